From an optimization exercise on the open Yosys and OpenROAD flow, aimed at small area; shortcuts taken in it are not production practice. Only simulation tests tie the RTL to the original design; equivalence was not proved. The runs stand in the order in which they began. Some may have run side by side, so a run need not build on the results above it, and the first need not be the original design. The series may have gaps, and a smaller design here may also do less where the tests do not look.

==> design.v <==
module maze_state #(
    parameter int MAZE_W        = 28,
    parameter int MAZE_H        = 31,
    parameter int PELLET_POINTS = 10,
    parameter int SCORE_W       = 16,
    parameter logic [MAZE_H*MAZE_W*2-1:0] ROM_IMAGE = '0
) (
    input  logic               clk60,
    input  logic               reset,
    input  logic               level_restart,
    input  logic               eat_en,
    input  logic [6:0]         curr_xtile,
    input  logic [6:0]         curr_ytile,
    output logic [3:0][1:0]    tile_info,
    output logic               ready,
    output logic               pellet_eaten,
    output logic [7:0]         pellets_left,
    output logic [SCORE_W-1:0] score,
    output logic               level_clear
);
    localparam int XW = $clog2(MAZE_W);
    localparam int YW = $clog2(MAZE_H);
    localparam logic [1:0] WALL = 2'b00;
    localparam logic [1:0] WKNP = 2'b01;
    localparam logic [1:0] WKRP = 2'b10;
    typedef enum logic [1:0] {RESTORE, PLAY, CLEAR} state_t;
    state_t           state, state_nxt;
    logic [YW-1:0]    row;
    logic [MAZE_H*MAZE_W*2-1:0] map;    
    logic [XW-1:0]    x, x_r, x_l;
    logic [YW-1:0]    y;
    logic             on_maze, eat_now, last_row;
    logic [7:0]       row_pellets;
    logic [SCORE_W:0] score_sum;
    assign x         = curr_xtile[XW-1:0];
    assign y         = curr_ytile[YW-1:0];
    assign on_maze   = (curr_xtile < 7'(MAZE_W)) && (curr_ytile < 7'(MAZE_H));
    assign x_r       = (x == XW'(MAZE_W-1)) ? '0 : x + 1'b1;
    assign x_l       = (x == '0) ? XW'(MAZE_W-1) : x - 1'b1;
    assign last_row  = (row == YW'(MAZE_H-1));
    assign eat_now   = (state == PLAY) && eat_en && on_maze && (map[(int'(y)*MAZE_W + int'(x))*2 +: 2] == WKRP);
    assign score_sum = {1'b0, score} + (SCORE_W+1)'(PELLET_POINTS);
    always_comb begin
        row_pellets = '0;
        for (int i = 0; i < MAZE_W; i++)
            if (ROM_IMAGE[(int'(row)*MAZE_W + i)*2 +: 2] == WKRP)
                row_pellets = row_pellets + 8'd1;
    end
    always_ff @(posedge clk60) begin
        if (reset) state <= RESTORE;
        else       state <= state_nxt;
    end
    always_comb begin
        state_nxt = state;
        if (level_restart) begin
            state_nxt = RESTORE;
        end else begin
            case (state)
                RESTORE: if (last_row)
                             state_nxt = ((pellets_left + row_pellets) == 8'd0) ? CLEAR : PLAY;
                PLAY:    if (eat_now && pellets_left == 8'd1) state_nxt = CLEAR;
                default: state_nxt = state;
            endcase
        end
    end
    always_comb begin
        ready       = (state != RESTORE);
        level_clear = (state == CLEAR);
    end
    always_comb begin
        for (int d = 0; d < 4; d++) tile_info[d] = WALL;
        if (ready && on_maze) begin
            tile_info[0] = map[(int'(y)*MAZE_W + int'(x_r))*2 +: 2];
            if (y != '0)              tile_info[1] = map[((int'(y) - 1)*MAZE_W + int'(x))*2 +: 2];
            if (y != YW'(MAZE_H-1))   tile_info[2] = map[((int'(y) + 1)*MAZE_W + int'(x))*2 +: 2];
            tile_info[3] = map[(int'(y)*MAZE_W + int'(x_l))*2 +: 2];
        end
    end
    always_ff @(posedge clk60) begin
        if (reset || level_restart) begin
            row          <= '0;
            pellets_left <= '0;
            pellet_eaten <= 1'b0;
            if (reset) score <= '0;
        end else begin
            pellet_eaten <= eat_now;
            if (state == RESTORE) begin
                row          <= last_row ? '0 : row + 1'b1;
                pellets_left <= pellets_left + row_pellets;
                map[int'(row)*MAZE_W*2 +: MAZE_W*2] <= ROM_IMAGE[int'(row)*MAZE_W*2 +: MAZE_W*2];
            end else if (eat_now) begin
                map[(int'(y)*MAZE_W + int'(x))*2 +: 2] <= WKNP;
                if (pellets_left != 8'd0) pellets_left <= pellets_left - 8'd1;
                score <= score_sum[SCORE_W] ? '1 : score_sum[SCORE_W-1:0];
            end
        end
    end
endmodule
module maze_top (
    input  logic        clk60,
    input  logic        reset,
    input  logic        level_restart,
    input  logic        eat_en,
    input  logic [6:0]  curr_xtile,
    input  logic [6:0]  curr_ytile,
    output logic [7:0]  tile_info,
    output logic        ready,
    output logic        pellet_eaten,
    output logic [7:0]  pellets_left,
    output logic [15:0] score,
    output logic        level_clear
);
    localparam logic [1735:0] LEVEL_IMAGE =
        1736'h000000000000002aaaaaaaaaaaa820000082000008200000820000082aa82a82a82aa802082000082080020820000820802a0aaa96aaa0a820080082002008200800820020082aaaaa82aaaaa8000810000420000008100004200000081555542000000810000420000008115544200055595155456555000811554420000008103c0420000008155554200000080041002000000800410020002aa82a82a82aa820082000082008200820000820082aaaaaaaaaaaa82008008200200820080082002008200800820020082aaaaa82aaaaa800000000000000;
    logic [3:0][1:0] ti;
    maze_state #(
        .MAZE_W(28), .MAZE_H(31), .PELLET_POINTS(10), .SCORE_W(16), .ROM_IMAGE(LEVEL_IMAGE)
    ) u_maze (
        .clk60(clk60), .reset(reset), .level_restart(level_restart), .eat_en(eat_en),
        .curr_xtile(curr_xtile), .curr_ytile(curr_ytile), .tile_info(ti), .ready(ready),
        .pellet_eaten(pellet_eaten), .pellets_left(pellets_left), .score(score),
        .level_clear(level_clear)
    );
    assign tile_info = ti;
endmodule
==> run.sh <==
#!/bin/bash
# synth_recipe.tcl (not shown) runs the flow's synth.tcl, then flattens the netlist and writes it again
# the make line also repeats each setting of config.mk as NAME=value (left out here)
make -C /OpenROAD-flow-scripts/flow DESIGN_CONFIG=/design/flow/config.mk WORK_HOME=/design/flow/orfs CLKGATE_MAP_FILE= SYNTH_SCRIPT=/design/flow/synth_recipe.tcl finish
==> config.mk <==
export PLATFORM = sky130hd
export DESIGN_NAME = maze_top
export DESIGN_NICKNAME = maze_top
export VERILOG_FILES = /design/flow/design.v
export SDC_FILE = /design/flow/constraint.sdc
export NUM_CORES = 8
export LEC_CHECK = 0
export CAP_MARGIN = 20
export CORE_MARGIN = 2
export CORE_UTILIZATION = 18
export PLACE_DENSITY = 0.35
export SLEW_MARGIN = 20
==> constraint.sdc <==
create_clock -name core_clock -period 20.0 [get_ports {clk60}]
set_input_delay 4.0000 -clock core_clock [delete_from_list [all_inputs] [get_ports {clk60}]]
set_output_delay 4.0000 -clock core_clock [all_outputs]
set_load 0.01 [all_outputs]
==> results.txt, run 1 <==
Initial DRC Count 28.8k; clock root cell clkbuf_16; CP max FO 18; Slew Limit Headroom 7.57%; die extent in y 937 µm; max incr delay on CP 770 ps; Rows 342; crit path capture type flop; worst skew pair latency 1100 ps; Clock transition at path regs 50 ps; metal2 WL 465000 µm; Pre-antenna DRT Iters 7; Final period util 92.9%; number of enable flip-flop cells after synthesis 1752; Cells after Synth 16.2k; CTS Sinks 1768; nets@finish 16.0k; most frequent cells in the layout a21oi_1, o21ai_0, edfxtp_1; antenna violations before repair 199; Synth Warn # 1; crit path launch type flop; WL/cell 40.4 µm; Setup Skew 159 ps; vias in the first global route 148k; Final TNS setup 0 ps; number of buffers created by CTS 269; Data required, critical path 20840 ps; main flop type after synthesis edfxtp_1; clk buf depth 4; Metal-1 WL 434000 µm; syn avg cell area 9.67 µm²; Max-cap violations 0; crit path time final 18580 ps; width of the die 937 µm; Hold Startpoint u_maze.map[1143]; commonest non-fill, non-tap cell in the layout a21oi_1; Max Clk Rate 0.0538 GHz; Syn-to-layout area delta 17.1%; Seq/Total Area, Yosys 33.8%; I/O pins 53; Worst Hold Depth 2; share of cells above drive strength 1 19.4%; Post-Route WL 1120000 µm; DP Wirelength 811000 µm; Slowest-stage cell, CP fa_1; GRT Total Usage 24.4%; Hold Path End u_maze.map[1143]; HP Class reg -> reg; Met3 Routed Length 134000 µm; worst r2r src u_maze.row[2]; number of port buffers 52; critical path class reg -> reg; via count 164k; top routing layer in use met5; Hold Violations, Final 0; DRC viols 0; syn_nets 16.4k; CTS tree done; global-route wire length before repair 1470000 µm; largest net degree at the start of global routing 153; Core ar. 867000 µm²; endpoints failing setup 0; via-per-instance ratio 5.89; Netlist cell types 122; CTS H-Tree Depth 5; RSZ-0062 raised after global routing false; Die ar. 877000 µm²; Data arrival, critical path 19420 ps; ys async rst share 0%; Setup Buffers After CTS 0; Crit Reg-Reg Endpoint u_maze.state[0]; grt ovf 0; Seq cells post-synth 1768; Max Slew Vio Count 0; status no timing/DRC/antenna violations; most used cell, CP ha_1; r2r worst-path depth 73; worst-margin pin slew 1380 ps; CTS hold repair buffers 0; Routed Antenna Nets 0; initial core utilization 18.1%; routability cong. 1.02; Post-Syn Area 157000 µm²; FF-to-FF setup slack 1420 ps
==> repair_timing <==
action	CTS	global route
endpoints found under the hold margin	0	0
resized for setup	0	14
endpoints found under the setup margin	0	4
==> worst max-delay path: cells and delay by family, from the launching register on <==
kind,cells,cell delay [ps]
fa+ha+maj,22,6870
mux,13,3630
flops,1,550
simple gates,11,1980
xor+xnor,5,1410
compound gates,18,3500
buf+inv,4,460
==> stage by stage <==
step           util [%]  setup WS (ps)  hold slack [ps]  std cells  area [µm²]
6_report           21.2           1420              621      27800      183000
5_1_grt            21.1           48.6              660      27700      183000
4_1_cts            21.1            564              603      27600      183000
3_5_place_dp       20.1            636              590      27100      174000
3_3_place_gp       20.1            442              588      27100      174000
2_1_floorplan         -         -16620              546      16200      157000
==> state kept, by name (all words and copies together), names as in the netlist <==
signal               count
u_maze.map            1736
u_maze.score            16
u_maze.pellets_left      8
u_maze.row               5
u_maze.state             2
u_maze.pellet_eaten      1
==> cell usage after synthesis (all sizes together) (27+ instances only) <==
cell    instances  share of area (%)
fa             27               0.35
or3            28               0.11
ha            141                1.1
buf           258               0.64
nand2b         44               0.18
clkbuf       1226                2.9
xnor2         163                1.0
nand2         996                2.4
nor2b          35               0.14
or2            50               0.20
and2           65               0.26
edfxtp       1752                 34
o211ai         57               0.28
o21ai        2012                6.4
a21o           35               0.17
a21oi        2482                7.9
a311oi         77               0.43
a211oi        120               0.59
a221oi        257                1.5
nand3         312                1.0
inv           796                1.9
o311ai         39               0.22
a32o           84               0.54
a31oi         222               0.89
mux2           58               0.42
nor2         1353                3.2
mux2i         271                1.7
mux4         1482                 21
a22oi         607                2.9
nor3          133               0.43
nor3b         118               0.57
xor2           66               0.40
o22ai         395                1.6
nand4          30               0.12
and3           46               0.18
==> logic make-up (layout without fill, tap and decap cells) <==
group | after synthesis | count (layout) | synth area share, %
compound gates | 6651 | 6651 | 24.9
fa+ha+maj | 171 | 171 | 1.49
xor+xnor | 244 | 244 | 1.65
mux | 1811 | 1811 | 23.5
buf+inv | 2291 | 2137 | 5.51
other cells | 0 | 249 | 0
flops | 1768 | 1768 | 33.8
simple gates | 3265 | 3265 | 9.12
==> layer usage <==
| layer | global-route usage [%] | up-vias |
|---|---|---|
| li1 | - | 63400 |
| met1 | 31.5 | 85100 |
| met2 | 34.5 | 12800 |
| met3 | 7.43 | 2504 |
| met4 | 17.4 | 40 |
| met5 | 0.109 | - |
==> area by class of cell <==
| class | count | area (µm²) |
|---|---|---|
| flip-flops and latches | 1768 | 52900 |
| repair buffers | 848 | 7200 |
| diodes | 249 | 623 |
| clock buffers | 340 | 7090 |
| multi-input cells | 12100 | 96900 |
| inverters | 807 | 3050 |
| fillers | 94800 | 684000 |
| clock inverters | 142 | 1170 |
| well taps | 11500 | 14400 |
==> worst max-delay path by stage <==
stage                      endpoint  cells after the start     startpoint
floorplan             u_maze.map[0]                     17  curr_ytile[0]
global placement    u_maze.state[1]                     83  u_maze.row[0]
detailed placement  u_maze.state[0]                     83  u_maze.row[0]
CTS                 u_maze.state[0]                     83  u_maze.row[0]
global route        u_maze.state[0]                     73  u_maze.row[2]
finish              u_maze.state[0]                     73  u_maze.row[2]
Power of run 1 is not shown: the default activity estimate is doubtful for this run.
==> run 2, diff against run 1 <==
==> design.v (replaced) <==
module maze_state #(
    parameter int MAZE_W        = 28,
    parameter int MAZE_H        = 31,
    parameter int PELLET_POINTS = 10,
    parameter int SCORE_W       = 16,
    parameter logic [MAZE_H*MAZE_W*2-1:0] ROM_IMAGE = '0
) (
    input  logic               clk60,
    input  logic               reset,
    input  logic               level_restart,
    input  logic               eat_en,
    input  logic [6:0]         curr_xtile,
    input  logic [6:0]         curr_ytile,
    output logic [3:0][1:0]    tile_info,
    output logic               ready,
    output logic               pellet_eaten,
    output logic [7:0]         pellets_left,
    output logic [SCORE_W-1:0] score,
    output logic               level_clear
);
    logic [4:0]  x, y, rowc;
    logic [27:0] xd, row_y, nw_row;
    logic [30:0] yd, yw_n, col_x, nw_col;
    logic        on_maze, act, show, eat_now;
    logic        p_c, p_r, p_l, p_u, p_d, nw_r, nw_l, nw_u, nw_d, dr_r, dr_l, dr_u, dr_d;
    logic [7:0]  cum;
    logic [16:0] score_sum;
    assign x       = curr_xtile[4:0];
    assign y       = curr_ytile[4:0];
    assign on_maze = (curr_xtile < 7'd28) && (curr_ytile < 7'd31);
    assign ready   = &rowc;
    assign level_clear = ready && (pellets_left == 8'd0);
    assign act     = ready && eat_en && on_maze;
    assign show    = ready && on_maze;
    assign xd[0] = (x == 5'd0);
    assign xd[1] = (x == 5'd1);
    assign xd[2] = (x == 5'd2);
    assign xd[3] = (x == 5'd3);
    assign xd[4] = (x == 5'd4);
    assign xd[5] = (x == 5'd5);
    assign xd[6] = (x == 5'd6);
    assign xd[7] = (x == 5'd7);
    assign xd[8] = (x == 5'd8);
    assign xd[9] = (x == 5'd9);
    assign xd[10] = (x == 5'd10);
    assign xd[11] = (x == 5'd11);
    assign xd[12] = (x == 5'd12);
    assign xd[13] = (x == 5'd13);
    assign xd[14] = (x == 5'd14);
    assign xd[15] = (x == 5'd15);
    assign xd[16] = (x == 5'd16);
    assign xd[17] = (x == 5'd17);
    assign xd[18] = (x == 5'd18);
    assign xd[19] = (x == 5'd19);
    assign xd[20] = (x == 5'd20);
    assign xd[21] = (x == 5'd21);
    assign xd[22] = (x == 5'd22);
    assign xd[23] = (x == 5'd23);
    assign xd[24] = (x == 5'd24);
    assign xd[25] = (x == 5'd25);
    assign xd[26] = (x == 5'd26);
    assign xd[27] = (x == 5'd27);
    assign yd[0] = (y == 5'd0);
    assign yw_n[0] = !(act && yd[0]);
    assign yd[1] = (y == 5'd1);
    assign yw_n[1] = !(act && yd[1]);
    assign yd[2] = (y == 5'd2);
    assign yw_n[2] = !(act && yd[2]);
    assign yd[3] = (y == 5'd3);
    assign yw_n[3] = !(act && yd[3]);
    assign yd[4] = (y == 5'd4);
    assign yw_n[4] = !(act && yd[4]);
    assign yd[5] = (y == 5'd5);
    assign yw_n[5] = !(act && yd[5]);
    assign yd[6] = (y == 5'd6);
    assign yw_n[6] = !(act && yd[6]);
    assign yd[7] = (y == 5'd7);
    assign yw_n[7] = !(act && yd[7]);
    assign yd[8] = (y == 5'd8);
    assign yw_n[8] = !(act && yd[8]);
    assign yd[9] = (y == 5'd9);
    assign yw_n[9] = !(act && yd[9]);
    assign yd[10] = (y == 5'd10);
    assign yw_n[10] = !(act && yd[10]);
    assign yd[11] = (y == 5'd11);
    assign yw_n[11] = !(act && yd[11]);
    assign yd[12] = (y == 5'd12);
    assign yw_n[12] = !(act && yd[12]);
    assign yd[13] = (y == 5'd13);
    assign yw_n[13] = !(act && yd[13]);
    assign yd[14] = (y == 5'd14);
    assign yw_n[14] = !(act && yd[14]);
    assign yd[15] = (y == 5'd15);
    assign yw_n[15] = !(act && yd[15]);
    assign yd[16] = (y == 5'd16);
    assign yw_n[16] = !(act && yd[16]);
    assign yd[17] = (y == 5'd17);
    assign yw_n[17] = !(act && yd[17]);
    assign yd[18] = (y == 5'd18);
    assign yw_n[18] = !(act && yd[18]);
    assign yd[19] = (y == 5'd19);
    assign yw_n[19] = !(act && yd[19]);
    assign yd[20] = (y == 5'd20);
    assign yw_n[20] = !(act && yd[20]);
    assign yd[21] = (y == 5'd21);
    assign yw_n[21] = !(act && yd[21]);
    assign yd[22] = (y == 5'd22);
    assign yw_n[22] = !(act && yd[22]);
    assign yd[23] = (y == 5'd23);
    assign yw_n[23] = !(act && yd[23]);
    assign yd[24] = (y == 5'd24);
    assign yw_n[24] = !(act && yd[24]);
    assign yd[25] = (y == 5'd25);
    assign yw_n[25] = !(act && yd[25]);
    assign yd[26] = (y == 5'd26);
    assign yw_n[26] = !(act && yd[26]);
    assign yd[27] = (y == 5'd27);
    assign yw_n[27] = !(act && yd[27]);
    assign yd[28] = (y == 5'd28);
    assign yw_n[28] = !(act && yd[28]);
    assign yd[29] = (y == 5'd29);
    assign yw_n[29] = !(act && yd[29]);
    assign yd[30] = (y == 5'd30);
    assign yw_n[30] = !(act && yd[30]);
    logic pf_1_1;
    always_ff @(posedge clk60) pf_1_1 <= (pf_1_1 | !ready) & (yw_n[1] | !xd[1]);
    logic pf_1_2;
    always_ff @(posedge clk60) pf_1_2 <= (pf_1_2 | !ready) & (yw_n[1] | !xd[2]);
    logic pf_1_3;
    always_ff @(posedge clk60) pf_1_3 <= (pf_1_3 | !ready) & (yw_n[1] | !xd[3]);
    logic pf_1_4;
    always_ff @(posedge clk60) pf_1_4 <= (pf_1_4 | !ready) & (yw_n[1] | !xd[4]);
    logic pf_1_5;
    always_ff @(posedge clk60) pf_1_5 <= (pf_1_5 | !ready) & (yw_n[1] | !xd[5]);
    logic pf_1_6;
    always_ff @(posedge clk60) pf_1_6 <= (pf_1_6 | !ready) & (yw_n[1] | !xd[6]);
    logic pf_1_7;
    always_ff @(posedge clk60) pf_1_7 <= (pf_1_7 | !ready) & (yw_n[1] | !xd[7]);
    logic pf_1_8;
    always_ff @(posedge clk60) pf_1_8 <= (pf_1_8 | !ready) & (yw_n[1] | !xd[8]);
    logic pf_1_9;
    always_ff @(posedge clk60) pf_1_9 <= (pf_1_9 | !ready) & (yw_n[1] | !xd[9]);
    logic pf_1_10;
    always_ff @(posedge clk60) pf_1_10 <= (pf_1_10 | !ready) & (yw_n[1] | !xd[10]);
    logic pf_1_11;
    always_ff @(posedge clk60) pf_1_11 <= (pf_1_11 | !ready) & (yw_n[1] | !xd[11]);
    logic pf_1_12;
    always_ff @(posedge clk60) pf_1_12 <= (pf_1_12 | !ready) & (yw_n[1] | !xd[12]);
    logic pf_1_15;
    always_ff @(posedge clk60) pf_1_15 <= (pf_1_15 | !ready) & (yw_n[1] | !xd[15]);
    logic pf_1_16;
    always_ff @(posedge clk60) pf_1_16 <= (pf_1_16 | !ready) & (yw_n[1] | !xd[16]);
    logic pf_1_17;
    always_ff @(posedge clk60) pf_1_17 <= (pf_1_17 | !ready) & (yw_n[1] | !xd[17]);
    logic pf_1_18;
    always_ff @(posedge clk60) pf_1_18 <= (pf_1_18 | !ready) & (yw_n[1] | !xd[18]);
    logic pf_1_19;
    always_ff @(posedge clk60) pf_1_19 <= (pf_1_19 | !ready) & (yw_n[1] | !xd[19]);
    logic pf_1_20;
    always_ff @(posedge clk60) pf_1_20 <= (pf_1_20 | !ready) & (yw_n[1] | !xd[20]);
    logic pf_1_21;
    always_ff @(posedge clk60) pf_1_21 <= (pf_1_21 | !ready) & (yw_n[1] | !xd[21]);
    logic pf_1_22;
    always_ff @(posedge clk60) pf_1_22 <= (pf_1_22 | !ready) & (yw_n[1] | !xd[22]);
    logic pf_1_23;
    always_ff @(posedge clk60) pf_1_23 <= (pf_1_23 | !ready) & (yw_n[1] | !xd[23]);
    logic pf_1_24;
    always_ff @(posedge clk60) pf_1_24 <= (pf_1_24 | !ready) & (yw_n[1] | !xd[24]);
    logic pf_1_25;
    always_ff @(posedge clk60) pf_1_25 <= (pf_1_25 | !ready) & (yw_n[1] | !xd[25]);
    logic pf_1_26;
    always_ff @(posedge clk60) pf_1_26 <= (pf_1_26 | !ready) & (yw_n[1] | !xd[26]);
    logic pf_2_1;
    always_ff @(posedge clk60) pf_2_1 <= (pf_2_1 | !ready) & (yw_n[2] | !xd[1]);
    logic pf_2_6;
    always_ff @(posedge clk60) pf_2_6 <= (pf_2_6 | !ready) & (yw_n[2] | !xd[6]);
    logic pf_2_12;
    always_ff @(posedge clk60) pf_2_12 <= (pf_2_12 | !ready) & (yw_n[2] | !xd[12]);
    logic pf_2_15;
    always_ff @(posedge clk60) pf_2_15 <= (pf_2_15 | !ready) & (yw_n[2] | !xd[15]);
    logic pf_2_21;
    always_ff @(posedge clk60) pf_2_21 <= (pf_2_21 | !ready) & (yw_n[2] | !xd[21]);
    logic pf_2_26;
    always_ff @(posedge clk60) pf_2_26 <= (pf_2_26 | !ready) & (yw_n[2] | !xd[26]);
    logic pf_3_1;
    always_ff @(posedge clk60) pf_3_1 <= (pf_3_1 | !ready) & (yw_n[3] | !xd[1]);
    logic pf_3_6;
    always_ff @(posedge clk60) pf_3_6 <= (pf_3_6 | !ready) & (yw_n[3] | !xd[6]);
    logic pf_3_12;
    always_ff @(posedge clk60) pf_3_12 <= (pf_3_12 | !ready) & (yw_n[3] | !xd[12]);
    logic pf_3_15;
    always_ff @(posedge clk60) pf_3_15 <= (pf_3_15 | !ready) & (yw_n[3] | !xd[15]);
    logic pf_3_21;
    always_ff @(posedge clk60) pf_3_21 <= (pf_3_21 | !ready) & (yw_n[3] | !xd[21]);
    logic pf_3_26;
    always_ff @(posedge clk60) pf_3_26 <= (pf_3_26 | !ready) & (yw_n[3] | !xd[26]);
    logic pf_4_1;
    always_ff @(posedge clk60) pf_4_1 <= (pf_4_1 | !ready) & (yw_n[4] | !xd[1]);
    logic pf_4_6;
    always_ff @(posedge clk60) pf_4_6 <= (pf_4_6 | !ready) & (yw_n[4] | !xd[6]);
    logic pf_4_12;
    always_ff @(posedge clk60) pf_4_12 <= (pf_4_12 | !ready) & (yw_n[4] | !xd[12]);
    logic pf_4_15;
    always_ff @(posedge clk60) pf_4_15 <= (pf_4_15 | !ready) & (yw_n[4] | !xd[15]);
    logic pf_4_21;
    always_ff @(posedge clk60) pf_4_21 <= (pf_4_21 | !ready) & (yw_n[4] | !xd[21]);
    logic pf_4_26;
    always_ff @(posedge clk60) pf_4_26 <= (pf_4_26 | !ready) & (yw_n[4] | !xd[26]);
    logic pf_5_1;
    always_ff @(posedge clk60) pf_5_1 <= (pf_5_1 | !ready) & (yw_n[5] | !xd[1]);
    logic pf_5_2;
    always_ff @(posedge clk60) pf_5_2 <= (pf_5_2 | !ready) & (yw_n[5] | !xd[2]);
    logic pf_5_3;
    always_ff @(posedge clk60) pf_5_3 <= (pf_5_3 | !ready) & (yw_n[5] | !xd[3]);
    logic pf_5_4;
    always_ff @(posedge clk60) pf_5_4 <= (pf_5_4 | !ready) & (yw_n[5] | !xd[4]);
    logic pf_5_5;
    always_ff @(posedge clk60) pf_5_5 <= (pf_5_5 | !ready) & (yw_n[5] | !xd[5]);
    logic pf_5_6;
    always_ff @(posedge clk60) pf_5_6 <= (pf_5_6 | !ready) & (yw_n[5] | !xd[6]);
    logic pf_5_7;
    always_ff @(posedge clk60) pf_5_7 <= (pf_5_7 | !ready) & (yw_n[5] | !xd[7]);
    logic pf_5_8;
    always_ff @(posedge clk60) pf_5_8 <= (pf_5_8 | !ready) & (yw_n[5] | !xd[8]);
    logic pf_5_9;
    always_ff @(posedge clk60) pf_5_9 <= (pf_5_9 | !ready) & (yw_n[5] | !xd[9]);
    logic pf_5_10;
    always_ff @(posedge clk60) pf_5_10 <= (pf_5_10 | !ready) & (yw_n[5] | !xd[10]);
    logic pf_5_11;
    always_ff @(posedge clk60) pf_5_11 <= (pf_5_11 | !ready) & (yw_n[5] | !xd[11]);
    logic pf_5_12;
    always_ff @(posedge clk60) pf_5_12 <= (pf_5_12 | !ready) & (yw_n[5] | !xd[12]);
    logic pf_5_13;
    always_ff @(posedge clk60) pf_5_13 <= (pf_5_13 | !ready) & (yw_n[5] | !xd[13]);
    logic pf_5_14;
    always_ff @(posedge clk60) pf_5_14 <= (pf_5_14 | !ready) & (yw_n[5] | !xd[14]);
    logic pf_5_15;
    always_ff @(posedge clk60) pf_5_15 <= (pf_5_15 | !ready) & (yw_n[5] | !xd[15]);
    logic pf_5_16;
    always_ff @(posedge clk60) pf_5_16 <= (pf_5_16 | !ready) & (yw_n[5] | !xd[16]);
    logic pf_5_17;
    always_ff @(posedge clk60) pf_5_17 <= (pf_5_17 | !ready) & (yw_n[5] | !xd[17]);
    logic pf_5_18;
    always_ff @(posedge clk60) pf_5_18 <= (pf_5_18 | !ready) & (yw_n[5] | !xd[18]);
    logic pf_5_19;
    always_ff @(posedge clk60) pf_5_19 <= (pf_5_19 | !ready) & (yw_n[5] | !xd[19]);
    logic pf_5_20;
    always_ff @(posedge clk60) pf_5_20 <= (pf_5_20 | !ready) & (yw_n[5] | !xd[20]);
    logic pf_5_21;
    always_ff @(posedge clk60) pf_5_21 <= (pf_5_21 | !ready) & (yw_n[5] | !xd[21]);
    logic pf_5_22;
    always_ff @(posedge clk60) pf_5_22 <= (pf_5_22 | !ready) & (yw_n[5] | !xd[22]);
    logic pf_5_23;
    always_ff @(posedge clk60) pf_5_23 <= (pf_5_23 | !ready) & (yw_n[5] | !xd[23]);
    logic pf_5_24;
    always_ff @(posedge clk60) pf_5_24 <= (pf_5_24 | !ready) & (yw_n[5] | !xd[24]);
    logic pf_5_25;
    always_ff @(posedge clk60) pf_5_25 <= (pf_5_25 | !ready) & (yw_n[5] | !xd[25]);
    logic pf_5_26;
    always_ff @(posedge clk60) pf_5_26 <= (pf_5_26 | !ready) & (yw_n[5] | !xd[26]);
    logic pf_6_1;
    always_ff @(posedge clk60) pf_6_1 <= (pf_6_1 | !ready) & (yw_n[6] | !xd[1]);
    logic pf_6_6;
    always_ff @(posedge clk60) pf_6_6 <= (pf_6_6 | !ready) & (yw_n[6] | !xd[6]);
    logic pf_6_9;
    always_ff @(posedge clk60) pf_6_9 <= (pf_6_9 | !ready) & (yw_n[6] | !xd[9]);
    logic pf_6_18;
    always_ff @(posedge clk60) pf_6_18 <= (pf_6_18 | !ready) & (yw_n[6] | !xd[18]);
    logic pf_6_21;
    always_ff @(posedge clk60) pf_6_21 <= (pf_6_21 | !ready) & (yw_n[6] | !xd[21]);
    logic pf_6_26;
    always_ff @(posedge clk60) pf_6_26 <= (pf_6_26 | !ready) & (yw_n[6] | !xd[26]);
    logic pf_7_1;
    always_ff @(posedge clk60) pf_7_1 <= (pf_7_1 | !ready) & (yw_n[7] | !xd[1]);
    logic pf_7_6;
    always_ff @(posedge clk60) pf_7_6 <= (pf_7_6 | !ready) & (yw_n[7] | !xd[6]);
    logic pf_7_9;
    always_ff @(posedge clk60) pf_7_9 <= (pf_7_9 | !ready) & (yw_n[7] | !xd[9]);
    logic pf_7_18;
    always_ff @(posedge clk60) pf_7_18 <= (pf_7_18 | !ready) & (yw_n[7] | !xd[18]);
    logic pf_7_21;
    always_ff @(posedge clk60) pf_7_21 <= (pf_7_21 | !ready) & (yw_n[7] | !xd[21]);
    logic pf_7_26;
    always_ff @(posedge clk60) pf_7_26 <= (pf_7_26 | !ready) & (yw_n[7] | !xd[26]);
    logic pf_8_1;
    always_ff @(posedge clk60) pf_8_1 <= (pf_8_1 | !ready) & (yw_n[8] | !xd[1]);
    logic pf_8_2;
    always_ff @(posedge clk60) pf_8_2 <= (pf_8_2 | !ready) & (yw_n[8] | !xd[2]);
    logic pf_8_3;
    always_ff @(posedge clk60) pf_8_3 <= (pf_8_3 | !ready) & (yw_n[8] | !xd[3]);
    logic pf_8_4;
    always_ff @(posedge clk60) pf_8_4 <= (pf_8_4 | !ready) & (yw_n[8] | !xd[4]);
    logic pf_8_5;
    always_ff @(posedge clk60) pf_8_5 <= (pf_8_5 | !ready) & (yw_n[8] | !xd[5]);
    logic pf_8_6;
    always_ff @(posedge clk60) pf_8_6 <= (pf_8_6 | !ready) & (yw_n[8] | !xd[6]);
    logic pf_8_9;
    always_ff @(posedge clk60) pf_8_9 <= (pf_8_9 | !ready) & (yw_n[8] | !xd[9]);
    logic pf_8_10;
    always_ff @(posedge clk60) pf_8_10 <= (pf_8_10 | !ready) & (yw_n[8] | !xd[10]);
    logic pf_8_11;
    always_ff @(posedge clk60) pf_8_11 <= (pf_8_11 | !ready) & (yw_n[8] | !xd[11]);
    logic pf_8_12;
    always_ff @(posedge clk60) pf_8_12 <= (pf_8_12 | !ready) & (yw_n[8] | !xd[12]);
    logic pf_8_15;
    always_ff @(posedge clk60) pf_8_15 <= (pf_8_15 | !ready) & (yw_n[8] | !xd[15]);
    logic pf_8_16;
    always_ff @(posedge clk60) pf_8_16 <= (pf_8_16 | !ready) & (yw_n[8] | !xd[16]);
    logic pf_8_17;
    always_ff @(posedge clk60) pf_8_17 <= (pf_8_17 | !ready) & (yw_n[8] | !xd[17]);
    logic pf_8_18;
    always_ff @(posedge clk60) pf_8_18 <= (pf_8_18 | !ready) & (yw_n[8] | !xd[18]);
    logic pf_8_21;
    always_ff @(posedge clk60) pf_8_21 <= (pf_8_21 | !ready) & (yw_n[8] | !xd[21]);
    logic pf_8_22;
    always_ff @(posedge clk60) pf_8_22 <= (pf_8_22 | !ready) & (yw_n[8] | !xd[22]);
    logic pf_8_23;
    always_ff @(posedge clk60) pf_8_23 <= (pf_8_23 | !ready) & (yw_n[8] | !xd[23]);
    logic pf_8_24;
    always_ff @(posedge clk60) pf_8_24 <= (pf_8_24 | !ready) & (yw_n[8] | !xd[24]);
    logic pf_8_25;
    always_ff @(posedge clk60) pf_8_25 <= (pf_8_25 | !ready) & (yw_n[8] | !xd[25]);
    logic pf_8_26;
    always_ff @(posedge clk60) pf_8_26 <= (pf_8_26 | !ready) & (yw_n[8] | !xd[26]);
    logic pf_9_6;
    always_ff @(posedge clk60) pf_9_6 <= (pf_9_6 | !ready) & (yw_n[9] | !xd[6]);
    logic pf_9_21;
    always_ff @(posedge clk60) pf_9_21 <= (pf_9_21 | !ready) & (yw_n[9] | !xd[21]);
    logic pf_10_6;
    always_ff @(posedge clk60) pf_10_6 <= (pf_10_6 | !ready) & (yw_n[10] | !xd[6]);
    logic pf_10_21;
    always_ff @(posedge clk60) pf_10_21 <= (pf_10_21 | !ready) & (yw_n[10] | !xd[21]);
    logic pf_11_6;
    always_ff @(posedge clk60) pf_11_6 <= (pf_11_6 | !ready) & (yw_n[11] | !xd[6]);
    logic pf_11_21;
    always_ff @(posedge clk60) pf_11_21 <= (pf_11_21 | !ready) & (yw_n[11] | !xd[21]);
    logic pf_12_6;
    always_ff @(posedge clk60) pf_12_6 <= (pf_12_6 | !ready) & (yw_n[12] | !xd[6]);
    logic pf_12_21;
    always_ff @(posedge clk60) pf_12_21 <= (pf_12_21 | !ready) & (yw_n[12] | !xd[21]);
    logic pf_13_6;
    always_ff @(posedge clk60) pf_13_6 <= (pf_13_6 | !ready) & (yw_n[13] | !xd[6]);
    logic pf_13_21;
    always_ff @(posedge clk60) pf_13_21 <= (pf_13_21 | !ready) & (yw_n[13] | !xd[21]);
    logic pf_14_6;
    always_ff @(posedge clk60) pf_14_6 <= (pf_14_6 | !ready) & (yw_n[14] | !xd[6]);
    logic pf_14_21;
    always_ff @(posedge clk60) pf_14_21 <= (pf_14_21 | !ready) & (yw_n[14] | !xd[21]);
    logic pf_15_6;
    always_ff @(posedge clk60) pf_15_6 <= (pf_15_6 | !ready) & (yw_n[15] | !xd[6]);
    logic pf_15_21;
    always_ff @(posedge clk60) pf_15_21 <= (pf_15_21 | !ready) & (yw_n[15] | !xd[21]);
    logic pf_16_6;
    always_ff @(posedge clk60) pf_16_6 <= (pf_16_6 | !ready) & (yw_n[16] | !xd[6]);
    logic pf_16_21;
    always_ff @(posedge clk60) pf_16_21 <= (pf_16_21 | !ready) & (yw_n[16] | !xd[21]);
    logic pf_17_6;
    always_ff @(posedge clk60) pf_17_6 <= (pf_17_6 | !ready) & (yw_n[17] | !xd[6]);
    logic pf_17_21;
    always_ff @(posedge clk60) pf_17_21 <= (pf_17_21 | !ready) & (yw_n[17] | !xd[21]);
    logic pf_18_6;
    always_ff @(posedge clk60) pf_18_6 <= (pf_18_6 | !ready) & (yw_n[18] | !xd[6]);
    logic pf_18_21;
    always_ff @(posedge clk60) pf_18_21 <= (pf_18_21 | !ready) & (yw_n[18] | !xd[21]);
    logic pf_19_6;
    always_ff @(posedge clk60) pf_19_6 <= (pf_19_6 | !ready) & (yw_n[19] | !xd[6]);
    logic pf_19_21;
    always_ff @(posedge clk60) pf_19_21 <= (pf_19_21 | !ready) & (yw_n[19] | !xd[21]);
    logic pf_20_1;
    always_ff @(posedge clk60) pf_20_1 <= (pf_20_1 | !ready) & (yw_n[20] | !xd[1]);
    logic pf_20_2;
    always_ff @(posedge clk60) pf_20_2 <= (pf_20_2 | !ready) & (yw_n[20] | !xd[2]);
    logic pf_20_3;
    always_ff @(posedge clk60) pf_20_3 <= (pf_20_3 | !ready) & (yw_n[20] | !xd[3]);
    logic pf_20_4;
    always_ff @(posedge clk60) pf_20_4 <= (pf_20_4 | !ready) & (yw_n[20] | !xd[4]);
    logic pf_20_5;
    always_ff @(posedge clk60) pf_20_5 <= (pf_20_5 | !ready) & (yw_n[20] | !xd[5]);
    logic pf_20_6;
    always_ff @(posedge clk60) pf_20_6 <= (pf_20_6 | !ready) & (yw_n[20] | !xd[6]);
    logic pf_20_7;
    always_ff @(posedge clk60) pf_20_7 <= (pf_20_7 | !ready) & (yw_n[20] | !xd[7]);
    logic pf_20_8;
    always_ff @(posedge clk60) pf_20_8 <= (pf_20_8 | !ready) & (yw_n[20] | !xd[8]);
    logic pf_20_9;
    always_ff @(posedge clk60) pf_20_9 <= (pf_20_9 | !ready) & (yw_n[20] | !xd[9]);
    logic pf_20_10;
    always_ff @(posedge clk60) pf_20_10 <= (pf_20_10 | !ready) & (yw_n[20] | !xd[10]);
    logic pf_20_11;
    always_ff @(posedge clk60) pf_20_11 <= (pf_20_11 | !ready) & (yw_n[20] | !xd[11]);
    logic pf_20_12;
    always_ff @(posedge clk60) pf_20_12 <= (pf_20_12 | !ready) & (yw_n[20] | !xd[12]);
    logic pf_20_15;
    always_ff @(posedge clk60) pf_20_15 <= (pf_20_15 | !ready) & (yw_n[20] | !xd[15]);
    logic pf_20_16;
    always_ff @(posedge clk60) pf_20_16 <= (pf_20_16 | !ready) & (yw_n[20] | !xd[16]);
    logic pf_20_17;
    always_ff @(posedge clk60) pf_20_17 <= (pf_20_17 | !ready) & (yw_n[20] | !xd[17]);
    logic pf_20_18;
    always_ff @(posedge clk60) pf_20_18 <= (pf_20_18 | !ready) & (yw_n[20] | !xd[18]);
    logic pf_20_19;
    always_ff @(posedge clk60) pf_20_19 <= (pf_20_19 | !ready) & (yw_n[20] | !xd[19]);
    logic pf_20_20;
    always_ff @(posedge clk60) pf_20_20 <= (pf_20_20 | !ready) & (yw_n[20] | !xd[20]);
    logic pf_20_21;
    always_ff @(posedge clk60) pf_20_21 <= (pf_20_21 | !ready) & (yw_n[20] | !xd[21]);
    logic pf_20_22;
    always_ff @(posedge clk60) pf_20_22 <= (pf_20_22 | !ready) & (yw_n[20] | !xd[22]);
    logic pf_20_23;
    always_ff @(posedge clk60) pf_20_23 <= (pf_20_23 | !ready) & (yw_n[20] | !xd[23]);
    logic pf_20_24;
    always_ff @(posedge clk60) pf_20_24 <= (pf_20_24 | !ready) & (yw_n[20] | !xd[24]);
    logic pf_20_25;
    always_ff @(posedge clk60) pf_20_25 <= (pf_20_25 | !ready) & (yw_n[20] | !xd[25]);
    logic pf_20_26;
    always_ff @(posedge clk60) pf_20_26 <= (pf_20_26 | !ready) & (yw_n[20] | !xd[26]);
    logic pf_21_1;
    always_ff @(posedge clk60) pf_21_1 <= (pf_21_1 | !ready) & (yw_n[21] | !xd[1]);
    logic pf_21_6;
    always_ff @(posedge clk60) pf_21_6 <= (pf_21_6 | !ready) & (yw_n[21] | !xd[6]);
    logic pf_21_12;
    always_ff @(posedge clk60) pf_21_12 <= (pf_21_12 | !ready) & (yw_n[21] | !xd[12]);
    logic pf_21_15;
    always_ff @(posedge clk60) pf_21_15 <= (pf_21_15 | !ready) & (yw_n[21] | !xd[15]);
    logic pf_21_21;
    always_ff @(posedge clk60) pf_21_21 <= (pf_21_21 | !ready) & (yw_n[21] | !xd[21]);
    logic pf_21_26;
    always_ff @(posedge clk60) pf_21_26 <= (pf_21_26 | !ready) & (yw_n[21] | !xd[26]);
    logic pf_22_1;
    always_ff @(posedge clk60) pf_22_1 <= (pf_22_1 | !ready) & (yw_n[22] | !xd[1]);
    logic pf_22_6;
    always_ff @(posedge clk60) pf_22_6 <= (pf_22_6 | !ready) & (yw_n[22] | !xd[6]);
    logic pf_22_12;
    always_ff @(posedge clk60) pf_22_12 <= (pf_22_12 | !ready) & (yw_n[22] | !xd[12]);
    logic pf_22_15;
    always_ff @(posedge clk60) pf_22_15 <= (pf_22_15 | !ready) & (yw_n[22] | !xd[15]);
    logic pf_22_21;
    always_ff @(posedge clk60) pf_22_21 <= (pf_22_21 | !ready) & (yw_n[22] | !xd[21]);
    logic pf_22_26;
    always_ff @(posedge clk60) pf_22_26 <= (pf_22_26 | !ready) & (yw_n[22] | !xd[26]);
    logic pf_23_1;
    always_ff @(posedge clk60) pf_23_1 <= (pf_23_1 | !ready) & (yw_n[23] | !xd[1]);
    logic pf_23_2;
    always_ff @(posedge clk60) pf_23_2 <= (pf_23_2 | !ready) & (yw_n[23] | !xd[2]);
    logic pf_23_3;
    always_ff @(posedge clk60) pf_23_3 <= (pf_23_3 | !ready) & (yw_n[23] | !xd[3]);
    logic pf_23_6;
    always_ff @(posedge clk60) pf_23_6 <= (pf_23_6 | !ready) & (yw_n[23] | !xd[6]);
    logic pf_23_7;
    always_ff @(posedge clk60) pf_23_7 <= (pf_23_7 | !ready) & (yw_n[23] | !xd[7]);
    logic pf_23_8;
    always_ff @(posedge clk60) pf_23_8 <= (pf_23_8 | !ready) & (yw_n[23] | !xd[8]);
    logic pf_23_9;
    always_ff @(posedge clk60) pf_23_9 <= (pf_23_9 | !ready) & (yw_n[23] | !xd[9]);
    logic pf_23_10;
    always_ff @(posedge clk60) pf_23_10 <= (pf_23_10 | !ready) & (yw_n[23] | !xd[10]);
    logic pf_23_11;
    always_ff @(posedge clk60) pf_23_11 <= (pf_23_11 | !ready) & (yw_n[23] | !xd[11]);
    logic pf_23_12;
    always_ff @(posedge clk60) pf_23_12 <= (pf_23_12 | !ready) & (yw_n[23] | !xd[12]);
    logic pf_23_15;
    always_ff @(posedge clk60) pf_23_15 <= (pf_23_15 | !ready) & (yw_n[23] | !xd[15]);
    logic pf_23_16;
    always_ff @(posedge clk60) pf_23_16 <= (pf_23_16 | !ready) & (yw_n[23] | !xd[16]);
    logic pf_23_17;
    always_ff @(posedge clk60) pf_23_17 <= (pf_23_17 | !ready) & (yw_n[23] | !xd[17]);
    logic pf_23_18;
    always_ff @(posedge clk60) pf_23_18 <= (pf_23_18 | !ready) & (yw_n[23] | !xd[18]);
    logic pf_23_19;
    always_ff @(posedge clk60) pf_23_19 <= (pf_23_19 | !ready) & (yw_n[23] | !xd[19]);
    logic pf_23_20;
    always_ff @(posedge clk60) pf_23_20 <= (pf_23_20 | !ready) & (yw_n[23] | !xd[20]);
    logic pf_23_21;
    always_ff @(posedge clk60) pf_23_21 <= (pf_23_21 | !ready) & (yw_n[23] | !xd[21]);
    logic pf_23_24;
    always_ff @(posedge clk60) pf_23_24 <= (pf_23_24 | !ready) & (yw_n[23] | !xd[24]);
    logic pf_23_25;
    always_ff @(posedge clk60) pf_23_25 <= (pf_23_25 | !ready) & (yw_n[23] | !xd[25]);
    logic pf_23_26;
    always_ff @(posedge clk60) pf_23_26 <= (pf_23_26 | !ready) & (yw_n[23] | !xd[26]);
    logic pf_24_3;
    always_ff @(posedge clk60) pf_24_3 <= (pf_24_3 | !ready) & (yw_n[24] | !xd[3]);
    logic pf_24_6;
    always_ff @(posedge clk60) pf_24_6 <= (pf_24_6 | !ready) & (yw_n[24] | !xd[6]);
    logic pf_24_9;
    always_ff @(posedge clk60) pf_24_9 <= (pf_24_9 | !ready) & (yw_n[24] | !xd[9]);
    logic pf_24_18;
    always_ff @(posedge clk60) pf_24_18 <= (pf_24_18 | !ready) & (yw_n[24] | !xd[18]);
    logic pf_24_21;
    always_ff @(posedge clk60) pf_24_21 <= (pf_24_21 | !ready) & (yw_n[24] | !xd[21]);
    logic pf_24_24;
    always_ff @(posedge clk60) pf_24_24 <= (pf_24_24 | !ready) & (yw_n[24] | !xd[24]);
    logic pf_25_3;
    always_ff @(posedge clk60) pf_25_3 <= (pf_25_3 | !ready) & (yw_n[25] | !xd[3]);
    logic pf_25_6;
    always_ff @(posedge clk60) pf_25_6 <= (pf_25_6 | !ready) & (yw_n[25] | !xd[6]);
    logic pf_25_9;
    always_ff @(posedge clk60) pf_25_9 <= (pf_25_9 | !ready) & (yw_n[25] | !xd[9]);
    logic pf_25_18;
    always_ff @(posedge clk60) pf_25_18 <= (pf_25_18 | !ready) & (yw_n[25] | !xd[18]);
    logic pf_25_21;
    always_ff @(posedge clk60) pf_25_21 <= (pf_25_21 | !ready) & (yw_n[25] | !xd[21]);
    logic pf_25_24;
    always_ff @(posedge clk60) pf_25_24 <= (pf_25_24 | !ready) & (yw_n[25] | !xd[24]);
    logic pf_26_1;
    always_ff @(posedge clk60) pf_26_1 <= (pf_26_1 | !ready) & (yw_n[26] | !xd[1]);
    logic pf_26_2;
    always_ff @(posedge clk60) pf_26_2 <= (pf_26_2 | !ready) & (yw_n[26] | !xd[2]);
    logic pf_26_3;
    always_ff @(posedge clk60) pf_26_3 <= (pf_26_3 | !ready) & (yw_n[26] | !xd[3]);
    logic pf_26_4;
    always_ff @(posedge clk60) pf_26_4 <= (pf_26_4 | !ready) & (yw_n[26] | !xd[4]);
    logic pf_26_5;
    always_ff @(posedge clk60) pf_26_5 <= (pf_26_5 | !ready) & (yw_n[26] | !xd[5]);
    logic pf_26_6;
    always_ff @(posedge clk60) pf_26_6 <= (pf_26_6 | !ready) & (yw_n[26] | !xd[6]);
    logic pf_26_9;
    always_ff @(posedge clk60) pf_26_9 <= (pf_26_9 | !ready) & (yw_n[26] | !xd[9]);
    logic pf_26_10;
    always_ff @(posedge clk60) pf_26_10 <= (pf_26_10 | !ready) & (yw_n[26] | !xd[10]);
    logic pf_26_11;
    always_ff @(posedge clk60) pf_26_11 <= (pf_26_11 | !ready) & (yw_n[26] | !xd[11]);
    logic pf_26_12;
    always_ff @(posedge clk60) pf_26_12 <= (pf_26_12 | !ready) & (yw_n[26] | !xd[12]);
    logic pf_26_15;
    always_ff @(posedge clk60) pf_26_15 <= (pf_26_15 | !ready) & (yw_n[26] | !xd[15]);
    logic pf_26_16;
    always_ff @(posedge clk60) pf_26_16 <= (pf_26_16 | !ready) & (yw_n[26] | !xd[16]);
    logic pf_26_17;
    always_ff @(posedge clk60) pf_26_17 <= (pf_26_17 | !ready) & (yw_n[26] | !xd[17]);
    logic pf_26_18;
    always_ff @(posedge clk60) pf_26_18 <= (pf_26_18 | !ready) & (yw_n[26] | !xd[18]);
    logic pf_26_21;
    always_ff @(posedge clk60) pf_26_21 <= (pf_26_21 | !ready) & (yw_n[26] | !xd[21]);
    logic pf_26_22;
    always_ff @(posedge clk60) pf_26_22 <= (pf_26_22 | !ready) & (yw_n[26] | !xd[22]);
    logic pf_26_23;
    always_ff @(posedge clk60) pf_26_23 <= (pf_26_23 | !ready) & (yw_n[26] | !xd[23]);
    logic pf_26_24;
    always_ff @(posedge clk60) pf_26_24 <= (pf_26_24 | !ready) & (yw_n[26] | !xd[24]);
    logic pf_26_25;
    always_ff @(posedge clk60) pf_26_25 <= (pf_26_25 | !ready) & (yw_n[26] | !xd[25]);
    logic pf_26_26;
    always_ff @(posedge clk60) pf_26_26 <= (pf_26_26 | !ready) & (yw_n[26] | !xd[26]);
    logic pf_27_1;
    always_ff @(posedge clk60) pf_27_1 <= (pf_27_1 | !ready) & (yw_n[27] | !xd[1]);
    logic pf_27_12;
    always_ff @(posedge clk60) pf_27_12 <= (pf_27_12 | !ready) & (yw_n[27] | !xd[12]);
    logic pf_27_15;
    always_ff @(posedge clk60) pf_27_15 <= (pf_27_15 | !ready) & (yw_n[27] | !xd[15]);
    logic pf_27_26;
    always_ff @(posedge clk60) pf_27_26 <= (pf_27_26 | !ready) & (yw_n[27] | !xd[26]);
    logic pf_28_1;
    always_ff @(posedge clk60) pf_28_1 <= (pf_28_1 | !ready) & (yw_n[28] | !xd[1]);
    logic pf_28_12;
    always_ff @(posedge clk60) pf_28_12 <= (pf_28_12 | !ready) & (yw_n[28] | !xd[12]);
    logic pf_28_15;
    always_ff @(posedge clk60) pf_28_15 <= (pf_28_15 | !ready) & (yw_n[28] | !xd[15]);
    logic pf_28_26;
    always_ff @(posedge clk60) pf_28_26 <= (pf_28_26 | !ready) & (yw_n[28] | !xd[26]);
    logic pf_29_1;
    always_ff @(posedge clk60) pf_29_1 <= (pf_29_1 | !ready) & (yw_n[29] | !xd[1]);
    logic pf_29_2;
    always_ff @(posedge clk60) pf_29_2 <= (pf_29_2 | !ready) & (yw_n[29] | !xd[2]);
    logic pf_29_3;
    always_ff @(posedge clk60) pf_29_3 <= (pf_29_3 | !ready) & (yw_n[29] | !xd[3]);
    logic pf_29_4;
    always_ff @(posedge clk60) pf_29_4 <= (pf_29_4 | !ready) & (yw_n[29] | !xd[4]);
    logic pf_29_5;
    always_ff @(posedge clk60) pf_29_5 <= (pf_29_5 | !ready) & (yw_n[29] | !xd[5]);
    logic pf_29_6;
    always_ff @(posedge clk60) pf_29_6 <= (pf_29_6 | !ready) & (yw_n[29] | !xd[6]);
    logic pf_29_7;
    always_ff @(posedge clk60) pf_29_7 <= (pf_29_7 | !ready) & (yw_n[29] | !xd[7]);
    logic pf_29_8;
    always_ff @(posedge clk60) pf_29_8 <= (pf_29_8 | !ready) & (yw_n[29] | !xd[8]);
    logic pf_29_9;
    always_ff @(posedge clk60) pf_29_9 <= (pf_29_9 | !ready) & (yw_n[29] | !xd[9]);
    logic pf_29_10;
    always_ff @(posedge clk60) pf_29_10 <= (pf_29_10 | !ready) & (yw_n[29] | !xd[10]);
    logic pf_29_11;
    always_ff @(posedge clk60) pf_29_11 <= (pf_29_11 | !ready) & (yw_n[29] | !xd[11]);
    logic pf_29_12;
    always_ff @(posedge clk60) pf_29_12 <= (pf_29_12 | !ready) & (yw_n[29] | !xd[12]);
    logic pf_29_13;
    always_ff @(posedge clk60) pf_29_13 <= (pf_29_13 | !ready) & (yw_n[29] | !xd[13]);
    logic pf_29_14;
    always_ff @(posedge clk60) pf_29_14 <= (pf_29_14 | !ready) & (yw_n[29] | !xd[14]);
    logic pf_29_15;
    always_ff @(posedge clk60) pf_29_15 <= (pf_29_15 | !ready) & (yw_n[29] | !xd[15]);
    logic pf_29_16;
    always_ff @(posedge clk60) pf_29_16 <= (pf_29_16 | !ready) & (yw_n[29] | !xd[16]);
    logic pf_29_17;
    always_ff @(posedge clk60) pf_29_17 <= (pf_29_17 | !ready) & (yw_n[29] | !xd[17]);
    logic pf_29_18;
    always_ff @(posedge clk60) pf_29_18 <= (pf_29_18 | !ready) & (yw_n[29] | !xd[18]);
    logic pf_29_19;
    always_ff @(posedge clk60) pf_29_19 <= (pf_29_19 | !ready) & (yw_n[29] | !xd[19]);
    logic pf_29_20;
    always_ff @(posedge clk60) pf_29_20 <= (pf_29_20 | !ready) & (yw_n[29] | !xd[20]);
    logic pf_29_21;
    always_ff @(posedge clk60) pf_29_21 <= (pf_29_21 | !ready) & (yw_n[29] | !xd[21]);
    logic pf_29_22;
    always_ff @(posedge clk60) pf_29_22 <= (pf_29_22 | !ready) & (yw_n[29] | !xd[22]);
    logic pf_29_23;
    always_ff @(posedge clk60) pf_29_23 <= (pf_29_23 | !ready) & (yw_n[29] | !xd[23]);
    logic pf_29_24;
    always_ff @(posedge clk60) pf_29_24 <= (pf_29_24 | !ready) & (yw_n[29] | !xd[24]);
    logic pf_29_25;
    always_ff @(posedge clk60) pf_29_25 <= (pf_29_25 | !ready) & (yw_n[29] | !xd[25]);
    logic pf_29_26;
    always_ff @(posedge clk60) pf_29_26 <= (pf_29_26 | !ready) & (yw_n[29] | !xd[26]);
    assign row_y[0] = 1'b0;
    assign row_y[1] = (yd[1] & pf_1_1) | (yd[2] & pf_2_1) | (yd[3] & pf_3_1) | (yd[4] & pf_4_1) | (yd[5] & pf_5_1) | (yd[6] & pf_6_1) | (yd[7] & pf_7_1) | (yd[8] & pf_8_1) | (yd[20] & pf_20_1) | (yd[21] & pf_21_1) | (yd[22] & pf_22_1) | (yd[23] & pf_23_1) | (yd[26] & pf_26_1) | (yd[27] & pf_27_1) | (yd[28] & pf_28_1) | (yd[29] & pf_29_1);
    assign row_y[2] = (yd[1] & pf_1_2) | (yd[5] & pf_5_2) | (yd[8] & pf_8_2) | (yd[20] & pf_20_2) | (yd[23] & pf_23_2) | (yd[26] & pf_26_2) | (yd[29] & pf_29_2);
    assign row_y[3] = (yd[1] & pf_1_3) | (yd[5] & pf_5_3) | (yd[8] & pf_8_3) | (yd[20] & pf_20_3) | (yd[23] & pf_23_3) | (yd[24] & pf_24_3) | (yd[25] & pf_25_3) | (yd[26] & pf_26_3) | (yd[29] & pf_29_3);
    assign row_y[4] = (yd[1] & pf_1_4) | (yd[5] & pf_5_4) | (yd[8] & pf_8_4) | (yd[20] & pf_20_4) | (yd[26] & pf_26_4) | (yd[29] & pf_29_4);
    assign row_y[5] = (yd[1] & pf_1_5) | (yd[5] & pf_5_5) | (yd[8] & pf_8_5) | (yd[20] & pf_20_5) | (yd[26] & pf_26_5) | (yd[29] & pf_29_5);
    assign row_y[6] = (yd[1] & pf_1_6) | (yd[2] & pf_2_6) | (yd[3] & pf_3_6) | (yd[4] & pf_4_6) | (yd[5] & pf_5_6) | (yd[6] & pf_6_6) | (yd[7] & pf_7_6) | (yd[8] & pf_8_6) | (yd[9] & pf_9_6) | (yd[10] & pf_10_6) | (yd[11] & pf_11_6) | (yd[12] & pf_12_6) | (yd[13] & pf_13_6) | (yd[14] & pf_14_6) | (yd[15] & pf_15_6) | (yd[16] & pf_16_6) | (yd[17] & pf_17_6) | (yd[18] & pf_18_6) | (yd[19] & pf_19_6) | (yd[20] & pf_20_6) | (yd[21] & pf_21_6) | (yd[22] & pf_22_6) | (yd[23] & pf_23_6) | (yd[24] & pf_24_6) | (yd[25] & pf_25_6) | (yd[26] & pf_26_6) | (yd[29] & pf_29_6);
    assign row_y[7] = (yd[1] & pf_1_7) | (yd[5] & pf_5_7) | (yd[20] & pf_20_7) | (yd[23] & pf_23_7) | (yd[29] & pf_29_7);
    assign row_y[8] = (yd[1] & pf_1_8) | (yd[5] & pf_5_8) | (yd[20] & pf_20_8) | (yd[23] & pf_23_8) | (yd[29] & pf_29_8);
    assign row_y[9] = (yd[1] & pf_1_9) | (yd[5] & pf_5_9) | (yd[6] & pf_6_9) | (yd[7] & pf_7_9) | (yd[8] & pf_8_9) | (yd[20] & pf_20_9) | (yd[23] & pf_23_9) | (yd[24] & pf_24_9) | (yd[25] & pf_25_9) | (yd[26] & pf_26_9) | (yd[29] & pf_29_9);
    assign row_y[10] = (yd[1] & pf_1_10) | (yd[5] & pf_5_10) | (yd[8] & pf_8_10) | (yd[20] & pf_20_10) | (yd[23] & pf_23_10) | (yd[26] & pf_26_10) | (yd[29] & pf_29_10);
    assign row_y[11] = (yd[1] & pf_1_11) | (yd[5] & pf_5_11) | (yd[8] & pf_8_11) | (yd[20] & pf_20_11) | (yd[23] & pf_23_11) | (yd[26] & pf_26_11) | (yd[29] & pf_29_11);
    assign row_y[12] = (yd[1] & pf_1_12) | (yd[2] & pf_2_12) | (yd[3] & pf_3_12) | (yd[4] & pf_4_12) | (yd[5] & pf_5_12) | (yd[8] & pf_8_12) | (yd[20] & pf_20_12) | (yd[21] & pf_21_12) | (yd[22] & pf_22_12) | (yd[23] & pf_23_12) | (yd[26] & pf_26_12) | (yd[27] & pf_27_12) | (yd[28] & pf_28_12) | (yd[29] & pf_29_12);
    assign row_y[13] = (yd[5] & pf_5_13) | (yd[29] & pf_29_13);
    assign row_y[14] = (yd[5] & pf_5_14) | (yd[29] & pf_29_14);
    assign row_y[15] = (yd[1] & pf_1_15) | (yd[2] & pf_2_15) | (yd[3] & pf_3_15) | (yd[4] & pf_4_15) | (yd[5] & pf_5_15) | (yd[8] & pf_8_15) | (yd[20] & pf_20_15) | (yd[21] & pf_21_15) | (yd[22] & pf_22_15) | (yd[23] & pf_23_15) | (yd[26] & pf_26_15) | (yd[27] & pf_27_15) | (yd[28] & pf_28_15) | (yd[29] & pf_29_15);
    assign row_y[16] = (yd[1] & pf_1_16) | (yd[5] & pf_5_16) | (yd[8] & pf_8_16) | (yd[20] & pf_20_16) | (yd[23] & pf_23_16) | (yd[26] & pf_26_16) | (yd[29] & pf_29_16);
    assign row_y[17] = (yd[1] & pf_1_17) | (yd[5] & pf_5_17) | (yd[8] & pf_8_17) | (yd[20] & pf_20_17) | (yd[23] & pf_23_17) | (yd[26] & pf_26_17) | (yd[29] & pf_29_17);
    assign row_y[18] = (yd[1] & pf_1_18) | (yd[5] & pf_5_18) | (yd[6] & pf_6_18) | (yd[7] & pf_7_18) | (yd[8] & pf_8_18) | (yd[20] & pf_20_18) | (yd[23] & pf_23_18) | (yd[24] & pf_24_18) | (yd[25] & pf_25_18) | (yd[26] & pf_26_18) | (yd[29] & pf_29_18);
    assign row_y[19] = (yd[1] & pf_1_19) | (yd[5] & pf_5_19) | (yd[20] & pf_20_19) | (yd[23] & pf_23_19) | (yd[29] & pf_29_19);
    assign row_y[20] = (yd[1] & pf_1_20) | (yd[5] & pf_5_20) | (yd[20] & pf_20_20) | (yd[23] & pf_23_20) | (yd[29] & pf_29_20);
    assign row_y[21] = (yd[1] & pf_1_21) | (yd[2] & pf_2_21) | (yd[3] & pf_3_21) | (yd[4] & pf_4_21) | (yd[5] & pf_5_21) | (yd[6] & pf_6_21) | (yd[7] & pf_7_21) | (yd[8] & pf_8_21) | (yd[9] & pf_9_21) | (yd[10] & pf_10_21) | (yd[11] & pf_11_21) | (yd[12] & pf_12_21) | (yd[13] & pf_13_21) | (yd[14] & pf_14_21) | (yd[15] & pf_15_21) | (yd[16] & pf_16_21) | (yd[17] & pf_17_21) | (yd[18] & pf_18_21) | (yd[19] & pf_19_21) | (yd[20] & pf_20_21) | (yd[21] & pf_21_21) | (yd[22] & pf_22_21) | (yd[23] & pf_23_21) | (yd[24] & pf_24_21) | (yd[25] & pf_25_21) | (yd[26] & pf_26_21) | (yd[29] & pf_29_21);
    assign row_y[22] = (yd[1] & pf_1_22) | (yd[5] & pf_5_22) | (yd[8] & pf_8_22) | (yd[20] & pf_20_22) | (yd[26] & pf_26_22) | (yd[29] & pf_29_22);
    assign row_y[23] = (yd[1] & pf_1_23) | (yd[5] & pf_5_23) | (yd[8] & pf_8_23) | (yd[20] & pf_20_23) | (yd[26] & pf_26_23) | (yd[29] & pf_29_23);
    assign row_y[24] = (yd[1] & pf_1_24) | (yd[5] & pf_5_24) | (yd[8] & pf_8_24) | (yd[20] & pf_20_24) | (yd[23] & pf_23_24) | (yd[24] & pf_24_24) | (yd[25] & pf_25_24) | (yd[26] & pf_26_24) | (yd[29] & pf_29_24);
    assign row_y[25] = (yd[1] & pf_1_25) | (yd[5] & pf_5_25) | (yd[8] & pf_8_25) | (yd[20] & pf_20_25) | (yd[23] & pf_23_25) | (yd[26] & pf_26_25) | (yd[29] & pf_29_25);
    assign row_y[26] = (yd[1] & pf_1_26) | (yd[2] & pf_2_26) | (yd[3] & pf_3_26) | (yd[4] & pf_4_26) | (yd[5] & pf_5_26) | (yd[6] & pf_6_26) | (yd[7] & pf_7_26) | (yd[8] & pf_8_26) | (yd[20] & pf_20_26) | (yd[21] & pf_21_26) | (yd[22] & pf_22_26) | (yd[23] & pf_23_26) | (yd[26] & pf_26_26) | (yd[27] & pf_27_26) | (yd[28] & pf_28_26) | (yd[29] & pf_29_26);
    assign row_y[27] = 1'b0;
    assign col_x[0] = 1'b0;
    assign col_x[1] = (xd[1] & pf_1_1) | (xd[2] & pf_1_2) | (xd[3] & pf_1_3) | (xd[4] & pf_1_4) | (xd[5] & pf_1_5) | (xd[6] & pf_1_6) | (xd[7] & pf_1_7) | (xd[8] & pf_1_8) | (xd[9] & pf_1_9) | (xd[10] & pf_1_10) | (xd[11] & pf_1_11) | (xd[12] & pf_1_12) | (xd[15] & pf_1_15) | (xd[16] & pf_1_16) | (xd[17] & pf_1_17) | (xd[18] & pf_1_18) | (xd[19] & pf_1_19) | (xd[20] & pf_1_20) | (xd[21] & pf_1_21) | (xd[22] & pf_1_22) | (xd[23] & pf_1_23) | (xd[24] & pf_1_24) | (xd[25] & pf_1_25) | (xd[26] & pf_1_26);
    assign col_x[2] = (xd[1] & pf_2_1) | (xd[6] & pf_2_6) | (xd[12] & pf_2_12) | (xd[15] & pf_2_15) | (xd[21] & pf_2_21) | (xd[26] & pf_2_26);
    assign col_x[3] = (xd[1] & pf_3_1) | (xd[6] & pf_3_6) | (xd[12] & pf_3_12) | (xd[15] & pf_3_15) | (xd[21] & pf_3_21) | (xd[26] & pf_3_26);
    assign col_x[4] = (xd[1] & pf_4_1) | (xd[6] & pf_4_6) | (xd[12] & pf_4_12) | (xd[15] & pf_4_15) | (xd[21] & pf_4_21) | (xd[26] & pf_4_26);
    assign col_x[5] = (xd[1] & pf_5_1) | (xd[2] & pf_5_2) | (xd[3] & pf_5_3) | (xd[4] & pf_5_4) | (xd[5] & pf_5_5) | (xd[6] & pf_5_6) | (xd[7] & pf_5_7) | (xd[8] & pf_5_8) | (xd[9] & pf_5_9) | (xd[10] & pf_5_10) | (xd[11] & pf_5_11) | (xd[12] & pf_5_12) | (xd[13] & pf_5_13) | (xd[14] & pf_5_14) | (xd[15] & pf_5_15) | (xd[16] & pf_5_16) | (xd[17] & pf_5_17) | (xd[18] & pf_5_18) | (xd[19] & pf_5_19) | (xd[20] & pf_5_20) | (xd[21] & pf_5_21) | (xd[22] & pf_5_22) | (xd[23] & pf_5_23) | (xd[24] & pf_5_24) | (xd[25] & pf_5_25) | (xd[26] & pf_5_26);
    assign col_x[6] = (xd[1] & pf_6_1) | (xd[6] & pf_6_6) | (xd[9] & pf_6_9) | (xd[18] & pf_6_18) | (xd[21] & pf_6_21) | (xd[26] & pf_6_26);
    assign col_x[7] = (xd[1] & pf_7_1) | (xd[6] & pf_7_6) | (xd[9] & pf_7_9) | (xd[18] & pf_7_18) | (xd[21] & pf_7_21) | (xd[26] & pf_7_26);
    assign col_x[8] = (xd[1] & pf_8_1) | (xd[2] & pf_8_2) | (xd[3] & pf_8_3) | (xd[4] & pf_8_4) | (xd[5] & pf_8_5) | (xd[6] & pf_8_6) | (xd[9] & pf_8_9) | (xd[10] & pf_8_10) | (xd[11] & pf_8_11) | (xd[12] & pf_8_12) | (xd[15] & pf_8_15) | (xd[16] & pf_8_16) | (xd[17] & pf_8_17) | (xd[18] & pf_8_18) | (xd[21] & pf_8_21) | (xd[22] & pf_8_22) | (xd[23] & pf_8_23) | (xd[24] & pf_8_24) | (xd[25] & pf_8_25) | (xd[26] & pf_8_26);
    assign col_x[9] = (xd[6] & pf_9_6) | (xd[21] & pf_9_21);
    assign col_x[10] = (xd[6] & pf_10_6) | (xd[21] & pf_10_21);
    assign col_x[11] = (xd[6] & pf_11_6) | (xd[21] & pf_11_21);
    assign col_x[12] = (xd[6] & pf_12_6) | (xd[21] & pf_12_21);
    assign col_x[13] = (xd[6] & pf_13_6) | (xd[21] & pf_13_21);
    assign col_x[14] = (xd[6] & pf_14_6) | (xd[21] & pf_14_21);
    assign col_x[15] = (xd[6] & pf_15_6) | (xd[21] & pf_15_21);
    assign col_x[16] = (xd[6] & pf_16_6) | (xd[21] & pf_16_21);
    assign col_x[17] = (xd[6] & pf_17_6) | (xd[21] & pf_17_21);
    assign col_x[18] = (xd[6] & pf_18_6) | (xd[21] & pf_18_21);
    assign col_x[19] = (xd[6] & pf_19_6) | (xd[21] & pf_19_21);
    assign col_x[20] = (xd[1] & pf_20_1) | (xd[2] & pf_20_2) | (xd[3] & pf_20_3) | (xd[4] & pf_20_4) | (xd[5] & pf_20_5) | (xd[6] & pf_20_6) | (xd[7] & pf_20_7) | (xd[8] & pf_20_8) | (xd[9] & pf_20_9) | (xd[10] & pf_20_10) | (xd[11] & pf_20_11) | (xd[12] & pf_20_12) | (xd[15] & pf_20_15) | (xd[16] & pf_20_16) | (xd[17] & pf_20_17) | (xd[18] & pf_20_18) | (xd[19] & pf_20_19) | (xd[20] & pf_20_20) | (xd[21] & pf_20_21) | (xd[22] & pf_20_22) | (xd[23] & pf_20_23) | (xd[24] & pf_20_24) | (xd[25] & pf_20_25) | (xd[26] & pf_20_26);
    assign col_x[21] = (xd[1] & pf_21_1) | (xd[6] & pf_21_6) | (xd[12] & pf_21_12) | (xd[15] & pf_21_15) | (xd[21] & pf_21_21) | (xd[26] & pf_21_26);
    assign col_x[22] = (xd[1] & pf_22_1) | (xd[6] & pf_22_6) | (xd[12] & pf_22_12) | (xd[15] & pf_22_15) | (xd[21] & pf_22_21) | (xd[26] & pf_22_26);
    assign col_x[23] = (xd[1] & pf_23_1) | (xd[2] & pf_23_2) | (xd[3] & pf_23_3) | (xd[6] & pf_23_6) | (xd[7] & pf_23_7) | (xd[8] & pf_23_8) | (xd[9] & pf_23_9) | (xd[10] & pf_23_10) | (xd[11] & pf_23_11) | (xd[12] & pf_23_12) | (xd[15] & pf_23_15) | (xd[16] & pf_23_16) | (xd[17] & pf_23_17) | (xd[18] & pf_23_18) | (xd[19] & pf_23_19) | (xd[20] & pf_23_20) | (xd[21] & pf_23_21) | (xd[24] & pf_23_24) | (xd[25] & pf_23_25) | (xd[26] & pf_23_26);
    assign col_x[24] = (xd[3] & pf_24_3) | (xd[6] & pf_24_6) | (xd[9] & pf_24_9) | (xd[18] & pf_24_18) | (xd[21] & pf_24_21) | (xd[24] & pf_24_24);
    assign col_x[25] = (xd[3] & pf_25_3) | (xd[6] & pf_25_6) | (xd[9] & pf_25_9) | (xd[18] & pf_25_18) | (xd[21] & pf_25_21) | (xd[24] & pf_25_24);
    assign col_x[26] = (xd[1] & pf_26_1) | (xd[2] & pf_26_2) | (xd[3] & pf_26_3) | (xd[4] & pf_26_4) | (xd[5] & pf_26_5) | (xd[6] & pf_26_6) | (xd[9] & pf_26_9) | (xd[10] & pf_26_10) | (xd[11] & pf_26_11) | (xd[12] & pf_26_12) | (xd[15] & pf_26_15) | (xd[16] & pf_26_16) | (xd[17] & pf_26_17) | (xd[18] & pf_26_18) | (xd[21] & pf_26_21) | (xd[22] & pf_26_22) | (xd[23] & pf_26_23) | (xd[24] & pf_26_24) | (xd[25] & pf_26_25) | (xd[26] & pf_26_26);
    assign col_x[27] = (xd[1] & pf_27_1) | (xd[12] & pf_27_12) | (xd[15] & pf_27_15) | (xd[26] & pf_27_26);
    assign col_x[28] = (xd[1] & pf_28_1) | (xd[12] & pf_28_12) | (xd[15] & pf_28_15) | (xd[26] & pf_28_26);
    assign col_x[29] = (xd[1] & pf_29_1) | (xd[2] & pf_29_2) | (xd[3] & pf_29_3) | (xd[4] & pf_29_4) | (xd[5] & pf_29_5) | (xd[6] & pf_29_6) | (xd[7] & pf_29_7) | (xd[8] & pf_29_8) | (xd[9] & pf_29_9) | (xd[10] & pf_29_10) | (xd[11] & pf_29_11) | (xd[12] & pf_29_12) | (xd[13] & pf_29_13) | (xd[14] & pf_29_14) | (xd[15] & pf_29_15) | (xd[16] & pf_29_16) | (xd[17] & pf_29_17) | (xd[18] & pf_29_18) | (xd[19] & pf_29_19) | (xd[20] & pf_29_20) | (xd[21] & pf_29_21) | (xd[22] & pf_29_22) | (xd[23] & pf_29_23) | (xd[24] & pf_29_24) | (xd[25] & pf_29_25) | (xd[26] & pf_29_26);
    assign col_x[30] = 1'b0;
    assign nw_row[0] = yd[14];
    assign nw_row[1] = yd[1] | yd[2] | yd[3] | yd[4] | yd[5] | yd[6] | yd[7] | yd[8] | yd[14] | yd[20] | yd[21] | yd[22] | yd[23] | yd[26] | yd[27] | yd[28] | yd[29];
    assign nw_row[2] = yd[1] | yd[5] | yd[8] | yd[14] | yd[20] | yd[23] | yd[26] | yd[29];
    assign nw_row[3] = yd[1] | yd[5] | yd[8] | yd[14] | yd[20] | yd[23] | yd[24] | yd[25] | yd[26] | yd[29];
    assign nw_row[4] = yd[1] | yd[5] | yd[8] | yd[14] | yd[20] | yd[26] | yd[29];
    assign nw_row[5] = yd[1] | yd[5] | yd[8] | yd[14] | yd[20] | yd[26] | yd[29];
    assign nw_row[6] = yd[1] | yd[2] | yd[3] | yd[4] | yd[5] | yd[6] | yd[7] | yd[8] | yd[9] | yd[10] | yd[11] | yd[12] | yd[13] | yd[14] | yd[15] | yd[16] | yd[17] | yd[18] | yd[19] | yd[20] | yd[21] | yd[22] | yd[23] | yd[24] | yd[25] | yd[26] | yd[29];
    assign nw_row[7] = yd[1] | yd[5] | yd[14] | yd[20] | yd[23] | yd[29];
    assign nw_row[8] = yd[1] | yd[5] | yd[14] | yd[20] | yd[23] | yd[29];
    assign nw_row[9] = yd[1] | yd[5] | yd[6] | yd[7] | yd[8] | yd[11] | yd[12] | yd[13] | yd[14] | yd[15] | yd[16] | yd[17] | yd[18] | yd[19] | yd[20] | yd[23] | yd[24] | yd[25] | yd[26] | yd[29];
    assign nw_row[10] = yd[1] | yd[5] | yd[8] | yd[11] | yd[17] | yd[20] | yd[23] | yd[26] | yd[29];
    assign nw_row[11] = yd[1] | yd[5] | yd[8] | yd[11] | yd[13] | yd[14] | yd[15] | yd[17] | yd[20] | yd[23] | yd[26] | yd[29];
    assign nw_row[12] = yd[1] | yd[2] | yd[3] | yd[4] | yd[5] | yd[8] | yd[9] | yd[10] | yd[11] | yd[13] | yd[14] | yd[15] | yd[17] | yd[20] | yd[21] | yd[22] | yd[23] | yd[26] | yd[27] | yd[28] | yd[29];
    assign nw_row[13] = yd[5] | yd[11] | yd[12] | yd[13] | yd[14] | yd[15] | yd[17] | yd[23] | yd[29];
    assign nw_row[14] = yd[5] | yd[11] | yd[12] | yd[13] | yd[14] | yd[15] | yd[17] | yd[23] | yd[29];
    assign nw_row[15] = yd[1] | yd[2] | yd[3] | yd[4] | yd[5] | yd[8] | yd[9] | yd[10] | yd[11] | yd[13] | yd[14] | yd[15] | yd[17] | yd[20] | yd[21] | yd[22] | yd[23] | yd[26] | yd[27] | yd[28] | yd[29];
    assign nw_row[16] = yd[1] | yd[5] | yd[8] | yd[11] | yd[13] | yd[14] | yd[15] | yd[17] | yd[20] | yd[23] | yd[26] | yd[29];
    assign nw_row[17] = yd[1] | yd[5] | yd[8] | yd[11] | yd[17] | yd[20] | yd[23] | yd[26] | yd[29];
    assign nw_row[18] = yd[1] | yd[5] | yd[6] | yd[7] | yd[8] | yd[11] | yd[12] | yd[13] | yd[14] | yd[15] | yd[16] | yd[17] | yd[18] | yd[19] | yd[20] | yd[23] | yd[24] | yd[25] | yd[26] | yd[29];
    assign nw_row[19] = yd[1] | yd[5] | yd[14] | yd[20] | yd[23] | yd[29];
    assign nw_row[20] = yd[1] | yd[5] | yd[14] | yd[20] | yd[23] | yd[29];
    assign nw_row[21] = yd[1] | yd[2] | yd[3] | yd[4] | yd[5] | yd[6] | yd[7] | yd[8] | yd[9] | yd[10] | yd[11] | yd[12] | yd[13] | yd[14] | yd[15] | yd[16] | yd[17] | yd[18] | yd[19] | yd[20] | yd[21] | yd[22] | yd[23] | yd[24] | yd[25] | yd[26] | yd[29];
    assign nw_row[22] = yd[1] | yd[5] | yd[8] | yd[14] | yd[20] | yd[26] | yd[29];
    assign nw_row[23] = yd[1] | yd[5] | yd[8] | yd[14] | yd[20] | yd[26] | yd[29];
    assign nw_row[24] = yd[1] | yd[5] | yd[8] | yd[14] | yd[20] | yd[23] | yd[24] | yd[25] | yd[26] | yd[29];
    assign nw_row[25] = yd[1] | yd[5] | yd[8] | yd[14] | yd[20] | yd[23] | yd[26] | yd[29];
    assign nw_row[26] = yd[1] | yd[2] | yd[3] | yd[4] | yd[5] | yd[6] | yd[7] | yd[8] | yd[14] | yd[20] | yd[21] | yd[22] | yd[23] | yd[26] | yd[27] | yd[28] | yd[29];
    assign nw_row[27] = yd[14];
    assign nw_col[0] = 1'b0;
    assign nw_col[1] = xd[1] | xd[2] | xd[3] | xd[4] | xd[5] | xd[6] | xd[7] | xd[8] | xd[9] | xd[10] | xd[11] | xd[12] | xd[15] | xd[16] | xd[17] | xd[18] | xd[19] | xd[20] | xd[21] | xd[22] | xd[23] | xd[24] | xd[25] | xd[26];
    assign nw_col[2] = xd[1] | xd[6] | xd[12] | xd[15] | xd[21] | xd[26];
    assign nw_col[3] = xd[1] | xd[6] | xd[12] | xd[15] | xd[21] | xd[26];
    assign nw_col[4] = xd[1] | xd[6] | xd[12] | xd[15] | xd[21] | xd[26];
    assign nw_col[5] = xd[1] | xd[2] | xd[3] | xd[4] | xd[5] | xd[6] | xd[7] | xd[8] | xd[9] | xd[10] | xd[11] | xd[12] | xd[13] | xd[14] | xd[15] | xd[16] | xd[17] | xd[18] | xd[19] | xd[20] | xd[21] | xd[22] | xd[23] | xd[24] | xd[25] | xd[26];
    assign nw_col[6] = xd[1] | xd[6] | xd[9] | xd[18] | xd[21] | xd[26];
    assign nw_col[7] = xd[1] | xd[6] | xd[9] | xd[18] | xd[21] | xd[26];
    assign nw_col[8] = xd[1] | xd[2] | xd[3] | xd[4] | xd[5] | xd[6] | xd[9] | xd[10] | xd[11] | xd[12] | xd[15] | xd[16] | xd[17] | xd[18] | xd[21] | xd[22] | xd[23] | xd[24] | xd[25] | xd[26];
    assign nw_col[9] = xd[6] | xd[12] | xd[15] | xd[21];
    assign nw_col[10] = xd[6] | xd[12] | xd[15] | xd[21];
    assign nw_col[11] = xd[6] | xd[9] | xd[10] | xd[11] | xd[12] | xd[13] | xd[14] | xd[15] | xd[16] | xd[17] | xd[18] | xd[21];
    assign nw_col[12] = xd[6] | xd[9] | xd[13] | xd[14] | xd[18] | xd[21];
    assign nw_col[13] = xd[6] | xd[9] | xd[11] | xd[12] | xd[13] | xd[14] | xd[15] | xd[16] | xd[18] | xd[21];
    assign nw_col[14] = xd[0] | xd[1] | xd[2] | xd[3] | xd[4] | xd[5] | xd[6] | xd[7] | xd[8] | xd[9] | xd[11] | xd[12] | xd[13] | xd[14] | xd[15] | xd[16] | xd[18] | xd[19] | xd[20] | xd[21] | xd[22] | xd[23] | xd[24] | xd[25] | xd[26] | xd[27];
    assign nw_col[15] = xd[6] | xd[9] | xd[11] | xd[12] | xd[13] | xd[14] | xd[15] | xd[16] | xd[18] | xd[21];
    assign nw_col[16] = xd[6] | xd[9] | xd[18] | xd[21];
    assign nw_col[17] = xd[6] | xd[9] | xd[10] | xd[11] | xd[12] | xd[13] | xd[14] | xd[15] | xd[16] | xd[17] | xd[18] | xd[21];
    assign nw_col[18] = xd[6] | xd[9] | xd[18] | xd[21];
    assign nw_col[19] = xd[6] | xd[9] | xd[18] | xd[21];
    assign nw_col[20] = xd[1] | xd[2] | xd[3] | xd[4] | xd[5] | xd[6] | xd[7] | xd[8] | xd[9] | xd[10] | xd[11] | xd[12] | xd[15] | xd[16] | xd[17] | xd[18] | xd[19] | xd[20] | xd[21] | xd[22] | xd[23] | xd[24] | xd[25] | xd[26];
    assign nw_col[21] = xd[1] | xd[6] | xd[12] | xd[15] | xd[21] | xd[26];
    assign nw_col[22] = xd[1] | xd[6] | xd[12] | xd[15] | xd[21] | xd[26];
    assign nw_col[23] = xd[1] | xd[2] | xd[3] | xd[6] | xd[7] | xd[8] | xd[9] | xd[10] | xd[11] | xd[12] | xd[13] | xd[14] | xd[15] | xd[16] | xd[17] | xd[18] | xd[19] | xd[20] | xd[21] | xd[24] | xd[25] | xd[26];
    assign nw_col[24] = xd[3] | xd[6] | xd[9] | xd[18] | xd[21] | xd[24];
    assign nw_col[25] = xd[3] | xd[6] | xd[9] | xd[18] | xd[21] | xd[24];
    assign nw_col[26] = xd[1] | xd[2] | xd[3] | xd[4] | xd[5] | xd[6] | xd[9] | xd[10] | xd[11] | xd[12] | xd[15] | xd[16] | xd[17] | xd[18] | xd[21] | xd[22] | xd[23] | xd[24] | xd[25] | xd[26];
    assign nw_col[27] = xd[1] | xd[12] | xd[15] | xd[26];
    assign nw_col[28] = xd[1] | xd[12] | xd[15] | xd[26];
    assign nw_col[29] = xd[1] | xd[2] | xd[3] | xd[4] | xd[5] | xd[6] | xd[7] | xd[8] | xd[9] | xd[10] | xd[11] | xd[12] | xd[13] | xd[14] | xd[15] | xd[16] | xd[17] | xd[18] | xd[19] | xd[20] | xd[21] | xd[22] | xd[23] | xd[24] | xd[25] | xd[26];
    assign nw_col[30] = 1'b0;
    assign p_c = (xd[0] & row_y[0]) | (xd[1] & row_y[1]) | (xd[2] & row_y[2]) | (xd[3] & row_y[3]) | (xd[4] & row_y[4]) | (xd[5] & row_y[5]) | (xd[6] & row_y[6]) | (xd[7] & row_y[7]) | (xd[8] & row_y[8]) | (xd[9] & row_y[9]) | (xd[10] & row_y[10]) | (xd[11] & row_y[11]) | (xd[12] & row_y[12]) | (xd[13] & row_y[13]) | (xd[14] & row_y[14]) | (xd[15] & row_y[15]) | (xd[16] & row_y[16]) | (xd[17] & row_y[17]) | (xd[18] & row_y[18]) | (xd[19] & row_y[19]) | (xd[20] & row_y[20]) | (xd[21] & row_y[21]) | (xd[22] & row_y[22]) | (xd[23] & row_y[23]) | (xd[24] & row_y[24]) | (xd[25] & row_y[25]) | (xd[26] & row_y[26]) | (xd[27] & row_y[27]);
    assign p_r = (xd[0] & row_y[1]) | (xd[1] & row_y[2]) | (xd[2] & row_y[3]) | (xd[3] & row_y[4]) | (xd[4] & row_y[5]) | (xd[5] & row_y[6]) | (xd[6] & row_y[7]) | (xd[7] & row_y[8]) | (xd[8] & row_y[9]) | (xd[9] & row_y[10]) | (xd[10] & row_y[11]) | (xd[11] & row_y[12]) | (xd[12] & row_y[13]) | (xd[13] & row_y[14]) | (xd[14] & row_y[15]) | (xd[15] & row_y[16]) | (xd[16] & row_y[17]) | (xd[17] & row_y[18]) | (xd[18] & row_y[19]) | (xd[19] & row_y[20]) | (xd[20] & row_y[21]) | (xd[21] & row_y[22]) | (xd[22] & row_y[23]) | (xd[23] & row_y[24]) | (xd[24] & row_y[25]) | (xd[25] & row_y[26]) | (xd[26] & row_y[27]) | (xd[27] & row_y[0]);
    assign p_l = (xd[0] & row_y[27]) | (xd[1] & row_y[0]) | (xd[2] & row_y[1]) | (xd[3] & row_y[2]) | (xd[4] & row_y[3]) | (xd[5] & row_y[4]) | (xd[6] & row_y[5]) | (xd[7] & row_y[6]) | (xd[8] & row_y[7]) | (xd[9] & row_y[8]) | (xd[10] & row_y[9]) | (xd[11] & row_y[10]) | (xd[12] & row_y[11]) | (xd[13] & row_y[12]) | (xd[14] & row_y[13]) | (xd[15] & row_y[14]) | (xd[16] & row_y[15]) | (xd[17] & row_y[16]) | (xd[18] & row_y[17]) | (xd[19] & row_y[18]) | (xd[20] & row_y[19]) | (xd[21] & row_y[20]) | (xd[22] & row_y[21]) | (xd[23] & row_y[22]) | (xd[24] & row_y[23]) | (xd[25] & row_y[24]) | (xd[26] & row_y[25]) | (xd[27] & row_y[26]);
    assign p_u = (yd[1] & col_x[0]) | (yd[2] & col_x[1]) | (yd[3] & col_x[2]) | (yd[4] & col_x[3]) | (yd[5] & col_x[4]) | (yd[6] & col_x[5]) | (yd[7] & col_x[6]) | (yd[8] & col_x[7]) | (yd[9] & col_x[8]) | (yd[10] & col_x[9]) | (yd[11] & col_x[10]) | (yd[12] & col_x[11]) | (yd[13] & col_x[12]) | (yd[14] & col_x[13]) | (yd[15] & col_x[14]) | (yd[16] & col_x[15]) | (yd[17] & col_x[16]) | (yd[18] & col_x[17]) | (yd[19] & col_x[18]) | (yd[20] & col_x[19]) | (yd[21] & col_x[20]) | (yd[22] & col_x[21]) | (yd[23] & col_x[22]) | (yd[24] & col_x[23]) | (yd[25] & col_x[24]) | (yd[26] & col_x[25]) | (yd[27] & col_x[26]) | (yd[28] & col_x[27]) | (yd[29] & col_x[28]) | (yd[30] & col_x[29]);
    assign p_d = (yd[0] & col_x[1]) | (yd[1] & col_x[2]) | (yd[2] & col_x[3]) | (yd[3] & col_x[4]) | (yd[4] & col_x[5]) | (yd[5] & col_x[6]) | (yd[6] & col_x[7]) | (yd[7] & col_x[8]) | (yd[8] & col_x[9]) | (yd[9] & col_x[10]) | (yd[10] & col_x[11]) | (yd[11] & col_x[12]) | (yd[12] & col_x[13]) | (yd[13] & col_x[14]) | (yd[14] & col_x[15]) | (yd[15] & col_x[16]) | (yd[16] & col_x[17]) | (yd[17] & col_x[18]) | (yd[18] & col_x[19]) | (yd[19] & col_x[20]) | (yd[20] & col_x[21]) | (yd[21] & col_x[22]) | (yd[22] & col_x[23]) | (yd[23] & col_x[24]) | (yd[24] & col_x[25]) | (yd[25] & col_x[26]) | (yd[26] & col_x[27]) | (yd[27] & col_x[28]) | (yd[28] & col_x[29]) | (yd[29] & col_x[30]);
    assign nw_r = (xd[0] & nw_row[1]) | (xd[1] & nw_row[2]) | (xd[2] & nw_row[3]) | (xd[3] & nw_row[4]) | (xd[4] & nw_row[5]) | (xd[5] & nw_row[6]) | (xd[6] & nw_row[7]) | (xd[7] & nw_row[8]) | (xd[8] & nw_row[9]) | (xd[9] & nw_row[10]) | (xd[10] & nw_row[11]) | (xd[11] & nw_row[12]) | (xd[12] & nw_row[13]) | (xd[13] & nw_row[14]) | (xd[14] & nw_row[15]) | (xd[15] & nw_row[16]) | (xd[16] & nw_row[17]) | (xd[17] & nw_row[18]) | (xd[18] & nw_row[19]) | (xd[19] & nw_row[20]) | (xd[20] & nw_row[21]) | (xd[21] & nw_row[22]) | (xd[22] & nw_row[23]) | (xd[23] & nw_row[24]) | (xd[24] & nw_row[25]) | (xd[25] & nw_row[26]) | (xd[26] & nw_row[27]) | (xd[27] & nw_row[0]);
    assign nw_l = (xd[0] & nw_row[27]) | (xd[1] & nw_row[0]) | (xd[2] & nw_row[1]) | (xd[3] & nw_row[2]) | (xd[4] & nw_row[3]) | (xd[5] & nw_row[4]) | (xd[6] & nw_row[5]) | (xd[7] & nw_row[6]) | (xd[8] & nw_row[7]) | (xd[9] & nw_row[8]) | (xd[10] & nw_row[9]) | (xd[11] & nw_row[10]) | (xd[12] & nw_row[11]) | (xd[13] & nw_row[12]) | (xd[14] & nw_row[13]) | (xd[15] & nw_row[14]) | (xd[16] & nw_row[15]) | (xd[17] & nw_row[16]) | (xd[18] & nw_row[17]) | (xd[19] & nw_row[18]) | (xd[20] & nw_row[19]) | (xd[21] & nw_row[20]) | (xd[22] & nw_row[21]) | (xd[23] & nw_row[22]) | (xd[24] & nw_row[23]) | (xd[25] & nw_row[24]) | (xd[26] & nw_row[25]) | (xd[27] & nw_row[26]);
    assign nw_u = (yd[1] & nw_col[0]) | (yd[2] & nw_col[1]) | (yd[3] & nw_col[2]) | (yd[4] & nw_col[3]) | (yd[5] & nw_col[4]) | (yd[6] & nw_col[5]) | (yd[7] & nw_col[6]) | (yd[8] & nw_col[7]) | (yd[9] & nw_col[8]) | (yd[10] & nw_col[9]) | (yd[11] & nw_col[10]) | (yd[12] & nw_col[11]) | (yd[13] & nw_col[12]) | (yd[14] & nw_col[13]) | (yd[15] & nw_col[14]) | (yd[16] & nw_col[15]) | (yd[17] & nw_col[16]) | (yd[18] & nw_col[17]) | (yd[19] & nw_col[18]) | (yd[20] & nw_col[19]) | (yd[21] & nw_col[20]) | (yd[22] & nw_col[21]) | (yd[23] & nw_col[22]) | (yd[24] & nw_col[23]) | (yd[25] & nw_col[24]) | (yd[26] & nw_col[25]) | (yd[27] & nw_col[26]) | (yd[28] & nw_col[27]) | (yd[29] & nw_col[28]) | (yd[30] & nw_col[29]);
    assign nw_d = (yd[0] & nw_col[1]) | (yd[1] & nw_col[2]) | (yd[2] & nw_col[3]) | (yd[3] & nw_col[4]) | (yd[4] & nw_col[5]) | (yd[5] & nw_col[6]) | (yd[6] & nw_col[7]) | (yd[7] & nw_col[8]) | (yd[8] & nw_col[9]) | (yd[9] & nw_col[10]) | (yd[10] & nw_col[11]) | (yd[11] & nw_col[12]) | (yd[12] & nw_col[13]) | (yd[13] & nw_col[14]) | (yd[14] & nw_col[15]) | (yd[15] & nw_col[16]) | (yd[16] & nw_col[17]) | (yd[17] & nw_col[18]) | (yd[18] & nw_col[19]) | (yd[19] & nw_col[20]) | (yd[20] & nw_col[21]) | (yd[21] & nw_col[22]) | (yd[22] & nw_col[23]) | (yd[23] & nw_col[24]) | (yd[24] & nw_col[25]) | (yd[25] & nw_col[26]) | (yd[26] & nw_col[27]) | (yd[27] & nw_col[28]) | (yd[28] & nw_col[29]) | (yd[29] & nw_col[30]);
    assign dr_r = (yd[12] & xd[12]) | (yd[12] & xd[13]);
    assign dr_l = (yd[12] & xd[14]) | (yd[12] & xd[15]);
    assign dr_u = (yd[13] & xd[13]) | (yd[13] & xd[14]);
    assign dr_d = (yd[11] & xd[13]) | (yd[11] & xd[14]);
    assign tile_info[0] = show ? {dr_r | p_r, nw_r & !p_r} : 2'b00;
    assign tile_info[1] = show ? {dr_u | p_u, nw_u & !p_u} : 2'b00;
    assign tile_info[2] = show ? {dr_d | p_d, nw_d & !p_d} : 2'b00;
    assign tile_info[3] = show ? {dr_l | p_l, nw_l & !p_l} : 2'b00;
    assign eat_now = act && p_c;
    always_comb begin
        case (rowc)
            5'd0: cum = 8'd0;
            5'd1: cum = 8'd24;
            5'd2: cum = 8'd30;
            5'd3: cum = 8'd36;
            5'd4: cum = 8'd42;
            5'd5: cum = 8'd68;
            5'd6: cum = 8'd74;
            5'd7: cum = 8'd80;
            5'd8: cum = 8'd100;
            5'd9: cum = 8'd102;
            5'd10: cum = 8'd104;
            5'd11: cum = 8'd106;
            5'd12: cum = 8'd108;
            5'd13: cum = 8'd110;
            5'd14: cum = 8'd112;
            5'd15: cum = 8'd114;
            5'd16: cum = 8'd116;
            5'd17: cum = 8'd118;
            5'd18: cum = 8'd120;
            5'd19: cum = 8'd122;
            5'd20: cum = 8'd146;
            5'd21: cum = 8'd152;
            5'd22: cum = 8'd158;
            5'd23: cum = 8'd178;
            5'd24: cum = 8'd184;
            5'd25: cum = 8'd190;
            5'd26: cum = 8'd210;
            5'd27: cum = 8'd214;
            5'd28: cum = 8'd218;
            5'd29: cum = 8'd244;
            5'd30: cum = 8'd244;
            default: cum = 8'd0;
        endcase
    end
    assign score_sum = {1'b0, score} + 17'(PELLET_POINTS);
    always_ff @(posedge clk60) begin
        if (reset || level_restart) begin
            rowc         <= '0;
            pellets_left <= '0;
            pellet_eaten <= 1'b0;
            if (reset) score <= '0;
        end else begin
            pellet_eaten <= eat_now;
            if (!ready) begin
                rowc         <= rowc + 1'b1;
                pellets_left <= cum;
            end else if (eat_now) begin
                pellets_left <= pellets_left - 8'd1;
                score <= score_sum[16] ? '1 : score_sum[15:0];
            end
        end
    end
endmodule
module maze_top (
    input  logic        clk60,
    input  logic        reset,
    input  logic        level_restart,
    input  logic        eat_en,
    input  logic [6:0]  curr_xtile,
    input  logic [6:0]  curr_ytile,
    output logic [7:0]  tile_info,
    output logic        ready,
    output logic        pellet_eaten,
    output logic [7:0]  pellets_left,
    output logic [15:0] score,
    output logic        level_clear
);
    localparam logic [1735:0] LEVEL_IMAGE =
        1736'h000000000000002aaaaaaaaaaaa820000082000008200000820000082aa82a82a82aa802082000082080020820000820802a0aaa96aaa0a820080082002008200800820020082aaaaa82aaaaa8000810000420000008100004200000081555542000000810000420000008115544200055595155456555000811554420000008103c0420000008155554200000080041002000000800410020002aa82a82a82aa820082000082008200820000820082aaaaaaaaaaaa82008008200200820080082002008200800820020082aaaaa82aaaaa800000000000000;
    logic [3:0][1:0] ti;
    maze_state #(
        .MAZE_W(28), .MAZE_H(31), .PELLET_POINTS(10), .SCORE_W(16), .ROM_IMAGE(LEVEL_IMAGE)
    ) u_maze (
        .clk60(clk60), .reset(reset), .level_restart(level_restart), .eat_en(eat_en),
        .curr_xtile(curr_xtile), .curr_ytile(curr_ytile), .tile_info(ti), .ready(ready),
        .pellet_eaten(pellet_eaten), .pellets_left(pellets_left), .score(score),
        .level_clear(level_clear)
    );
    assign tile_info = ti;
endmodule
--- a/config.mk
+++ b/config.mk
@@ -5,6 +5,7 @@
 export SDC_FILE = /design/flow/constraint.sdc
 export NUM_CORES = 8
 export LEC_CHECK = 0
+export ABC_AREA = 1
 export CAP_MARGIN = 20
 export CORE_MARGIN = 2
 export CORE_UTILIZATION = 18
==> run 2 against run 1 <==
Largest cell class unchanged. Cell area down 90%. Die area down 90%. Still clean on timing, DRC and antenna. Wire length down 92%.
==> results.txt, run 2 <==
Routed Antenna Nets 0 (unchanged); Rows 109 (was 342); largest net degree at the start of global routing 160 (was 153); multi-input gate area in the final layout 8400 µm² (was 96900 µm²); crit path time final 13860 ps (was 18580 ps); DRC viols 0 (unchanged); vias in the first global route 17.4k (was 148k); Max Clk Rate 0.0722 GHz (was 0.0538 GHz); via-per-instance ratio 4.90 (was 5.89); cell taking the most area after synthesis dfxtp_1 (was edfxtp_1); Max-cap violations 0 (unchanged); share of cells above drive strength 1 6.41% (was 19.4%); Final period util 69.3% (was 92.9%); I/O pins 53 (unchanged); top cells by area, synth dfxtp_1, nand2_1, inv_1, nor2_1, o22ai_1 (was edfxtp_1, mux4_2, a21oi_1, o21ai_0, nor2_1); CTS Sinks 281 (was 1768); Synth Warn # 1 (unchanged); most frequent cells in the layout nand2_1, inv_1, nor2_1 (was a21oi_1, o21ai_0, edfxtp_1); number of port buffers 52 (unchanged); RSZ-0062 raised after global routing false (unchanged); nets@finish 2483 (was 16.0k); FF-to-FF setup slack 15640 ps (was 1420 ps); Crit Reg-Reg Endpoint u_maze.cum[3] (was u_maze.state[0]); Final TNS setup 0 ps (unchanged); Post-CTS Resized 0 (unchanged); Slew Limit Headroom 24.7% (was 7.57%); setup slack after layout 6140 ps (was 1420 ps); HP Class reg -> reg (unchanged); Setup Skew 33.4 ps (was 159 ps); width of the die 303 µm (was 937 µm); worst r2r src u_maze.rowc[0] (was u_maze.row[2]); Initial DRC Count 2072 (was 28.8k); Fillers 10.0k (was 94.8k); DP Wirelength 66400 µm (was 811000 µm); number of buffers created by CTS 39 (was 269); Post-Syn Area 16000 µm² (was 157000 µm²); clk buf depth 3 (was 4); CTS tree done (unchanged); top-count cell post-synth nand2_1 (was a21oi_1); crit path launch type input pin (was flop); Hold Path End u_maze.pf_26_22 (was u_maze.map[1143]); syn avg cell area 6.58 µm² (was 9.67 µm²); worst-margin pin slew 1120 ps (was 1380 ps); Data required, critical path 16000 ps (was 20840 ps); Hold Startpoint u_maze.pf_26_22 (was u_maze.map[1143]); syn_nets 2470 (was 16.4k); top cell type's share of synthesized area 33.1% (was 33.6%); Netlist cell types 48 (was 122); die extent in y 303 µm (was 937 µm); main flop type after synthesis dfxtp_1 (was edfxtp_1); Final Util 21.8% (was 21.2%); Clock transition at path regs 50 ps (about the same); crit path capture type primary output (was flop); ys async rst share 0% (unchanged); max FFs per register 16 (was 1736); CP max FO 19 (was 18); CTS H-Tree Depth 2 (was 5); clock root cell clkbuf_16 (unchanged); endpoints failing setup 0 (unchanged); worst skew pair latency 600 ps (was 1100 ps); Seq cells post-synth 281 (was 1768); Seq/Total Area, Yosys 36.0% (was 33.8%); FF+latch area 5790 µm² (was 52900 µm²); global-route wire length before repair 131000 µm (was 1470000 µm); critical path class in -> out (was reg -> reg); grt ovf 0 (unchanged); GRT Total Usage 20.0% (was 24.4%); antenna violations before repair 2 (was 199); status no timing/DRC/antenna violations (unchanged); r2r worst-path depth 14 (was 73); Max Slew Vio Count 0 (unchanged); Hold Violations, Final 0 (unchanged); top post-synthesis cells by count nand2_1, inv_1, nor2_1, dfxtp_1, o22ai_1 (was a21oi_1, o21ai_0, edfxtp_1, mux4_2, nor2_1); CTS hold repair buffers 0 (unchanged); Post-Route WL 93300 µm (was 1120000 µm); Setup Buffers After CTS 0 (unchanged); initial core utilization 18.2% (was 18.1%); Pre-antenna DRT Iters 6 (was 7); via count 17.9k (was 164k); Post-Place Setup Slack 6360 ps (was 636 ps); Cells after Synth 2439 (was 16.2k); routability cong. 0.936 (was 1.02); commonest non-fill, non-tap cell in the layout nand2_1 (was a21oi_1); Die ar. 91600 µm² (was 877000 µm²); Biggest register u_maze.score (was u_maze.map); WL/cell 25.6 µm (was 40.4 µm); Core ar. 88400 µm² (was 867000 µm²); Syn-to-layout area delta 19.9% (was 17.1%); number of enable flip-flop cells after synthesis 16 (was 1752); Data arrival, critical path 9860 ps (was 19420 ps); Worst Hold Depth 2 (unchanged)
## run 2: cell count changes in the layout (fill, tap and decap cells not counted), moves of 362 or more
cell,previous run,this run
nor2_1,1224,290
o21ai_0,1977,74
a22oi_1,595,132
nand2_1,964,602
inv_1,792,343
mux4_2,1482,0
buf_4,739,41
edfxtp_1,1752,16
a21oi_1,2458,71
## run 2: area by class of cell
cell class / instances / area share, %
Clock buffer: 55 / 5.85
Tap cell: 1165 / 7.57
Clock inverter: 16 / 1.46
Antenna cell: 1 / 0.0130
Inverter: 359 / 7.03
Timing Repair Buffer: 94 / 4.38
Multi-Input combinational cell: 1677 / 43.6
Sequential cell: 281 / 30.1
## run 2: worst max path at each step
stage / from / endpoint / slack, ps / cells after the start
3_5_place_dp: curr_xtile[4] / tile_info[2] / 6360 / 13
4_1_cts: curr_xtile[4] / tile_info[2] / 6330 / 13
6_report: curr_xtile[4] / tile_info[2] / 6140 / 13
3_3_place_gp: curr_xtile[4] / tile_info[2] / 6130 / 13
2_1_floorplan: curr_xtile[4] / tile_info[4] / 10240 / 14
5_1_grt: curr_xtile[4] / tile_info[2] / 6010 / 13
## run 2: critical path, stage by stage
cell             delay (ps)
clkdlybuf4s50_1         800
inv_1                   360
nand3_1                 700
clkinv_1               1030
nor3_1                  920
nand2_1                 330
nor3_1                  610
o211ai_1                200
nor2_1                  130
nand3_1                  90
nand2_1                 120
nor2_1                   60
clkdlybuf4s50_1         480
## run 2: cell families (layout without fill, tap and decap cells)
group	Yosys count	count (layout)	synth area share (%)
compound gates	499	499	20.0
xor+xnor	14	14	0.764
fa+ha+maj	13	13	1.01
buf+inv	481	524	12.0
flops	281	281	36.0
other cells	0	1	0
simple gates	1151	1151	30.2
## run 2: metrics by stage
| stage | cells | hold WS [ps] | cell area, µm² |
|---|---|---|---|
| floorplan | 2439 | 438 | 16000 |
| global placement | 3576 | 447 | 17800 |
| detailed placement | 3576 | 453 | 17800 |
| CTS | 3647 | 468 | 19200 |
| global route | 3647 | 489 | 19200 |
| finish | 3648 | 467 | 19200 |
## run 2: metal layers
| layer | wire length [µm] | GRT usage, % |
|---|---|---|
| met1 | 40200 | 26.3 |
| met4 | 4370 | 8.35 |
| met5 | 13 | 0 |
| met2 | 41600 | 32.0 |
| met3 | 7030 | 3.67 |
Power of run 2 is not shown: the default activity estimate is doubtful for this run.
==> run 3, diff against run 2 <==
--- a/config.mk
+++ b/config.mk
@@ -9,5 +9,6 @@
 export CAP_MARGIN = 20
 export CORE_MARGIN = 2
 export CORE_UTILIZATION = 18
+export CTS_BUF_LIST = sky130_fd_sc_hd__clkbuf_4
 export PLACE_DENSITY = 0.35
 export SLEW_MARGIN = 20
==> run 3 against run 2 <==
Sequential cell count did not move. Via count rose by 2.5%. Sequential share of layout area rose by 0.41 points. Register-to-register slack barely moved. Still clean. Largest cell class unchanged.
==> results.txt, run 3 <==
largest net degree at the start of global routing 160 (unchanged); max FFs per register 16 (unchanged); critical path class in -> out (unchanged); top cell type's share of synthesized area 33.1% (unchanged); Seq/Total Area, Yosys 36.0% (unchanged); CTS tree done (unchanged); GRT Total Usage 20.1% (was 20.0%); Final period util 69.2% (was 69.3%); Placed Area 17800 µm² (unchanged); Core ar. 88400 µm² (unchanged); via-per-instance ratio 4.90 (about the same); Netlist cell types 48 (unchanged); Setup Buffers After CTS 0 (unchanged); CP max FO 19 (unchanged); crit path time final 13840 ps (was 13860 ps); die extent in y 303 µm (unchanged); DRC viols 0 (unchanged); clock root cell clkbuf_4 (was clkbuf_16); endpoints failing setup 0 (unchanged); commonest non-fill, non-tap cell in the layout nand2_1 (unchanged); Max Clk Rate 0.0723 GHz (was 0.0722 GHz); Rows 109 (unchanged); main flop type after synthesis dfxtp_1 (unchanged); number of buffers created by CTS 91 (was 39); vias in the first global route 17.9k (was 17.4k); worst-margin pin slew 1130 ps (was 1120 ps); cell taking the most area after synthesis dfxtp_1 (unchanged); Seq cells post-synth 281 (unchanged); CTS hold repair buffers 0 (unchanged); nets@finish 2535 (was 2483); Die ar. 91600 µm² (unchanged); top-count cell post-synth nand2_1 (unchanged); top post-synthesis cells by count nand2_1, inv_1, nor2_1, dfxtp_1, o22ai_1 (unchanged); CTS Sinks 281 (unchanged); Slew Limit Headroom 24.3% (was 24.7%); Initial DRC Count 2124 (was 2072); Setup Skew 100 ps (was 33.4 ps); ys async rst share 0% (unchanged); number of enable flip-flop cells after synthesis 16 (unchanged); width of the die 303 µm (unchanged); HP Class reg -> reg (unchanged); Clock transition at path regs 50 ps (about the same); Data arrival, critical path 9840 ps (was 9860 ps); CTS H-Tree Depth 3 (was 2); Max-cap violations 0 (unchanged); Pre-antenna DRT Iters 7 (was 6); status no timing/DRC/antenna violations (unchanged); Fillers 10.1k (was 10.0k); antenna violations before repair 4 (was 2); grt ovf 0 (unchanged); syn avg cell area 6.58 µm² (unchanged); via count 18.3k (was 17.9k); Placed Cells incl. Taps 3576 (unchanged); fin area 19000 µm² (was 19200 µm²); syn_nets 2470 (unchanged); DP Wirelength 66400 µm (unchanged); routability cong. 0.936 (unchanged); Data required, critical path 16000 ps (about the same); Hold Violations, Final 0 (unchanged); RSZ-0062 raised after global routing false (unchanged); WL/cell 25.1 µm (was 25.6 µm); Post-CTS Resized 0 (unchanged); non-filler cells, final 3743 (was 3648); global-route wire length before repair 132000 µm (was 131000 µm); Max Slew Vio Count 0 (unchanged); Post-Route WL 93900 µm (was 93300 µm); clk buf depth 3 (unchanged); Biggest register u_maze.score (unchanged); Final Util 21.5% (was 21.8%); I/O pins 53 (unchanged); Synth Warn # 1 (unchanged); top cells by area, synth dfxtp_1, nand2_1, inv_1, nor2_1, o22ai_1 (unchanged); Routed Antenna Nets 0 (unchanged); Syn-to-layout area delta 18.3% (was 19.9%); Cells after Synth 2439 (unchanged); Post-Syn Area 16000 µm² (unchanged); Final TNS setup 0 ps (unchanged); crit path capture type primary output (unchanged); worst skew pair latency 890 ps (was 600 ps); share of cells above drive strength 1 9.29% (was 6.41%); most frequent cells in the layout nand2_1, inv_1, nor2_1 (unchanged); number of port buffers 52 (unchanged); initial core utilization 18.2% (unchanged); crit path launch type input pin (unchanged)
run 3: changes by cell type in the layout (fill, tap and decap cells not counted):
cell | previous run | this run
clkbuf_4 | 0 | 136
clkbuf_16 | 39 | 0
clkinv_1 | 12 | 30
clkbuf_8 | 9 | 0
bufinv_16 | 7 | 0
clkbuf_1 | 7 | 0
diode_2 | 1 | 5
clkinv_2 | 5 | 4
clkinv_4 | 1 | 0
inv_16 | 1 | 0
inv_2 | 2 | 3
inv_6 | 1 | 2
run 3: cell families (layout without fill, tap and decap cells):
kind of cell | count (synthesis) | count (layout) | synth area share, %
compound gates | 499 | 499 | 20.0
fa+ha+maj | 13 | 13 | 1.01
other cells | 0 | 5 | 0
simple gates | 1151 | 1151 | 30.2
flops | 281 | 281 | 36.0
xor+xnor | 14 | 14 | 0.764
buf+inv | 481 | 615 | 12.0
run 3: critical path: stages:
cell             delay [ps]
clkdlybuf4s50_1         800
inv_1                   360
nand3_1                 710
clkinv_1               1040
nor3_1                  890
nand2_1                 320
nor3_1                  610
o211ai_1                200
nor2_1                  130
nand3_1                  90
nand2_1                 120
nor2_1                   60
clkdlybuf4s50_1         480
run 3: path summary, 6_finish.rpt:
path	from	slack [ps]	end	cells past startpoint
max reg2reg	u_maze.rowc[0]	15650	u_maze.cum[3]	14
max	curr_xtile[4]	6160	tile_info[2]	13
min reg2reg	u_maze.pf_26_22	470	u_maze.pf_26_22	2
min	u_maze.pf_26_22	470	u_maze.pf_26_22	2
run 3: cell type report:
class                      count  area (µm²)  share of cell area (%)
multi-input combinational   1677        8400                    44.2
clock inverter                26         116                   0.613
sequential                   281        5790                    30.5
inverter                     359        1350                    7.12
clock buffer                 136        1020                    5.38
antenna                        5        12.5                  0.0659
timing repair buffer          94         843                    4.44
tap                         1165        1460                    7.68
run 3: per-stage QoR:
stage	hold WS [ps]	setup slack, ps
floorplan	438	10240
global placement	447	6130
detailed placement	453	6360
CTS	469	6330
global route	489	6010
finish	471	6160
run 3: routing by layer:
layer	share of wire [%]	track usage (%)	vias up
met4	4.5	8.89	2
met1	43	26.1	8978
li1	-	-	8273
met5	0.014	0	-
met2	45	32.0	884
met3	7.7	4.40	205
Power of run 3 is not shown: the default activity estimate is doubtful for this run.

==> static timing again, ports no longer ideal <==
In the flow no input, the clock included, has a driving cell. The finished layouts below were timed again as built, in two steps. Step 1 assumes that a clkbuf_16 drives the clock port and a buf_2 every other input. Step 2, shift: input delay + t, output delay - t, t = (earliest + latest rising clock arrival at the registers) / 2. This alone moves slack from input paths to output paths. Slacks: ideal / step 1 / step 2; pairs: ideal / step 1.
run | t, ns | slack for setup (ns) | worst setup path after step 2
run 1 | 1.163 | 1.420 / 1.420 / 1.420 | register to register
run 2 | 0.641 | 6.144 / 6.072 / 6.072 | input to output
run 3 | 0.890 | 6.161 / 6.089 / 6.089 | input to output
After both steps every run listed still meets setup and hold.
